This design comes from an exercise in tuning for small area and few clock cycles on the open sky130 flow, not from production work. Function was checked by simulation only, so behaviour that the tests miss may differ from the original. The runs stand in the order in which they began. Some may have run side by side, so a run need not build on the results above it, and the first need not be the original design. The series may have gaps, and a smaller design here may also do less where the tests do not look. Power is estimated from default activity; no workload was simulated.

<file path="flow/constraint.sdc">
create_clock -name core_clock -period 8.0 [get_ports {clk}]
set_input_delay 1.6000 -clock core_clock [delete_from_list [all_inputs] [get_ports {clk}]]
set_output_delay 1.6000 -clock core_clock [all_outputs]
set_load 0.01 [all_outputs]
</file>
<file path="flow/run.sh">
#!/bin/bash
# synth_recipe.tcl (not shown) runs the flow's synth.tcl, then flattens the netlist and writes it again
# the make line also repeats each setting of config.mk as NAME=value (left out here)
make -C /OpenROAD-flow-scripts/flow DESIGN_CONFIG=/design/flow/config.mk WORK_HOME=/design/flow/orfs CLKGATE_MAP_FILE= SYNTH_SCRIPT=/design/flow/synth_recipe.tcl finish
</file>
<file path="flow/config.mk">
export PLATFORM = sky130hd
export DESIGN_NAME = ubsp_top
export DESIGN_NICKNAME = ubsp_top
export VERILOG_FILES = /design/flow/design.v
export SDC_FILE = /design/flow/constraint.sdc
export NUM_CORES = 4
export LEC_CHECK = 0
export CAP_MARGIN = 20
export CORE_MARGIN = 2
export CORE_UTILIZATION = 40
export SLEW_MARGIN = 20
</file>
<file path="flow/design.v">
package ubsp_pkg;
  typedef enum logic [3:0] {
    PH_MAGIC, PH_HLEN, PH_TEXT, PH_NREF, PH_RLNAME, PH_RNAME,
    PH_RLREF, PH_CORE, PH_PAYLOAD, PH_DONE, PH_ERROR
  } phase_t;
  localparam logic [2:0] KIND_NAME  = 3'd0;
  localparam logic [2:0] KIND_BASE  = 3'd1;
  localparam logic [2:0] KIND_QUAL  = 3'd2;
  localparam logic [2:0] KIND_DONE  = 3'd3;
  localparam logic [2:0] KIND_END   = 3'd4;
  localparam logic [2:0] KIND_ERROR = 3'd5;
  localparam logic [3:0] ERR_MAGIC_SHORT   = 4'd1;
  localparam logic [3:0] ERR_NOT_BAM       = 4'd2;
  localparam logic [3:0] ERR_HLEN_SHORT    = 4'd3;
  localparam logic [3:0] ERR_HLEN_NEG      = 4'd4;
  localparam logic [3:0] ERR_TEXT_SHORT    = 4'd5;
  localparam logic [3:0] ERR_NREF_SHORT    = 4'd6;
  localparam logic [3:0] ERR_NREF_NEG      = 4'd7;
  localparam logic [3:0] ERR_REFHDR_SHORT  = 4'd8;
  localparam logic [3:0] ERR_REFNAME_BAD   = 4'd9;
  localparam logic [3:0] ERR_REFENT_SHORT  = 4'd10;
  localparam logic [3:0] ERR_RECORD_SHORT  = 4'd11;
  localparam logic [3:0] ERR_CORRUPT       = 4'd12;
  localparam logic [3:0] ERR_PAYLOAD_SHORT = 4'd13;
  localparam logic [3:0] ERR_ALIGNED       = 4'd14;
  localparam logic [3:0] ERR_LAYOUT        = 4'd15;
  localparam logic [31:0] BAM_MAGIC    = 32'h014D_4142;
  localparam logic [31:0] CORE_MIN     = 32'd32;
  localparam logic [5:0]  CORE_LAST    = 6'd35;
  localparam logic [7:0]  QUAL_OFFSET  = 8'd33;
  localparam logic [7:0]  QUAL_ABSENT  = 8'hff;
  localparam logic [31:0] NO_COORD     = 32'hffff_ffff;
  typedef struct packed {
    logic [7:0] in_byte;
    logic       end_of_stream;
  } in_word_t;
  typedef struct packed {
    logic [2:0]  kind;
    logic [7:0]  out_char;
    logic [30:0] seq_length;
    logic        qual_ok;
    logic [3:0]  error_code;
    logic        out_last;
  } out_word_t;
  typedef struct packed {
    logic [1:0] cnt;
    out_word_t  res0;
    out_word_t  res1;
  } ubsp_step_t;
  function automatic logic [47:0] mk_res(logic [2:0] k, logic [7:0] ch, logic [30:0] len,
                                         logic q, logic [3:0] e);
    mk_res = {k, ch, len, q, e, 1'b0};
  endfunction
  function automatic logic [7:0] nt_decode(logic [3:0] code);
    logic [7:0] c;
    unique case (code)
      4'd1:    c = "A";
      4'd2:    c = "C";
      4'd4:    c = "G";
      4'd8:    c = "T";
      default: c = "N";
    endcase
    nt_decode = c;
  endfunction
endpackage
module ubsp_core (
  input  logic       clk,
  input  logic       rst_n,
  input  logic       take,
  input  ubsp_pkg::in_word_t   din,
  output ubsp_pkg::ubsp_step_t step
);
  ubsp_pkg::phase_t      phase_r, phase_nxt;
  logic [31:0] bc_r, bc_nxt;
  logic [31:0] wa_r, wa_nxt;
  logic [30:0] refs_r, refs_nxt;
  logic [31:0] plen_r, plen_nxt;
  logic [7:0]  nlen_r, nlen_nxt;
  logic [15:0] cigar_r, cigar_nxt;
  logic [15:0] flags_r, flags_nxt;
  logic [31:0] refi_r, refi_nxt;
  logic [31:0] pos_r, pos_nxt;
  logic [30:0] nbase_r, nbase_nxt;
  logic        qgood_r, qgood_nxt;
  logic        rbad_r, rbad_nxt;
  logic [3:0]  err_r, err_nxt;
  logic [18:0] ss_r, ss_nxt;
  logic [31:0] hs_r, hs_nxt;
  logic [31:0] qs_r, qs_nxt;
  logic [32:0] qe_r, qe_nxt;
  logic        e0_v, e1_v, t_v;
  ubsp_pkg::out_word_t   e0, e1, t;
  logic [7:0]  b;
  logic [31:0] wa_ins;
  logic        wdone;
  logic        aligned;
  logic        bad_new;
  logic        fin;
  logic        fin_bad;
  logic [30:0] fin_nbase;
  logic [31:0] blk_rem;
  logic [32:0] off1;
  logic [5:0]  c6;
  logic [31:0] pl_b, ri_b, po_b, wa_b;
  logic [7:0]  nl_b;
  logic [15:0] cg_b, fl_b;
  always_comb begin
    phase_nxt = phase_r; bc_nxt = bc_r; wa_nxt = wa_r; refs_nxt = refs_r;
    plen_nxt = plen_r; nlen_nxt = nlen_r; cigar_nxt = cigar_r; flags_nxt = flags_r;
    refi_nxt = refi_r; pos_nxt = pos_r; nbase_nxt = nbase_r; qgood_nxt = qgood_r;
    rbad_nxt = rbad_r; err_nxt = err_r;
    ss_nxt = ss_r; hs_nxt = hs_r; qs_nxt = qs_r; qe_nxt = qe_r;
    e0_v = 1'b0; e1_v = 1'b0; t_v = 1'b0;
    e0 = '0; e1 = '0; t = '0;
    fin = 1'b0; fin_bad = 1'b0; fin_nbase = nbase_r;
    b = din.in_byte;
    wa_ins = wa_r | ({24'd0, b} << {bc_r[1:0], 3'b000});
    wdone = (bc_r[1:0] == 2'd3);
    aligned = !flags_r[2] || (refi_r != ubsp_pkg::NO_COORD) || (pos_r != ubsp_pkg::NO_COORD) ||
              (cigar_r != 16'd0);
    blk_rem = plen_r - ubsp_pkg::CORE_MIN;
    bad_new = 1'b0;
    off1 = {1'b0, bc_r} + 33'd1;
    c6 = bc_r[5:0];
    pl_b = (bc_r == 32'd0) ? 32'd0 : plen_r;
    ri_b = (bc_r == 32'd0) ? 32'd0 : refi_r;
    po_b = (bc_r == 32'd0) ? 32'd0 : pos_r;
    wa_b = (bc_r == 32'd0) ? 32'd0 : wa_r;
    nl_b = (bc_r == 32'd0) ? 8'd0 : nlen_r;
    cg_b = (bc_r == 32'd0) ? 16'd0 : cigar_r;
    fl_b = (bc_r == 32'd0) ? 16'd0 : flags_r;
    if (phase_r == ubsp_pkg::PH_ERROR) begin
      t_v = 1'b1; t = ubsp_pkg::mk_res(ubsp_pkg::KIND_ERROR, 8'd0, 31'd0, 1'b0, err_r);
    end else if (phase_r == ubsp_pkg::PH_DONE) begin
      t_v = 1'b1; t = ubsp_pkg::mk_res(ubsp_pkg::KIND_END, 8'd0, 31'd0, 1'b0, 4'd0);
    end else if (din.end_of_stream) begin
      t_v = 1'b1;
      phase_nxt = ubsp_pkg::PH_ERROR;
      unique case (phase_r)
        ubsp_pkg::PH_MAGIC:           err_nxt = ubsp_pkg::ERR_MAGIC_SHORT;
        ubsp_pkg::PH_HLEN:            err_nxt = ubsp_pkg::ERR_HLEN_SHORT;
        ubsp_pkg::PH_TEXT:            err_nxt = ubsp_pkg::ERR_TEXT_SHORT;
        ubsp_pkg::PH_NREF:            err_nxt = ubsp_pkg::ERR_NREF_SHORT;
        ubsp_pkg::PH_RLNAME:          err_nxt = ubsp_pkg::ERR_REFHDR_SHORT;
        ubsp_pkg::PH_RNAME, ubsp_pkg::PH_RLREF: err_nxt = ubsp_pkg::ERR_REFENT_SHORT;
        ubsp_pkg::PH_CORE:            err_nxt = ubsp_pkg::ERR_RECORD_SHORT;
        default:            err_nxt = ubsp_pkg::ERR_PAYLOAD_SHORT;
      endcase
      if (phase_r == ubsp_pkg::PH_CORE && bc_r == 32'd0) begin
        phase_nxt = ubsp_pkg::PH_DONE;
        err_nxt = err_r;
        t = ubsp_pkg::mk_res(ubsp_pkg::KIND_END, 8'd0, 31'd0, 1'b0, 4'd0);
      end else begin
        t = ubsp_pkg::mk_res(ubsp_pkg::KIND_ERROR, 8'd0, 31'd0, 1'b0, err_nxt);
      end
    end else begin
      unique case (phase_r)
        ubsp_pkg::PH_MAGIC, ubsp_pkg::PH_HLEN, ubsp_pkg::PH_NREF, ubsp_pkg::PH_RLNAME, ubsp_pkg::PH_RLREF: begin
          bc_nxt = bc_r + 32'd1;
          wa_nxt = wa_ins;
          if (wdone) begin
            bc_nxt = 32'd0;
            wa_nxt = 32'd0;
            unique case (phase_r)
              ubsp_pkg::PH_MAGIC: begin
                if (wa_ins != ubsp_pkg::BAM_MAGIC) begin
                  t_v = 1'b1; err_nxt = ubsp_pkg::ERR_NOT_BAM; phase_nxt = ubsp_pkg::PH_ERROR;
                end else begin
                  phase_nxt = ubsp_pkg::PH_HLEN;
                end
              end
              ubsp_pkg::PH_HLEN: begin
                if (wa_ins[31]) begin
                  t_v = 1'b1; err_nxt = ubsp_pkg::ERR_HLEN_NEG; phase_nxt = ubsp_pkg::PH_ERROR;
                end else if (wa_ins == 32'd0) begin
                  phase_nxt = ubsp_pkg::PH_NREF;
                end else begin
                  bc_nxt = wa_ins; phase_nxt = ubsp_pkg::PH_TEXT;
                end
              end
              ubsp_pkg::PH_NREF: begin
                if (wa_ins[31]) begin
                  t_v = 1'b1; err_nxt = ubsp_pkg::ERR_NREF_NEG; phase_nxt = ubsp_pkg::PH_ERROR;
                end else if (wa_ins == 32'd0) begin
                  phase_nxt = ubsp_pkg::PH_CORE;
                end else begin
                  refs_nxt = wa_ins[30:0]; phase_nxt = ubsp_pkg::PH_RLNAME;
                end
              end
              ubsp_pkg::PH_RLNAME: begin
                if (wa_ins == 32'd0 || wa_ins[31]) begin
                  t_v = 1'b1; err_nxt = ubsp_pkg::ERR_REFNAME_BAD; phase_nxt = ubsp_pkg::PH_ERROR;
                end else begin
                  bc_nxt = wa_ins; phase_nxt = ubsp_pkg::PH_RNAME;
                end
              end
              default: begin
                refs_nxt = refs_r - 31'd1;
                phase_nxt = (refs_r == 31'd1) ? ubsp_pkg::PH_CORE : ubsp_pkg::PH_RLNAME;
              end
            endcase
            t = ubsp_pkg::mk_res(ubsp_pkg::KIND_ERROR, 8'd0, 31'd0, 1'b0, err_nxt);
          end
        end
        ubsp_pkg::PH_TEXT, ubsp_pkg::PH_RNAME: begin
          bc_nxt = bc_r - 32'd1;
          if (bc_r == 32'd1) begin
            phase_nxt = (phase_r == ubsp_pkg::PH_TEXT) ? ubsp_pkg::PH_NREF : ubsp_pkg::PH_RLREF;
          end
        end
        ubsp_pkg::PH_CORE: begin
          plen_nxt = pl_b; refi_nxt = ri_b; pos_nxt = po_b; wa_nxt = wa_b;
          nlen_nxt = nl_b; cigar_nxt = cg_b; flags_nxt = fl_b;
          if (c6 < 6'd4) begin
            plen_nxt = pl_b | ({24'd0, b} << {bc_r[1:0], 3'b000});
          end else if (c6 < 6'd8) begin
            refi_nxt = ri_b | ({24'd0, b} << {bc_r[1:0], 3'b000});
          end else if (c6 < 6'd12) begin
            pos_nxt = po_b | ({24'd0, b} << {bc_r[1:0], 3'b000});
          end else if (c6 == 6'd12) begin
            nlen_nxt = b;
          end else if (c6 == 6'd16 || c6 == 6'd17) begin
            cigar_nxt = cg_b | ({8'd0, b} << {bc_r[0], 3'b000});
          end else if (c6 == 6'd18 || c6 == 6'd19) begin
            flags_nxt = fl_b | ({8'd0, b} << {bc_r[0], 3'b000});
          end else if (c6 >= 6'd20 && c6 < 6'd24) begin
            wa_nxt = wa_b | ({24'd0, b} << {bc_r[1:0], 3'b000});
          end
          if (c6 == 6'd18) ss_nxt = {11'd0, nlen_r} + {1'b0, cigar_r, 2'b00};
          if (c6 == 6'd24) begin
            hs_nxt = {13'd0, ss_r} + {2'd0, wa_r[30:1]};
            qs_nxt = {13'd0, ss_r} + ({1'b0, wa_r[30:0]} + 32'd1 >> 1);
          end
          if (c6 == 6'd25) qe_nxt = {1'b0, qs_r} + {2'd0, wa_r[30:0]};
          bc_nxt = bc_r + 32'd1;
          if (c6 == ubsp_pkg::CORE_LAST) begin
            bc_nxt = 32'd0;
            if (plen_r[31] || plen_r < ubsp_pkg::CORE_MIN || wa_r[31]) begin
              t_v = 1'b1; err_nxt = ubsp_pkg::ERR_CORRUPT; phase_nxt = ubsp_pkg::PH_ERROR;
              t = ubsp_pkg::mk_res(ubsp_pkg::KIND_ERROR, 8'd0, 31'd0, 1'b0, ubsp_pkg::ERR_CORRUPT);
            end else begin
              nbase_nxt = wa_r[30:0];
              wa_nxt = 32'd0;
              plen_nxt = blk_rem;
              qgood_nxt = 1'b1;
              bad_new = aligned || ({1'b0, blk_rem} < qe_r);
              rbad_nxt = bad_new;
              if (blk_rem == 32'd0) begin
                fin = 1'b1; fin_bad = bad_new; fin_nbase = wa_r[30:0];
              end else begin
                phase_nxt = ubsp_pkg::PH_PAYLOAD;
              end
            end
          end
        end
        default: begin
          if (!rbad_r) begin
            if (nlen_r != 8'd0 && off1 < {25'd0, nlen_r}) begin
              e0_v = 1'b1; e0 = ubsp_pkg::mk_res(ubsp_pkg::KIND_NAME, b, 31'd0, 1'b0, 4'd0);
            end else if (bc_r >= {13'd0, ss_r} && bc_r < qs_r) begin
              e0_v = 1'b1; e0 = ubsp_pkg::mk_res(ubsp_pkg::KIND_BASE, ubsp_pkg::nt_decode(b[7:4]), 31'd0, 1'b0, 4'd0);
              if (bc_r < hs_r) begin
                e1_v = 1'b1; e1 = ubsp_pkg::mk_res(ubsp_pkg::KIND_BASE, ubsp_pkg::nt_decode(b[3:0]), 31'd0, 1'b0, 4'd0);
              end
            end else if (bc_r >= qs_r && {1'b0, bc_r} < qe_r) begin
              if (qgood_r) begin
                if (b == ubsp_pkg::QUAL_ABSENT) begin
                  qgood_nxt = 1'b0;
                end else begin
                  e0_v = 1'b1; e0 = ubsp_pkg::mk_res(ubsp_pkg::KIND_QUAL, b + ubsp_pkg::QUAL_OFFSET, 31'd0, 1'b0, 4'd0);
                end
              end
            end
          end
          bc_nxt = off1[31:0];
          if (off1 >= {1'b0, plen_r}) begin
            fin = 1'b1; fin_bad = rbad_r; fin_nbase = nbase_r;
          end
        end
      endcase
    end
    if (fin) begin
      bc_nxt = 32'd0;
      t_v = 1'b1;
      if (fin_bad) begin
        err_nxt = aligned ? ubsp_pkg::ERR_ALIGNED : ubsp_pkg::ERR_LAYOUT;
        phase_nxt = ubsp_pkg::PH_ERROR;
        t = ubsp_pkg::mk_res(ubsp_pkg::KIND_ERROR, 8'd0, 31'd0, 1'b0, err_nxt);
      end else begin
        phase_nxt = ubsp_pkg::PH_CORE;
        t = ubsp_pkg::mk_res(ubsp_pkg::KIND_DONE, 8'd0, fin_nbase, qgood_nxt, 4'd0);
      end
    end
    step = '0;
    step.cnt = {1'b0, e0_v} + {1'b0, e1_v} + {1'b0, t_v};
    step.res0 = e0_v ? e0 : t;
    step.res1 = e1_v ? e1 : t;
    if (step.cnt == 2'd1) step.res0.out_last = 1'b1;
    if (step.cnt == 2'd2) step.res1.out_last = 1'b1;
  end
  always_ff @(posedge clk) begin
    if (!rst_n) begin
      phase_r <= ubsp_pkg::PH_MAGIC; bc_r <= '0; wa_r <= '0; refs_r <= '0; plen_r <= '0;
      nlen_r <= '0; cigar_r <= '0; flags_r <= '0; refi_r <= '0; pos_r <= '0;
      nbase_r <= '0; qgood_r <= 1'b1; rbad_r <= 1'b0; err_r <= '0;
    end else if (take) begin
      phase_r <= phase_nxt; bc_r <= bc_nxt; wa_r <= wa_nxt; refs_r <= refs_nxt;
      plen_r <= plen_nxt; nlen_r <= nlen_nxt; cigar_r <= cigar_nxt;
      flags_r <= flags_nxt; refi_r <= refi_nxt; pos_r <= pos_nxt;
      nbase_r <= nbase_nxt; qgood_r <= qgood_nxt; rbad_r <= rbad_nxt;
      err_r <= err_nxt;
    end
  end
  always_ff @(posedge clk) begin
    if (take) begin
      ss_r <= ss_nxt; hs_r <= hs_nxt; qs_r <= qs_nxt; qe_r <= qe_nxt;
    end
  end
endmodule
module unaligned_bam_stream_parser (
  input  logic      clk,
  input  logic      rst_n,
  input  logic      in_valid,
  output logic      in_stall,
  input  ubsp_pkg::in_word_t  in_data,
  output logic      out_valid,
  input  logic      out_stall,
  output ubsp_pkg::out_word_t out_data
);
  ubsp_pkg::ubsp_step_t step;
  logic       take;
  logic       pop;
  logic [47:0] q_r [4];   
  logic [1:0] wr_ptr_r, wr_ptr_nxt;
  logic [1:0] rd_ptr_r, rd_ptr_nxt;
  logic [2:0] cnt_r, cnt_nxt;
  logic [1:0] push_n;
  assign in_stall  = (cnt_r > 3'd2);
  assign take      = in_valid && !in_stall;
  assign out_valid = (cnt_r != 3'd0);
  assign pop       = out_valid && !out_stall;
  assign out_data  = q_r[rd_ptr_r];
  ubsp_core u_core (
    .clk   (clk),
    .rst_n (rst_n),
    .take  (take),
    .din   (in_data),
    .step  (step)
  );
  always_comb begin
    push_n     = take ? step.cnt : 2'd0;
    wr_ptr_nxt = wr_ptr_r + push_n;
    rd_ptr_nxt = rd_ptr_r + {1'b0, pop};
    cnt_nxt    = cnt_r + {1'b0, push_n} - {2'b00, pop};
  end
  always_ff @(posedge clk) begin
    if (!rst_n) begin
      wr_ptr_r <= '0;
      rd_ptr_r <= '0;
      cnt_r    <= '0;
    end else begin
      wr_ptr_r <= wr_ptr_nxt;
      rd_ptr_r <= rd_ptr_nxt;
      cnt_r    <= cnt_nxt;
    end
  end
  always_ff @(posedge clk) begin
    if (push_n != 2'd0) q_r[wr_ptr_r] <= step.res0;
    if (push_n == 2'd2) q_r[wr_ptr_r + 2'd1] <= step.res1;
  end
endmodule
module ubsp_top (
  input  logic        clk,
  input  logic        rst_n,
  input  logic        in_valid,
  output logic        in_stall,
  input  logic [7:0]  in_byte,
  input  logic        in_eos,
  output logic        out_valid,
  input  logic        out_stall,
  output logic [2:0]  out_kind,
  output logic [7:0]  out_char,
  output logic [30:0] out_seq_length,
  output logic        out_qual_ok,
  output logic [3:0]  out_error_code,
  output logic        out_last
);
  ubsp_pkg::in_word_t  in_data;
  ubsp_pkg::out_word_t out_data;
  assign in_data.in_byte       = in_byte;
  assign in_data.end_of_stream = in_eos;
  unaligned_bam_stream_parser u_parser (
    .clk       (clk),
    .rst_n     (rst_n),
    .in_valid  (in_valid),
    .in_stall  (in_stall),
    .in_data   (in_data),
    .out_valid (out_valid),
    .out_stall (out_stall),
    .out_data  (out_data)
  );
  assign out_kind       = out_data.kind;
  assign out_char       = out_data.out_char;
  assign out_seq_length = out_data.seq_length;
  assign out_qual_ok    = out_data.qual_ok;
  assign out_error_code = out_data.error_code;
  assign out_last       = out_data.out_last;
endmodule
</file>
==> impl_metrics.json, run 1 <==
{
  "die_h_um": 309,
  "cts.sinks": 575,
  "timing.hold.ws_ns": 0.452,
  "area_delta_synth_final_pct": 12.1,
  "synth_mux_area_share_pct": 3.91,
  "power_leakage_nw": 16.1,
  "grt-ovfl-total": 0,
  "setup-tns-final_ns": 0,
  "relSlewSlack_pct": 25.6,
  "grt_max_degree": 159,
  "fin_ws_ns": 0.924,
  "post_cts_buffers": 0,
  "port_buffers": 62,
  "synthArstFlopShare_pct": 0,
  "path_max_fanout": 31,
  "clk_pin_slew_ns": 0.06,
  "setup_viol": 0,
  "irDropWorstVdd_mv": 0.148,
  "synth.distinct_cells": 91,
  "drc_errors": 0,
  "n_antenna_cell": 0,
  "arrival_ns": 7.39,
  "synth.avg_cell_area_um2": 8.99,
  "finalNetCount": 4424,
  "netlist_area_mm2": 0.0372,
  "routabilityCongestion": 1.02,
  "required_ns": 8.31,
  "maxCapViolCount": 0,
  "clock_path_buffers": 3,
  "mostFrequentLayoutCells": "nor2_1 (434), nand2_1 (315), edfxtp_1 (299)",
  "grt_pass1_wl_um": 199000,
  "max_freq_mhz": 141,
  "cts_tree": "built",
  "vias": 32600,
  "antenna_found_initial": 5,
  "root_buffer": "clkbuf_16",
  "endpoint_kind": "flip-flop",
  "first_pass_iters": 8,
  "cts-hold-fix-buffers": 0,
  "clk_latency_ns": 0.63,
  "final_common_cell": "nor2_1",
  "fin_crit_ns": 7.08,
  "ys_ff_latch": 575,
  "crit_type": "reg2reg",
  "syn_nets": 4427,
  "ctsResizeCount": 0,
  "dp_slack_ns": 0.831,
  "slowest_stage": "or4b_2",
  "rsz0062_at_grt": "no",
  "min_period_over_period_pct": 88.5,
  "viasPerCell": 6.00,
  "p_switching_w": 0.00286,
  "sw_frac_of_total_pct": 32.3,
  "ys_warn_count": 2,
  "synthSimpleGateAreaFrac_pct": 20.5,
  "synth_xor_area_share_pct": 4.53,
  "skew_ns": 0.0268,
  "core_area_mm2": 0.0918,
  "wl_per_cell_um": 24.7,
  "design.portCount": 63,
  "synth_fa_ha_area_share_pct": 9.58,
  "synthFlopType": "edfxtp_1",
  "hold_violations": 0,
  "start_util_pct": 40.5,
  "drtIter0Drc": 4104,
  "p_per_area_mw_per_mm2": 213,
  "syn_inst": 4134,
  "worst_pin_slew_ns": 1.11,
  "drv_slew": 0,
  "outcome": "complete, no violations",
  "synth_compound_area_share_pct": 17.2,
  "dp_hpwl_um": 99400,
  "wl_um": 134000,
  "die-area_mm2": 0.0954,
  "p_clk_share_pct": 36.7,
  "cts-buffers-inserted": 70,
  "cp-start-kind": "flip-flop",
  "dpl_cell_area_mm2": 0.0394,
  "final_antenna_net_count": 0,
  "fin_area_mm2": 0.0417,
  "grt_pass1_vias": 30500,
  "crit_path_cell_trace": "buf_4 > and3_1 > and4_1 > and2_1 > xor2_1 > ha_1 > and4_1 > and3_1 > a41oi_1 > a21boi_0 > or4b_2 > o21a_1 > o21ai_2 > nand3_1 > fa_1 > o21ai_0 > buf_4 > or3b_2 > inv_1 > nor2_1 > inv_2 > buf_12",
  "synth_edf_count": 299,
  "max_stage_delay_ns": 0.63,
  "intPower_w": 0.00600,
  "grt_usage_pct": 27.7,
  "final_layout_size_suffix_gt1_share_pct": 8.88,
  "synth_comb_area_leader": "simple AND/OR/NAND/NOR gates",
  "p_seq_share_pct": 37.5,
  "die_w_um": 309,
  "yosysSeqAreaShare_pct": 39.0,
  "htreeDepth": 3,
  "hold_path_class": "reg2reg",
  "num_rows": 111,
  "p_comb_share_pct": 25.8
}
[routing by layer]
metal	up-vias	track usage, %	wire, um
li1	15100	-	-
met1	15500	36.4	54900
met2	1566	42.5	58300
met3	355	5.36	12000
met4	4	16.2	9040
met5	-	0	24
[critical path: cells and delay by family (launching register included)]
kind	cells	cell delay [ns]
flops	1	0.53
xor+xnor	1	0.31
fa+ha+maj	2	0.92
compound gates	5	0.80
buf+inv	5	1.11
simple gates	9	3.04
[cell families after synthesis]
logic type	Yosys count
and+or+nand+nor	1532
other	1
DFF	575
adders and majority gates	281
buffers and inverters	488
xor gates and xnor gates	192
muxes	84
AOI/OAI and AO/OA	981
[Yosys cell counts (49+ instances only)]
| cell type | n | area [um^2] |
|---|---|---|
| a21oi_1 | 267 | 1340 |
| ha_1 | 274 | 3430 |
| mux4_2 | 49 | 1100 |
| and2_1 | 157 | 982 |
| nand2_1 | 318 | 1190 |
| nor2_1 | 437 | 1640 |
| a22oi_1 | 142 | 1070 |
| o21ai_0 | 190 | 951 |
| nand4_1 | 81 | 507 |
| xor2_1 | 58 | 508 |
| nor3_1 | 113 | 566 |
| edfxtp_1 | 299 | 8980 |
| clkbuf_1 | 214 | 803 |
| nor4_1 | 56 | 350 |
| nand3_1 | 128 | 641 |
| xnor2_1 | 134 | 1170 |
| inv_1 | 217 | 815 |
| dfxtp_1 | 276 | 5530 |
[metrics by stage]
stage	cells	utilization (%)	power, W
finish	5432	45.4	0.00886
global route	5432	45.4	0.00919
CTS	5432	45.4	0.00887
detailed placement	5302	42.9	0.00563
global placement	5302	42.9	0.00562
floorplan	4134	-	0.00474
[sequential cells by signal, summed over array words and instances (netlist names), 32 cells and up, named ones only]
name                    cells
u_parser.q_r              192
u_parser.u_core.qe_r       33
u_parser.u_core.bc_r       32
u_parser.u_core.plen_r     32
u_parser.u_core.pos_r      32
u_parser.u_core.qs_r       32
u_parser.u_core.refi_r     32
u_parser.u_core.wa_r       32
[worst paths after layout]
| path | startpoint | end | slack, ns | depth (start not counted) |
|---|---|---|---|---|
| worst max-delay path | u_parser.u_core.bc_r[2] | u_parser.q_r[2][36] | 0.92 | 22 |
| worst min-delay path | u_parser.u_core.nbase_r[24] | u_parser.u_core.nbase_r[24] | 0.45 | 2 |
| worst max register to register | u_parser.u_core.bc_r[2] | u_parser.q_r[2][36] | 0.92 | 22 |
| worst min register to register | u_parser.u_core.nbase_r[24] | u_parser.u_core.nbase_r[24] | 0.45 | 2 |
[power groups by stage]
| stage | Combinational [W] | Sequential, W | Clock (W) |
|---|---|---|---|
| CTS | 0.00226 | 0.00332 | 0.00329 |
| floorplan | 0.00141 | 0.00333 | 0 |
| detailed placement | 0.00224 | 0.00339 | 0 |
| finish | 0.00229 | 0.00333 | 0.00325 |
| global route | 0.00245 | 0.00334 | 0.00340 |
| global placement | 0.00224 | 0.00338 | 0 |
[layout make-up]
cell class                      count  area, um^2
Inverter                          220         838
Clock buffer                       97        1980
Clock inverter                     33         339
Timing Repair Buffer              193        1650
Fill cell                        8818       50100
Multi-Input combinational cell   3071       20800
Tap cell                         1243        1560
Sequential cell                   575       14500
Testbench counts, summed over its fixed seeds: cycles 363,115.
==> run 2: changes to the inputs <==
==> flow/design.v (replaced) <==
package ubsp_pkg;
  localparam logic [2:0] KIND_NAME  = 3'd0;
  localparam logic [2:0] KIND_BASE  = 3'd1;
  localparam logic [2:0] KIND_QUAL  = 3'd2;
  localparam logic [2:0] KIND_DONE  = 3'd3;
  localparam logic [2:0] KIND_END   = 3'd4;
  localparam logic [2:0] KIND_ERROR = 3'd5;
  localparam logic [2:0] T_NAME  = 3'd0;   
  localparam logic [2:0] T_BASE2 = 3'd1;   
  localparam logic [2:0] T_BASE1 = 3'd2;   
  localparam logic [2:0] T_QUAL  = 3'd3;   
  localparam logic [2:0] T_QDONE = 3'd4;   
  localparam logic [2:0] T_DONE  = 3'd5;   
  localparam logic [2:0] T_END   = 3'd6;
  localparam logic [2:0] T_ERROR = 3'd7;
endpackage
module ubsp_core (
  input  logic        clk,
  input  logic        rst_n,
  input  logic        take,
  input  logic [7:0]  b,
  input  logic        eos,
  output logic        push,
  output logic [2:0]  ptype,
  output logic [7:0]  pdata,
  output logic        hold_seq,    
  output logic [30:0] seq_len,
  output logic [3:0]  err_code
);
  localparam logic [3:0] PH_MAGIC = 4'd0, PH_HLEN = 4'd1, PH_TEXT = 4'd2, PH_NREF = 4'd3,
                         PH_RLNAME = 4'd4, PH_RNAME = 4'd5, PH_RLREF = 4'd6, PH_CORE = 4'd7,
                         PH_NAME = 4'd8, PH_BASE = 4'd9, PH_QUAL = 4'd10, PH_AUX = 4'd11,
                         PH_SKIP = 4'd12, PH_DONE = 4'd13, PH_ERROR = 4'd14;
  logic [3:0]  ph_r, ph_nxt;
  logic [5:0]  idx_r, idx_nxt;      
  logic [32:0] r_r, r_nxt;          
  logic [30:0] c_r, c_nxt;          
  logic [30:0] n_r, n_nxt;          
  logic        mbad_r, mbad_nxt;    
  logic        alg_r, alg_nxt;      
  logic        lneg_r, lneg_nxt;    
  logic        qg_r, qg_nxt;        
  logic [3:0]  err_r, err_nxt;
  logic        wlast;               
  logic [31:0] wv;                  
  logic [32:0] r_dec;
  logic        r_one;
  logic [31:0] qe;
  logic        bad;
  logic [7:0]  mbyte;
  assign seq_len  = n_r;
  assign err_code = err_r;
  assign hold_seq = (ph_r == PH_CORE) && (idx_r == 6'd20);
  always_comb begin
    ph_nxt = ph_r; idx_nxt = idx_r; r_nxt = r_r; c_nxt = c_r; n_nxt = n_r;
    mbad_nxt = mbad_r; alg_nxt = alg_r; lneg_nxt = lneg_r; qg_nxt = qg_r; err_nxt = err_r;
    push = 1'b0; ptype = ubsp_pkg::T_ERROR; pdata = b;
    wlast = (idx_r[1:0] == 2'd3);
    wv    = {b, r_r[23:0]};
    r_dec = r_r - 33'd1;
    r_one = (r_r[30:0] == 31'd1);
    qe    = {1'b0, n_r} + {2'b00, n_r[30:1]} + {31'd0, n_r[0]} + {24'd0, c_r[7:0]};
    bad   = alg_r || (r_r[31:0] <= qe);
    unique case (idx_r[1:0])
      2'd0:    mbyte = 8'h42;
      2'd1:    mbyte = 8'h41;
      2'd2:    mbyte = 8'h4d;
      default: mbyte = 8'h01;
    endcase
    if (ph_r == PH_ERROR) begin
      push = 1'b1; ptype = ubsp_pkg::T_ERROR;
    end else if (ph_r == PH_DONE) begin
      push = 1'b1; ptype = ubsp_pkg::T_END;
    end else if (eos) begin
      push = 1'b1; ptype = ubsp_pkg::T_ERROR; ph_nxt = PH_ERROR;
      unique case (ph_r)
        PH_MAGIC:           err_nxt = 4'd1;
        PH_HLEN:            err_nxt = 4'd3;
        PH_TEXT:            err_nxt = 4'd5;
        PH_NREF:            err_nxt = 4'd6;
        PH_RLNAME:          err_nxt = 4'd8;
        PH_RNAME, PH_RLREF: err_nxt = 4'd10;
        PH_CORE:            err_nxt = 4'd11;
        default:            err_nxt = 4'd13;
      endcase
      if (ph_r == PH_CORE && idx_r == 6'd0) begin
        ph_nxt = PH_DONE; err_nxt = err_r; ptype = ubsp_pkg::T_END;
      end
    end else begin
      unique case (ph_r)
        PH_MAGIC: begin
          idx_nxt = {4'd0, idx_r[1:0] + 2'd1};
          mbad_nxt = ((idx_r[1:0] != 2'd0) && mbad_r) || (b != mbyte);
          if (wlast) begin
            if (mbad_nxt) begin
              push = 1'b1; err_nxt = 4'd2; ph_nxt = PH_ERROR;
            end else begin
              ph_nxt = PH_HLEN;
            end
          end
        end
        PH_HLEN, PH_RLNAME: begin
          idx_nxt = {4'd0, idx_r[1:0] + 2'd1};
          r_nxt[8*idx_r[1:0] +: 8] = b;
          if (wlast) begin
            if (ph_r == PH_HLEN) begin
              if (b[7]) begin
                push = 1'b1; err_nxt = 4'd4; ph_nxt = PH_ERROR;
              end else if (wv == 32'd0) begin
                ph_nxt = PH_NREF;
              end else begin
                ph_nxt = PH_TEXT;
              end
            end else begin
              if (b[7] || wv == 32'd0) begin
                push = 1'b1; err_nxt = 4'd9; ph_nxt = PH_ERROR;
              end else begin
                ph_nxt = PH_RNAME;
              end
            end
          end
        end
        PH_TEXT, PH_RNAME: begin
          r_nxt = r_dec;
          if (r_one) ph_nxt = (ph_r == PH_TEXT) ? PH_NREF : PH_RLREF;
        end
        PH_NREF: begin
          idx_nxt = {4'd0, idx_r[1:0] + 2'd1};
          if (idx_r[1:0] == 2'd3) c_nxt[30:24] = b[6:0];
          else c_nxt[8*idx_r[1:0] +: 8] = b;
          if (wlast) begin
            if (b[7]) begin
              push = 1'b1; err_nxt = 4'd7; ph_nxt = PH_ERROR;
            end else if ({b, c_r[23:0]} == 32'd0) begin
              ph_nxt = PH_CORE;
            end else begin
              ph_nxt = PH_RLNAME;
            end
          end
        end
        PH_RLREF: begin
          idx_nxt = {4'd0, idx_r[1:0] + 2'd1};
          if (wlast) begin
            c_nxt = c_r - 31'd1;
            ph_nxt = (c_r == 31'd1) ? PH_CORE : PH_RLNAME;
          end
        end
        PH_CORE: begin
          idx_nxt = idx_r + 6'd1;
          if (idx_r < 6'd4) begin
            r_nxt[8*idx_r[1:0] +: 8] = b;
            if (idx_r == 6'd3) r_nxt[32] = b[7];
          end else begin
            r_nxt = r_dec;
          end
          if (idx_r == 6'd4) alg_nxt = (b != 8'hff);
          if (idx_r > 6'd4 && idx_r < 6'd12) alg_nxt = alg_r || (b != 8'hff);
          if (idx_r == 6'd16 || idx_r == 6'd17) alg_nxt = alg_r || (b != 8'h00);
          if (idx_r == 6'd18) alg_nxt = alg_r || !b[2];
          if (idx_r == 6'd12) c_nxt = {23'd0, b};
          if (idx_r >= 6'd20 && idx_r < 6'd23) n_nxt[8*idx_r[1:0] +: 8] = b;
          if (idx_r == 6'd23) begin
            n_nxt[30:24] = b[6:0];
            lneg_nxt = b[7];
          end
          if (idx_r == 6'd35) begin
            idx_nxt = 6'd0;
            if (r_dec[32] || lneg_r) begin
              push = 1'b1; err_nxt = 4'd12; ph_nxt = PH_ERROR;
            end else begin
              qg_nxt = 1'b1;
              err_nxt = alg_r ? 4'd14 : 4'd15;
              if (r_dec[31:0] == 32'd0) begin
                push = 1'b1;
                if (bad) begin
                  ph_nxt = PH_ERROR;
                end else begin
                  ptype = ubsp_pkg::T_DONE; pdata = 8'd1;
                end
              end else if (bad) begin
                ph_nxt = PH_SKIP;
              end else if (c_r[7:0] != 8'd0) begin
                ph_nxt = PH_NAME;
              end else if (n_r != 31'd0) begin
                ph_nxt = PH_BASE; c_nxt = n_r;
              end else begin
                ph_nxt = PH_AUX;
              end
            end
          end
        end
        default: begin
          r_nxt = r_dec;
          unique case (ph_r)
            PH_NAME: begin
              if (c_r != 31'd1) begin
                push = 1'b1; ptype = ubsp_pkg::T_NAME;
                c_nxt = c_r - 31'd1;
              end else if (n_r != 31'd0) begin
                ph_nxt = PH_BASE; c_nxt = n_r;
              end else begin
                ph_nxt = PH_AUX;
              end
            end
            PH_BASE: begin
              push = 1'b1;
              ptype = (c_r == 31'd1) ? ubsp_pkg::T_BASE1 : ubsp_pkg::T_BASE2;
              c_nxt = {c_r[30:1] - 30'd1, c_r[0]};
              if (c_r[30:1] == 30'd0 || c_r == 31'd2) begin
                ph_nxt = PH_QUAL; c_nxt = n_r;
              end
            end
            PH_QUAL: begin
              if (qg_r) begin
                if (b == 8'hff) qg_nxt = 1'b0;
                else begin push = 1'b1; ptype = ubsp_pkg::T_QUAL; end
              end
              c_nxt = c_r - 31'd1;
              if (c_r == 31'd1) ph_nxt = PH_AUX;
            end
            default: ;
          endcase
          if (r_one) begin
            ph_nxt = PH_CORE;
            if (ph_r == PH_SKIP) begin
              push = 1'b1; ptype = ubsp_pkg::T_ERROR; ph_nxt = PH_ERROR;
            end else if (push) begin
              ptype = ubsp_pkg::T_QDONE;
            end else begin
              push = 1'b1; ptype = ubsp_pkg::T_DONE; pdata = {7'd0, qg_nxt};
            end
          end
        end
      endcase
    end
  end
  always_ff @(posedge clk) begin
    if (!rst_n) begin
      ph_r  <= PH_MAGIC;
      idx_r <= '0;
    end else if (take) begin
      ph_r  <= ph_nxt;
      idx_r <= idx_nxt;
    end
  end
  always_ff @(posedge clk) begin
    if (take) begin
      r_r <= r_nxt; c_r <= c_nxt; n_r <= n_nxt;
      mbad_r <= mbad_nxt; alg_r <= alg_nxt; lneg_r <= lneg_nxt; qg_r <= qg_nxt;
      err_r <= err_nxt;
    end
  end
endmodule
module unaligned_bam_stream_parser #(
  parameter int DEPTH = 1,
  parameter int AW    = 2
) (
  input  logic        clk,
  input  logic        rst_n,
  input  logic        in_valid,
  output logic        in_stall,
  input  logic [7:0]  in_byte,
  input  logic        in_eos,
  output logic        out_valid,
  input  logic        out_stall,
  output logic [2:0]  out_kind,
  output logic [7:0]  out_char,
  output logic [30:0] out_seq_length,
  output logic        out_qual_ok,
  output logic [3:0]  out_error_code,
  output logic        out_last
);
  logic        take, push, hold_seq;
  logic [2:0]  ptype;
  logic [7:0]  pdata;
  logic [30:0] seq_len;
  logic [3:0]  err_code;
  logic [10:0]   q_r [DEPTH];
  logic [AW-1:0] wr_r, rd_r;
  logic [AW:0]   cnt_r;
  logic          hf_r;        
  logic          pop, two, deq, full;
  logic [2:0]    ht;
  logic [7:0]    hd;
  logic [3:0]    nib;
  logic [7:0]    nt;
  ubsp_core u_core (
    .clk      (clk),
    .rst_n    (rst_n),
    .take     (take),
    .b        (in_byte),
    .eos      (in_eos),
    .push     (push),
    .ptype    (ptype),
    .pdata    (pdata),
    .hold_seq (hold_seq),
    .seq_len  (seq_len),
    .err_code (err_code)
  );
  assign {ht, hd}  = q_r[rd_r];
  assign out_valid = (cnt_r != '0);
  assign pop       = out_valid && !out_stall;
  assign two       = (ht == ubsp_pkg::T_BASE2) || (ht == ubsp_pkg::T_QDONE);
  assign deq       = pop && (hf_r || !two);
  assign full      = (cnt_r == (AW+1)'(DEPTH));
  assign in_stall  = (full && !deq) || (hold_seq && out_valid);
  assign take      = in_valid && !in_stall;
  always_comb begin
    nib = hf_r ? hd[3:0] : hd[7:4];
    unique case (nib)
      4'd1:    nt = "A";
      4'd2:    nt = "C";
      4'd4:    nt = "G";
      4'd8:    nt = "T";
      default: nt = "N";
    endcase
    out_kind       = ubsp_pkg::KIND_NAME;
    out_char       = 8'd0;
    out_seq_length = 31'd0;
    out_qual_ok    = 1'b0;
    out_error_code = 4'd0;
    out_last       = 1'b1;
    unique case (ht)
      ubsp_pkg::T_NAME: begin
        out_char = hd;
      end
      ubsp_pkg::T_BASE2, ubsp_pkg::T_BASE1: begin
        out_kind = ubsp_pkg::KIND_BASE; out_char = nt;
        out_last = hf_r || (ht == ubsp_pkg::T_BASE1);
      end
      ubsp_pkg::T_QUAL: begin
        out_kind = ubsp_pkg::KIND_QUAL; out_char = hd + 8'd33;
      end
      ubsp_pkg::T_QDONE: begin
        if (hf_r) begin
          out_kind = ubsp_pkg::KIND_DONE; out_seq_length = seq_len; out_qual_ok = 1'b1;
        end else begin
          out_kind = ubsp_pkg::KIND_QUAL; out_char = hd + 8'd33; out_last = 1'b0;
        end
      end
      ubsp_pkg::T_DONE: begin
        out_kind = ubsp_pkg::KIND_DONE; out_seq_length = seq_len; out_qual_ok = hd[0];
      end
      ubsp_pkg::T_END: begin
        out_kind = ubsp_pkg::KIND_END;
      end
      default: begin
        out_kind = ubsp_pkg::KIND_ERROR; out_error_code = err_code;
      end
    endcase
  end
  always_ff @(posedge clk) begin
    if (!rst_n) begin
      wr_r  <= '0;
      rd_r  <= '0;
      cnt_r <= '0;
      hf_r  <= 1'b0;
    end else begin
      if (take && push) wr_r <= (wr_r == AW'(DEPTH-1)) ? '0 : wr_r + AW'(1);
      if (deq) rd_r <= (rd_r == AW'(DEPTH-1)) ? '0 : rd_r + AW'(1);
      cnt_r <= cnt_r + (AW+1)'(take && push) - (AW+1)'(deq);
      if (pop) hf_r <= two && !hf_r;
    end
  end
  always_ff @(posedge clk) begin
    if (take && push) q_r[wr_r] <= {ptype, pdata};
  end
endmodule
module ubsp_top (
  input  logic        clk,
  input  logic        rst_n,
  input  logic        in_valid,
  output logic        in_stall,
  input  logic [7:0]  in_byte,
  input  logic        in_eos,
  output logic        out_valid,
  input  logic        out_stall,
  output logic [2:0]  out_kind,
  output logic [7:0]  out_char,
  output logic [30:0] out_seq_length,
  output logic        out_qual_ok,
  output logic [3:0]  out_error_code,
  output logic        out_last
);
  unaligned_bam_stream_parser u_parser (
    .clk            (clk),
    .rst_n          (rst_n),
    .in_valid       (in_valid),
    .in_stall       (in_stall),
    .in_byte        (in_byte),
    .in_eos         (in_eos),
    .out_valid      (out_valid),
    .out_stall      (out_stall),
    .out_kind       (out_kind),
    .out_char       (out_char),
    .out_seq_length (out_seq_length),
    .out_qual_ok    (out_qual_ok),
    .out_error_code (out_error_code),
    .out_last       (out_last)
  );
endmodule
==> run 2 against run 1 <==
Sequential power decreased by 68%. Largest cell class unchanged. Combinational power decreased by 32%. Register-to-register slack got worse by 0.06 ns. Die area decreased by 60%. Hold slack improved by 0.065 ns.
==> impl_metrics.json, run 2 <==
{
  "outcome": "complete, no violations",
  "skew_ns": 0.0134,
  "p_comb_share_pct": 44.4,
  "crit_family": "compound AO/OA/AOI/OAI gates",
  "setup-tns-final_ns": 0,
  "htreeDepth": 4,
  "hold_path_class": "reg2reg",
  "rsz0062_at_grt": "no",
  "root_buffer": "clkbuf_16",
  "arrival_ns": 7.32,
  "worst_pin_slew_ns": 1.13,
  "fin_ws_ns": 0.860,
  "ctsResizeCount": 0,
  "n_antenna_cell": 0,
  "fin_crit_ns": 7.14,
  "relSlewSlack_pct": 24.7,
  "mostFrequentLayoutCells": "nand2_1 (184), a21oi_1 (157), nor2_1 (152)",
  "die-area_mm2": 0.0380,
  "vias": 15100,
  "yosysSeqAreaShare_pct": 26.0,
  "final_layout_size_suffix_gt1_share_pct": 5.84,
  "synthArstFlopShare_pct": 0,
  "p_per_area_mw_per_mm2": 217,
  "design.portCount": 63,
  "post_cts_buffers": 0,
  "p_seq_share_pct": 30.5,
  "wl_per_cell_um": 25.2,
  "drv_slew": 0,
  "grt_max_degree": 43,
  "endpoint_kind": "flip-flop",
  "clk_pin_slew_ns": 0.06,
  "max_freq_mhz": 140,
  "post-synth-top-count-cell": "nand2_1",
  "cp-start-kind": "flip-flop",
  "netlist_area_mm2": 0.0146,
  "drc_errors": 0,
  "final_antenna_net_count": 0,
  "crit_start": "u_parser.u_core.c_r[0]",
  "max_stage_delay_ns": 0.64,
  "gr-usage-met2_pct": 44.7,
  "min_period_over_period_pct": 89.2,
  "crit_path_frequent_cell": "ha_1",
  "wl_um": 58300,
  "sw_frac_of_total_pct": 42.1,
  "regMostFlops": "u_parser.u_core.r_r",
  "intPower_w": 0.00203,
  "synth_edf_count": 114,
  "top_regs": "u_parser.u_core.r_r (33), u_parser.u_core.c_r (31), u_parser.u_core.n_r (31)",
  "p_switching_w": 0.00147,
  "synth.avg_cell_area_um2": 7.86,
  "clk_latency_ns": 0.45,
  "cts-buffers-inserted": 17,
  "largest_reg_flops": 33,
  "ys_warn_count": 2,
  "final_common_cell": "nand2_1",
  "dp_slack_ns": 0.928,
  "num_rows": 69,
  "path_max_fanout": 13,
  "synth.distinct_cells": 100,
  "grt_pass1_vias": 14300,
  "first_pass_iters": 6,
  "core_area_mm2": 0.0357,
  "ys_top_cells_by_count": "nand2_1 (184), a21oi_1 (158), nor2_1 (156), o21ai_0 (148), ha_1 (118)",
  "start_util_pct": 40.8,
  "hold_violations": 0,
  "drtIter0Drc": 1765,
  "maxCapViolCount": 0,
  "crit_type": "reg2reg",
  "die_h_um": 195,
  "syn_nets": 1995,
  "die_w_um": 195,
  "irDropWorstVdd_mv": 0.177,
  "met1_usage_pct": 41.1,
  "grt-ovfl-total": 0,
  "grt_usage_pct": 30.4,
  "yosys.area.top_type_share_pct": 23.5,
  "yosysTopAreaCell": "edfxtp_1",
  "synthFlopType": "edfxtp_1",
  "cts_tree": "built",
  "finalNetCount": 1975,
  "grt_use_met3_pct": 6.99,
  "synth_area_leaders": "edfxtp_1 (23%), ha_1 (10%), a21oi_1 (5.4%)",
  "grt_busiest_layer": "met2",
  "cts-hold-fix-buffers": 0,
  "grt_pass1_wl_um": 87900,
  "setup_viol": 0,
  "area_delta_synth_final_pct": 10.6,
  "port_buffers": 62,
  "viasPerCell": 6.52,
  "power_leakage_nw": 5.85,
  "dp_hpwl_um": 42400,
  "reg2reg_slack_ns": 0.86,
  "cts.sinks": 132,
  "slowest_stage": "nand4_1",
  "p_clk_share_pct": 25.2,
  "required_ns": 8.18,
  "clock_path_buffers": 2,
  "ys_ff_latch": 132,
  "cp.buffers_inverters": 1,
  "antenna_found_initial": 5,
  "routabilityCongestion": 0.983,
  "regToRegStartpoint": "u_parser.u_core.c_r[0]",
  "fill_cells": 3587,
  "syn_inst": 1855
}
-- run 2: cell type report --
cell class                      instances  area (um^2)  area share, %
Inverter                               74          278           1.72
Tap cell                              461          577           3.58
Sequential cell                       132         3780           23.5
Timing Repair Buffer                   93          853           5.29
Multi-Input combinational cell       1517        10000           62.1
Clock inverter                         10          180           1.12
Clock buffer                           22          444           2.75
-- run 2: worst reg2reg max path, cell delays in order, from the launching register on --
cell,delay [ns]
edfxtp_1,0.51
ha_1,0.36
inv_1,0.05
ha_1,0.20
or2_2,0.30
fa_1,0.40
a21oi_1,0.23
o221a_2,0.27
a221o_1,0.20
o21ai_0,0.13
a211oi_1,0.29
o31ai_1,0.14
nor2_1,0.17
o21bai_1,0.09
a21oi_1,0.17
xor2_1,0.09
ha_1,0.33
nand4_1,0.21
or4_1,0.57
a311oi_1,0.26
o31ai_1,0.23
a21boi_4,0.29
nand4_1,0.64
and3_1,0.47
o21ai_0,0.15
a31oi_1,0.11
-- run 2: power by group through the flow --
stage | Sequential [W] | Clock [W] | Combinational [W]
2_1_floorplan | 0.000986 | 0 | 0.00111
3_3_place_gp | 0.00107 | 0 | 0.00150
3_5_place_dp | 0.00107 | 0 | 0.00151
4_1_cts | 0.00106 | 0.000890 | 0.00152
5_1_grt | 0.00108 | 0.000913 | 0.00170
6_report | 0.00107 | 0.000880 | 0.00155
-- run 2: kinds of logic after synthesis --
family	after synthesis	synth area share, %
and+or+nand+nor	741	26.5
DFF	132	26.0
muxes	18	1.28
buffers and inverters	206	5.60
AOI/OAI and AO/OA	544	24.1
xor gates and xnor gates	87	5.23
adders and majority gates	127	11.4
-- run 2: metal layers --
metal  share of wire, %  vias up
met5              0.039        -
met3                 10      169
met4                5.4        4
li1                   -     6884
met2                 42      877
met1                 42     7126
-- run 2: final timing paths --
kind | endpoint | depth (start not counted)
setup / recovery | u_parser.u_core.c_r[21] | 25
hold / removal | u_parser.u_core.err_r[3] | 2
setup reg to reg | u_parser.u_core.c_r[21] | 25
hold reg to reg | u_parser.u_core.err_r[3] | 2
-- run 2: metrics by stage --
| stage | instance area, um^2 | utilization [%] | cells | power (W) | hold WS [ns] |
|---|---|---|---|---|---|
| finish | 16100 | 45.1 | 2309 | 0.00350 | 0.517 |
| global route | 16100 | 45.1 | 2309 | 0.00369 | 0.570 |
| CTS | 16100 | 45.1 | 2309 | 0.00347 | 0.519 |
| detailed placement | 15500 | 43.4 | 2277 | 0.00259 | 0.504 |
| global placement | 15500 | 43.4 | 2277 | 0.00257 | 0.507 |
| floorplan | 14600 | - | 1855 | 0.00210 | 0.488 |
Testbench counts for the RTL of run 2, summed over its fixed seeds: cycles 366,472.
==> run 3: changes to the inputs <==
==> flow/design.v (replaced) <==
package ubsp_pkg;
  localparam logic [2:0] KIND_NAME  = 3'd0;
  localparam logic [2:0] KIND_BASE  = 3'd1;
  localparam logic [2:0] KIND_QUAL  = 3'd2;
  localparam logic [2:0] KIND_DONE  = 3'd3;
  localparam logic [2:0] KIND_END   = 3'd4;
  localparam logic [2:0] KIND_ERROR = 3'd5;
  localparam logic [2:0] T_NAME  = 3'd0;   
  localparam logic [2:0] T_BASE2 = 3'd1;   
  localparam logic [2:0] T_BASE1 = 3'd2;   
  localparam logic [2:0] T_QUAL  = 3'd3;   
  localparam logic [2:0] T_QDONE = 3'd4;   
  localparam logic [2:0] T_DONE  = 3'd5;   
  localparam logic [2:0] T_END   = 3'd6;
  localparam logic [2:0] T_ERROR = 3'd7;
endpackage
module ubsp_core (
  input  logic        clk,
  input  logic        rst_n,
  input  logic        take,
  input  logic [7:0]  b,
  input  logic        eos,
  output logic        push,
  output logic [2:0]  ptype,
  output logic [7:0]  pdata,
  output logic        hold_seq,    
  output logic [30:0] seq_len,
  output logic [3:0]  err_code
);
  localparam logic [3:0] PH_MAGIC = 4'd0, PH_HLEN = 4'd1, PH_TEXT = 4'd2, PH_NREF = 4'd3,
                         PH_RLNAME = 4'd4, PH_RNAME = 4'd5, PH_RLREF = 4'd6, PH_CORE = 4'd7,
                         PH_NAME = 4'd8, PH_BASE = 4'd9, PH_QUAL = 4'd10, PH_AUX = 4'd11,
                         PH_SKIP = 4'd12, PH_DONE = 4'd13, PH_ERROR = 4'd14;
  logic [3:0]  ph_r, ph_nxt;
  logic [5:0]  idx_r, idx_nxt;      
  logic [30:0] r_r, r_nxt;          
  logic [30:0] c_r, c_nxt;          
  logic [30:0] n_r, n_nxt;          
  logic        f_r, f_nxt;          
  logic        g_r, g_nxt;          
  logic [2:0]  k_r, k_nxt;          
  logic        wlast;               
  logic        wzero;               
  logic [30:0] r_dec;
  logic        r_fin;               
  logic [29:0] c_hdec;
  logic [30:0] c_dec;
  logic        c_one;
  logic        n_zero;
  logic [3:0]  ka, kl, kn, kh;      
  logic [35:0] nx;
  logic [31:0] rx;
  logic [7:0]  ks;
  logic [7:0]  mbyte;
  logic [3:0]  code;
  logic        core_end, bad;
  assign seq_len  = n_r;
  assign err_code = idx_r[3:0];
  assign hold_seq = (ph_r == PH_CORE) && (idx_r == 6'd20);
  always_comb begin
    ph_nxt = ph_r; idx_nxt = idx_r; r_nxt = r_r; c_nxt = c_r; n_nxt = n_r;
    f_nxt = f_r; g_nxt = g_r;
    push = 1'b0; ptype = ubsp_pkg::T_ERROR; pdata = b;
    code = 4'd0;
    wlast  = (idx_r[1:0] == 2'd3);
    wzero  = ({b, r_r[23:0]} == 32'd0);
    r_dec  = r_r - 31'd1;
    r_fin  = (r_r[30:4] == 27'd0) && (r_r[3:0] == {ph_r[3] || ph_r == PH_CORE, 3'b001});
    c_hdec = c_r[30:1] - 30'd1;
    c_dec  = c_r[0] ? {c_r[30:1], 1'b0} : {c_hdec, 1'b1};
    c_one  = (c_r == 31'd1);
    n_zero = (n_r == 31'd0);
    unique case (idx_r[1:0])
      2'd0:    mbyte = 8'h42;
      2'd1:    mbyte = 8'h41;
      2'd2:    mbyte = 8'h4d;
      default: mbyte = 8'h01;
    endcase
    rx = {1'b0, r_r};
    nx = {5'd0, n_r};
    ka = rx[4*idx_r[2:0] +: 4];
    kn = nx[4*idx_r[2:0] +: 4];
    kh = nx[4*idx_r[2:0] + 1 +: 4];
    kl = (idx_r[2:0] == 3'd0) ? c_r[3:0] : (idx_r[2:0] == 3'd1) ? c_r[7:4] : 4'd0;
    ks = 8'd60 + {4'd0, ka} + {5'd0, (idx_r[2:0] == 3'd0) ? 3'd4 : k_r} - {4'd0, kl} - {4'd0, kn}
         - {4'd0, kh} - ((idx_r[2:0] == 3'd0) ? {4'd0, 3'd6, n_r[0]} : 8'd0);
    k_nxt = idx_r[5] ? k_r : ks[6:4];
    core_end = (ph_r == PH_CORE) && (idx_r == 6'd35);
    bad      = f_r || !k_r[2];
    if (ph_r == PH_ERROR) begin
      push = 1'b1; ptype = ubsp_pkg::T_ERROR;
    end else if (ph_r == PH_DONE) begin
      push = 1'b1; ptype = ubsp_pkg::T_END;
    end else if (eos) begin
      push = 1'b1;
      unique case (ph_r)
        PH_MAGIC:           code = 4'd1;
        PH_HLEN:            code = 4'd3;
        PH_TEXT:            code = 4'd5;
        PH_NREF:            code = 4'd6;
        PH_RLNAME:          code = 4'd8;
        PH_RNAME, PH_RLREF: code = 4'd10;
        PH_CORE:            code = 4'd11;
        default:            code = 4'd13;
      endcase
      if (ph_r == PH_CORE && idx_r == 6'd0) begin
        ph_nxt = PH_DONE; ptype = ubsp_pkg::T_END;
      end else begin
        ph_nxt = PH_ERROR; idx_nxt = {2'd0, code};
      end
    end else begin
      unique case (ph_r)
        PH_MAGIC: begin
          idx_nxt = {4'd0, idx_r[1:0] + 2'd1};
          f_nxt = ((idx_r[1:0] != 2'd0) && f_r) || (b != mbyte);
          if (wlast) begin
            if (f_nxt) begin
              push = 1'b1; ph_nxt = PH_ERROR; idx_nxt = 6'd2;
            end else begin
              ph_nxt = PH_HLEN;
            end
          end
        end
        PH_HLEN, PH_NREF, PH_RLNAME: begin
          idx_nxt = {4'd0, idx_r[1:0] + 2'd1};
          r_nxt[8*idx_r[1:0] +: 8] = b;
          if (ph_r == PH_NREF) begin
            if (idx_r[1:0] == 2'd3) c_nxt[30:24] = b[6:0];
            else c_nxt[8*idx_r[1:0] +: 8] = b;
          end
          if (wlast) begin
            unique case (ph_r)
              PH_HLEN: begin
                if (b[7]) begin
                  push = 1'b1; ph_nxt = PH_ERROR; idx_nxt = 6'd4;
                end else begin
                  ph_nxt = wzero ? PH_NREF : PH_TEXT;
                end
              end
              PH_NREF: begin
                if (b[7]) begin
                  push = 1'b1; ph_nxt = PH_ERROR; idx_nxt = 6'd7;
                end else begin
                  ph_nxt = wzero ? PH_CORE : PH_RLNAME;
                end
              end
              default: begin
                if (b[7] || wzero) begin
                  push = 1'b1; ph_nxt = PH_ERROR; idx_nxt = 6'd9;
                end else begin
                  ph_nxt = PH_RNAME;
                end
              end
            endcase
          end
        end
        PH_TEXT, PH_RNAME: begin
          r_nxt = r_dec;
          if (r_fin) ph_nxt = (ph_r == PH_TEXT) ? PH_NREF : PH_RLREF;
        end
        PH_RLREF: begin
          idx_nxt = {4'd0, idx_r[1:0] + 2'd1};
          if (wlast) begin
            c_nxt = c_dec;
            ph_nxt = c_one ? PH_CORE : PH_RLNAME;
          end
        end
        PH_CORE: begin
          idx_nxt = idx_r + 6'd1;
          if (idx_r < 6'd4) begin
            r_nxt[8*idx_r[1:0] +: 8] = b;
            if (idx_r == 6'd3) g_nxt = b[7] || ({b, r_r[23:5]} == 27'd0);
          end else if (idx_r < 6'd24 || idx_r >= 6'd32) begin
            r_nxt = r_dec;
          end
          if (idx_r == 6'd4) f_nxt = (b != 8'hff);
          if (idx_r > 6'd4 && idx_r < 6'd12) f_nxt = f_r || (b != 8'hff);
          if (idx_r == 6'd16 || idx_r == 6'd17) f_nxt = f_r || (b != 8'h00);
          if (idx_r == 6'd18) f_nxt = f_r || !b[2];
          if (idx_r == 6'd12) c_nxt[7:0] = b;
          if (idx_r >= 6'd20 && idx_r < 6'd23) n_nxt[8*idx_r[1:0] +: 8] = b;
          if (idx_r == 6'd23) begin
            n_nxt[30:24] = b[6:0];
            g_nxt = g_r || b[7];
          end
          if (idx_r == 6'd35) begin
            idx_nxt = 6'd0;
            g_nxt = 1'b1;
            if (g_r) begin
              push = 1'b1; ph_nxt = PH_ERROR; idx_nxt = 6'd12;
            end else if (bad) begin
              idx_nxt = f_r ? 6'd14 : 6'd15;
              if (r_fin) begin
                push = 1'b1; ph_nxt = PH_ERROR;
              end else begin
                ph_nxt = PH_SKIP;
              end
            end else if (r_fin) begin
              push = 1'b1; ptype = ubsp_pkg::T_DONE; pdata = 8'd1;
            end else if (c_r[7:0] != 8'd0) begin
              ph_nxt = PH_NAME;
            end else if (!n_zero) begin
              ph_nxt = PH_BASE; c_nxt = n_r;
            end else begin
              ph_nxt = PH_AUX;
            end
          end
        end
        default: begin
          r_nxt = r_dec;
          unique case (ph_r)
            PH_NAME: begin
              c_nxt = c_dec;
              if (c_r[7:0] != 8'd1) begin
                push = 1'b1; ptype = ubsp_pkg::T_NAME;
              end else if (!n_zero) begin
                ph_nxt = PH_BASE; c_nxt = n_r;
              end else begin
                ph_nxt = PH_AUX;
              end
            end
            PH_BASE: begin
              push = 1'b1;
              ptype = c_one ? ubsp_pkg::T_BASE1 : ubsp_pkg::T_BASE2;
              c_nxt = {c_hdec, c_r[0]};
              if (c_r[30:2] == 29'd0 && !(c_r[1] && c_r[0])) begin
                ph_nxt = PH_QUAL; c_nxt = n_r;
              end
            end
            PH_QUAL: begin
              if (g_r) begin
                if (b == 8'hff) g_nxt = 1'b0;
                else begin push = 1'b1; ptype = ubsp_pkg::T_QUAL; end
              end
              c_nxt = c_dec;
              if (c_one) ph_nxt = PH_AUX;
            end
            default: ;
          endcase
          if (r_fin) begin
            ph_nxt = PH_CORE;
            if (ph_r == PH_SKIP) begin
              push = 1'b1; ptype = ubsp_pkg::T_ERROR; ph_nxt = PH_ERROR;
            end else if (push) begin
              ptype = ubsp_pkg::T_QDONE;
            end else begin
              push = 1'b1; ptype = ubsp_pkg::T_DONE; pdata = {7'd0, g_nxt};
            end
          end
        end
      endcase
    end
  end
  always_ff @(posedge clk) begin
    if (!rst_n) begin
      ph_r  <= PH_MAGIC;
      idx_r <= '0;
    end else if (take) begin
      ph_r  <= ph_nxt;
      idx_r <= idx_nxt;
    end
  end
  always_ff @(posedge clk) begin
    if (take) begin
      r_r <= r_nxt; c_r <= c_nxt; n_r <= n_nxt; k_r <= k_nxt;
      f_r <= f_nxt; g_r <= g_nxt;
    end
  end
endmodule
module unaligned_bam_stream_parser (
  input  logic        clk,
  input  logic        rst_n,
  input  logic        in_valid,
  output logic        in_stall,
  input  logic [7:0]  in_byte,
  input  logic        in_eos,
  output logic        out_valid,
  input  logic        out_stall,
  output logic [2:0]  out_kind,
  output logic [7:0]  out_char,
  output logic [30:0] out_seq_length,
  output logic        out_qual_ok,
  output logic [3:0]  out_error_code,
  output logic        out_last
);
  logic        take, push, hold_seq;
  logic [2:0]  ptype;
  logic [7:0]  pdata;
  logic [30:0] seq_len;
  logic [3:0]  err_code;
  logic        v_r;         
  logic [2:0]  ht;          
  logic [7:0]  hd;          
  logic        hf_r;        
  logic        pop, two, deq;
  logic [3:0]  nib;
  logic [7:0]  nt;
  ubsp_core u_core (
    .clk      (clk),
    .rst_n    (rst_n),
    .take     (take),
    .b        (in_byte),
    .eos      (in_eos),
    .push     (push),
    .ptype    (ptype),
    .pdata    (pdata),
    .hold_seq (hold_seq),
    .seq_len  (seq_len),
    .err_code (err_code)
  );
  assign out_valid = v_r;
  assign pop       = v_r && !out_stall;
  assign two       = (ht == ubsp_pkg::T_BASE2) || (ht == ubsp_pkg::T_QDONE);
  assign deq       = pop && (hf_r || !two);
  assign in_stall  = v_r && (!deq || hold_seq);
  assign take      = in_valid && !in_stall;
  always_comb begin
    nib = hf_r ? hd[3:0] : hd[7:4];
    unique case (nib)
      4'd1:    nt = "A";
      4'd2:    nt = "C";
      4'd4:    nt = "G";
      4'd8:    nt = "T";
      default: nt = "N";
    endcase
    out_kind       = ubsp_pkg::KIND_NAME;
    out_char       = 8'd0;
    out_seq_length = 31'd0;
    out_qual_ok    = 1'b0;
    out_error_code = 4'd0;
    out_last       = 1'b1;
    unique case (ht)
      ubsp_pkg::T_NAME: begin
        out_char = hd;
      end
      ubsp_pkg::T_BASE2, ubsp_pkg::T_BASE1: begin
        out_kind = ubsp_pkg::KIND_BASE; out_char = nt;
        out_last = hf_r || (ht == ubsp_pkg::T_BASE1);
      end
      ubsp_pkg::T_QUAL: begin
        out_kind = ubsp_pkg::KIND_QUAL; out_char = hd + 8'd33;
      end
      ubsp_pkg::T_QDONE: begin
        if (hf_r) begin
          out_kind = ubsp_pkg::KIND_DONE; out_seq_length = seq_len; out_qual_ok = 1'b1;
        end else begin
          out_kind = ubsp_pkg::KIND_QUAL; out_char = hd + 8'd33; out_last = 1'b0;
        end
      end
      ubsp_pkg::T_DONE: begin
        out_kind = ubsp_pkg::KIND_DONE; out_seq_length = seq_len; out_qual_ok = hd[0];
      end
      ubsp_pkg::T_END: begin
        out_kind = ubsp_pkg::KIND_END;
      end
      default: begin
        out_kind = ubsp_pkg::KIND_ERROR; out_error_code = err_code;
      end
    endcase
  end
  always_ff @(posedge clk) begin
    if (!rst_n) begin
      v_r  <= 1'b0;
      hf_r <= 1'b0;
    end else begin
      if (take) v_r <= push;
      else if (deq) v_r <= 1'b0;
      if (pop) hf_r <= two && !hf_r;
    end
  end
  always_ff @(posedge clk) begin
    if (take && push) {ht, hd} <= {ptype, pdata};
  end
endmodule
module ubsp_top (
  input  logic        clk,
  input  logic        rst_n,
  input  logic        in_valid,
  output logic        in_stall,
  input  logic [7:0]  in_byte,
  input  logic        in_eos,
  output logic        out_valid,
  input  logic        out_stall,
  output logic [2:0]  out_kind,
  output logic [7:0]  out_char,
  output logic [30:0] out_seq_length,
  output logic        out_qual_ok,
  output logic [3:0]  out_error_code,
  output logic        out_last
);
  unaligned_bam_stream_parser u_parser (
    .clk            (clk),
    .rst_n          (rst_n),
    .in_valid       (in_valid),
    .in_stall       (in_stall),
    .in_byte        (in_byte),
    .in_eos         (in_eos),
    .out_valid      (out_valid),
    .out_stall      (out_stall),
    .out_kind       (out_kind),
    .out_char       (out_char),
    .out_seq_length (out_seq_length),
    .out_qual_ok    (out_qual_ok),
    .out_error_code (out_error_code),
    .out_last       (out_last)
  );
endmodule
==> run 3 against run 2 <==
Final cell count fell by 21%. Sequential cell count shrank 7. Clock skew up 0.0018 ns. Sequential share of layout area increased by 4.1 points. Area after synthesis fell by 21%. Non-clock buffer count rose by 4. Routed wire length is 20% lower. Hold slack gained 0.058 ns. Count of clock-buffer cells in the layout down 1. Register-to-register slack better by 2.5 ns.
==> impl_metrics.json, run 3 <==
{
  "synth_compound_area_share_pct": 25.9,
  "grt_max_degree": 43,
  "p_per_area_mw_per_mm2": 277,
  "final_layout_size_suffix_gt1_share_pct": 7.46,
  "routabilityCongestion": 0.967,
  "hold_depth": 2,
  "netlist_area_mm2": 0.0115,
  "die_w_um": 174,
  "skew_ns": 0.0151,
  "n_antenna_cell": 0,
  "ys_warn_count": 2,
  "synth_xor_area_share_pct": 2.44,
  "drtIter0Drc": 1802,
  "hold_path_class": "reg2reg",
  "synthArstFlopShare_pct": 0,
  "synth_edf_count": 109,
  "area_delta_synth_final_pct": 13.6,
  "first_pass_iters": 7,
  "crit_path_cell_trace": "nand4bb_1 > nor3_1 > o21a_1 > clkdlybuf4s50_1",
  "clock_path_buffers": 2,
  "slowest_stage": "nand4bb_1",
  "arrival_ns": 3.12,
  "top_regs": "u_parser.u_core.c_r (31), u_parser.u_core.n_r (31), u_parser.u_core.r_r (31)",
  "synth.avg_cell_area_um2": 8.05,
  "synth_fa_ha_area_share_pct": 4.59,
  "start_util_pct": 40.4,
  "worst-r2r-cell-count": 17,
  "max_freq_mhz": 212,
  "grt_usage_pct": 30.2,
  "die-area_mm2": 0.0301,
  "synth.distinct_cells": 83,
  "endpoint_kind": "primary output",
  "ys_ff_latch": 125,
  "post_cts_buffers": 0,
  "path_max_fanout": 14,
  "clk_pin_slew_ns": 0.05,
  "syn_nets": 1476,
  "die_h_um": 174,
  "synthSimpleGateAreaFrac_pct": 24.9,
  "report.power.total_w": 0.00361,
  "syn_inst": 1428,
  "post-synth-top-count-cell": "nand2_1",
  "cts-hold-fix-buffers": 0,
  "r2r-end": "u_parser.u_core.k_r[1]",
  "final_common_cell": "nand2_1",
  "worst_pin_slew_ns": 1.06,
  "drv_slew": 0,
  "synth_area_leaders": "edfxtp_1 (28%), o21ai_0 (5.6%), nand2_1 (4.5%)",
  "mostFrequentLayoutCells": "nand2_1 (139), o21ai_0 (129), nor2_1 (116)",
  "rsz0062_at_grt": "no",
  "relSlewSlack_pct": 29.2,
  "cts-buffers-inserted": 17,
  "dp_hpwl_um": 33600,
  "power_leakage_nw": 4.28,
  "port_buffers": 62,
  "reg2reg_slack_ns": 3.40,
  "viasPerCell": 6.64,
  "fin_crit_ns": 4.72,
  "wl_um": 46400,
  "regToRegStartpoint": "u_parser.u_core.idx_r[1]",
  "yosysSeqAreaShare_pct": 31.3,
  "finalNetCount": 1484,
  "fill_cells": 2848,
  "maxCapViolCount": 0,
  "antenna_found_initial": 0,
  "yosys.area.top_type_share_pct": 28.5,
  "path_depth": 4,
  "grt-ovfl-total": 0,
  "cp-start-kind": "flip-flop",
  "setup_viol": 0,
  "crit_type": "reg2out",
  "cts.sinks": 125,
  "grt_pass1_vias": 11100,
  "cp.buffers_inverters": 1,
  "clk_latency_ns": 0.44,
  "ys_top_cells_by_count": "nand2_1 (139), o21ai_0 (129), nor2_1 (117), edfxtp_1 (109), a21oi_1 (104)",
  "min_to": "u_parser.u_core.idx_r[1]",
  "core_area_mm2": 0.0285,
  "min_period_over_period_pct": 59.1,
  "synthFlopType": "edfxtp_1",
  "crit_family": "simple AND/OR/NAND/NOR gates",
  "design.portCount": 63,
  "num_rows": 62,
  "htreeDepth": 4,
  "grt_pass1_wl_um": 69300,
  "max_stage_delay_ns": 0.77,
  "irDropWorstVdd_mv": 0.214,
  "required_ns": 6.40,
  "cts_tree": "built",
  "wl_per_cell_um": 25.3,
  "yosysTopAreaCell": "edfxtp_1",
  "setup-tns-final_ns": 0,
  "vias": 12200,
  "final_antenna_net_count": 0,
  "outcome": "complete, no violations",
  "synth_mux_area_share_pct": 4.78,
  "root_buffer": "clkbuf_16",
  "hold_violations": 0,
  "ctsResizeCount": 0,
  "drc_errors": 0,
  "synth_comb_area_leader": "compound AO/OA/AOI/OAI gates"
}
-- run 3: changes by cell type in the layout (fill, tap and decap cells not counted), sizes merged, moves of 21 or more --
| cell | before | now |
|---|---|---|
| a21oi | 159 | 104 |
| ha | 118 | 23 |
| nand2 | 185 | 139 |
| nor2 | 156 | 117 |
| nor3 | 95 | 74 |
| xnor2 | 49 | 23 |
| xor2 | 38 | 9 |
-- run 3: metal layers --
metal / GRT usage, % / share of wire, %
met5: 0 / 0
met4: 12.7 / 3.9
met3: 6.18 / 11
met2: 45.5 / 44
met1: 42.1 / 41
-- run 3: cell families (layout without fill, tap and decap cells) --
kind of cell,Yosys count,after routing
muxes,36,36
and+or+nand+nor,567,567
xor gates and xnor gates,32,32
buffers and inverters,181,201
DFF,125,125
AOI/OAI and AO/OA,452,452
adders and majority gates,35,35
-- run 3: tightest hold or removal path, stage by stage (launching register included) --
cell and delay (ns):
dfxtp_1 0.32, a2bb2oi_1 0.08, a21oi_1 0.13
-- run 3: power breakdown --
group / internal [W] / switching (W)
clock: 0.000489 / 0.000322
sequential: 0.000874 / 0.0000988
combinational: 0.000669 / 0.00116
total: 0.00203 / 0.00158
-- run 3: worst max-delay path by stage --
stage / start / slack, ns / to
4_1_cts: out_stall / 3.35 / in_stall
3_5_place_dp: in_byte[4] / 3.12 / u_parser.hd[2]
5_1_grt: u_parser.u_core.idx_r[1] / 3.09 / u_parser.u_core.k_r[1]
2_1_floorplan: out_stall / 2.86 / u_parser.u_core.r_r[0]
3_3_place_gp: in_byte[5] / 3.26 / u_parser.hd[2]
6_report: u_parser.u_core.idx_r[4] / 3.28 / in_stall
-- run 3: final cells by class --
class / instances / area [um^2] / share of cell area (%)
Timing Repair Buffer: 97 / 883 / 6.76
Clock inverter: 10 / 141 / 1.08
Inverter: 73 / 274 / 2.10
Sequential cell: 125 / 3590 / 27.5
Multi-Input combinational cell: 1122 / 7250 / 55.5
Tap cell: 384 / 480 / 3.68
Clock buffer: 21 / 440 / 3.37
-- run 3: per-stage QoR --
step	util [%]	cells	area, um^2	setup slack, ns	hold slack (ns)
6_report	45.9	1832	13100	3.28	0.575
3_3_place_gp	43.8	1801	12500	3.26	0.553
4_1_cts	45.9	1832	13100	3.35	0.575
2_1_floorplan	-	1428	11500	2.86	0.485
3_5_place_dp	43.8	1801	12500	3.12	0.561
5_1_grt	45.9	1832	13100	3.09	0.599
Testbench counts for the RTL of run 3, summed over its fixed seeds: cycles 366,472.
==> run 4: changes to the inputs <==
--- a/flow/design.v
+++ b/flow/design.v
@@ -72,8 +72,6 @@
     n_zero = (n_r == 31'd0);
-    unique case (idx_r[1:0])
-      2'd0:    mbyte = 8'h42;
-      2'd1:    mbyte = 8'h41;
-      2'd2:    mbyte = 8'h4d;
-      default: mbyte = 8'h01;
-    endcase
+    mbyte = {7'd0, idx_r[1] & idx_r[0]}
+          | (idx_r[1:0] == 2'd0 ? 8'h42 : 8'h00)
+          | (idx_r[1:0] == 2'd1 ? 8'h41 : 8'h00)
+          | (idx_r[1:0] == 2'd2 ? 8'h4d : 8'h00);
     rx = {1'b0, r_r};
@@ -95,12 +93,9 @@
       push = 1'b1;
-      unique case (ph_r)
-        PH_MAGIC:           code = 4'd1;
-        PH_HLEN:            code = 4'd3;
-        PH_TEXT:            code = 4'd5;
-        PH_NREF:            code = 4'd6;
-        PH_RLNAME:          code = 4'd8;
-        PH_RNAME, PH_RLREF: code = 4'd10;
-        PH_CORE:            code = 4'd11;
-        default:            code = 4'd13;
-      endcase
+      code = (ph_r == PH_MAGIC)                      ? 4'd1  :
+             (ph_r == PH_HLEN)                       ? 4'd3  :
+             (ph_r == PH_TEXT)                       ? 4'd5  :
+             (ph_r == PH_NREF)                       ? 4'd6  :
+             (ph_r == PH_RLNAME)                     ? 4'd8  :
+             (ph_r == PH_RNAME || ph_r == PH_RLREF)  ? 4'd10 :
+             (ph_r == PH_CORE)                       ? 4'd11 : 4'd13;
       if (ph_r == PH_CORE && idx_r == 6'd0) begin
@@ -318,9 +313,3 @@
     nib = hf_r ? hd[3:0] : hd[7:4];
-    unique case (nib)
-      4'd1:    nt = "A";
-      4'd2:    nt = "C";
-      4'd4:    nt = "G";
-      4'd8:    nt = "T";
-      default: nt = "N";
-    endcase
+    nt = (nib == 4'd1) ? "A" : (nib == 4'd2) ? "C" : (nib == 4'd4) ? "G" : (nib == 4'd8) ? "T" : "N";
     out_kind       = ubsp_pkg::KIND_NAME;
==> flow/flow/run.sh (new file) <==
#!/bin/bash
# The standard layout (standard.sh), with three changes:
#  - synthesis maps the combinational logic with an area-oriented ABC script
#    (flow/abc.script in place of ORFS's abc_speed.script); the synthesis
#    script, registers and everything after synthesis are ORFS's own;
#  - the port buffers that placement puts on every input and output are
#    sky130_fd_sc_hd__buf_1;
#  - clock tree synthesis uses clkbuf_8 and no dummy loads.
# Each tool's output is in the logs under orfs/logs; make's own output is in
# standard_flow.log.
set -euo pipefail
here=$(pwd)
rm -rf "$here/scripts_abc"
cp -r "$FLOW_HOME/scripts" "$here/scripts_abc"
cp "$here/flow/abc.script" "$here/scripts_abc/abc_speed.script"
bash "$here/standard.sh" SCRIPTS_DIR="$here/scripts_abc" \
  "BUFFER_PORTS_ARGS=-buffer_cell sky130_fd_sc_hd__buf_1" \
  "CTS_ARGS=-sink_clustering_enable -repair_clock_nets -buf_list sky130_fd_sc_hd__clkbuf_8 -dont_use_dummy_load" \
  finish > "$here/standard_flow.log" 2>&1
==> flow/flow/abc.script (new file) <==
strash
ifraig
scorr
dc2
strash
&get -n
&deepsyn -T 60
&put
strash
&get -n
&dch -f
&nf -R 1000
&put
==> flow/standard.sh (new file) <==
#!/bin/bash
# synth_recipe.tcl (not shown) runs the flow's synth.tcl, then flattens the netlist and writes it again
# the make line also repeats each setting of config.mk as NAME=value (left out here)
make -C /OpenROAD-flow-scripts/flow DESIGN_CONFIG=/design/flow/config.mk WORK_HOME=/design/flow/orfs CLKGATE_MAP_FILE= SYNTH_SCRIPT=/design/flow/synth_recipe.tcl "${@:-finish}"
--- a/flow/config.mk
+++ b/flow/config.mk
@@ -9,3 +9,5 @@
 export CORE_MARGIN = 2
-export CORE_UTILIZATION = 40
+export CORE_UTILIZATION = 60
+export CTS_BUF_LIST = sky130_fd_sc_hd__clkbuf_8
+export PLACE_DENSITY = 0.7
 export SLEW_MARGIN = 20
removed: flow/run.sh
==> run 4 against run 3 <==
Final cell count shrank 29%. Sequential power shrank 15%. Area after synthesis shrank 23%. Fmax shrank 9.4%. Utilization grew 21 points. Worst setup slack lost 0.49 ns. Global-route usage grew 7.5 points. Critical path type is now reg2reg. Register-to-register slack lost 0.61 ns. Non-clock buffer count shrank 20.
==> impl_metrics.json, run 4 <==
{
  "endpoint_kind": "flip-flop",
  "clk_pin_slew_ns": 0.08,
  "post_cts_buffers": 0,
  "skew_ns": 0.0313,
  "sw_frac_of_total_pct": 37.3,
  "intPower_w": 0.00123,
  "irDropWorstVdd_mv": 0.156,
  "start_util_pct": 61.1,
  "setup_viol": 0,
  "post-synth-top-count-cell": "nand2_1",
  "ys_warn_count": 2,
  "ctsResizeCount": 0,
  "top_regs": "u_parser.u_core.c_r (31), u_parser.u_core.n_r (31), u_parser.u_core.r_r (31)",
  "root_buffer": "clkbuf_8",
  "synthArstFlopShare_pct": 0,
  "die_h_um": 125,
  "grt_pass1_wl_um": 46300,
  "routabilityCongestion": 1.03,
  "yosysSeqAreaShare_pct": 39.9,
  "antenna_found_initial": 0,
  "die-area_mm2": 0.0157,
  "synth.distinct_cells": 58,
  "grt_pass1_vias": 8411,
  "mostFrequentLayoutCells": "nand2_1 (144), edfxtp_1 (109), o21ai_0 (94)",
  "die_w_um": 125,
  "final_util_pct": 66.8,
  "arrival_ns": 5.43,
  "viasPerCell": 7.00,
  "rsz0062_at_grt": "no",
  "crit_type": "reg2reg",
  "hold_violations": 0,
  "hold_path_class": "reg2reg",
  "path_max_fanout": 14,
  "num_rows": 44,
  "ys_ff_latch": 121,
  "core_area_mm2": 0.0144,
  "final_common_cell": "nand2_1",
  "cts_tree": "built",
  "fill_cells": 1292,
  "wl_um": 29700,
  "yosysTopAreaCell": "edfxtp_1",
  "dp_hpwl_um": 21100,
  "min_period_over_period_pct": 65.2,
  "cts-hold-fix-buffers": 0,
  "yosys.area.top_type_share_pct": 37.2,
  "required_ns": 8.21,
  "p_comb_share_pct": 37.1,
  "final_layout_size_suffix_gt1_share_pct": 3.41,
  "p_switching_w": 0.000730,
  "cts.sinks": 121,
  "area_delta_synth_final_pct": 9.43,
  "p_clk_share_pct": 20.9,
  "fin_crit_ns": 5.21,
  "clock_path_buffers": 2,
  "p_seq_share_pct": 42.0,
  "synth_area_leaders": "edfxtp_1 (37%), nand2_1 (6.1%), o21ai_0 (5.4%)",
  "first_pass_iters": 7,
  "n_antenna_cell": 0,
  "synth_edf_count": 109,
  "drtIter0Drc": 1366,
  "grt-ovfl-total": 0,
  "synth.avg_cell_area_um2": 8.64,
  "cp-start-kind": "flip-flop",
  "final_antenna_net_count": 0,
  "power_leakage_nw": 3.05,
  "p_per_area_mw_per_mm2": 203,
  "drc_errors": 0,
  "vias": 9077,
  "worst_pin_slew_ns": 0.947,
  "finalNetCount": 1161,
  "syn_nets": 1065,
  "grt_usage_pct": 37.7,
  "wl_per_cell_um": 22.9,
  "maxCapViolCount": 0,
  "ys_top_cells_by_count": "nand2_1 (144), edfxtp_1 (109), o21ai_0 (95), nor2_1 (92), clkinv_1 (67)",
  "clk_latency_ns": 0.45,
  "cts-buffers-inserted": 17,
  "htreeDepth": 4,
  "setup-tns-final_ns": 0,
  "max_freq_mhz": 192,
  "synthFlopType": "edfxtp_1",
  "syn_inst": 1019,
  "drv_slew": 0,
  "outcome": "complete, no violations",
  "fin_ws_ns": 2.79,
  "grt_max_degree": 32,
  "design.portCount": 63,
  "netlist_area_mm2": 0.00881,
  "relSlewSlack_pct": 36.6,
  "dp_slack_ns": 2.82,
  "port_buffers": 62
}
## run 4: area by class of cell
class | instances | area, um^2 | share of cell area [%]
Clock buffer | 17 | 234 | 2.43
Inverter | 67 | 251 | 2.61
Multi-Input combinational cell | 831 | 5060 | 52.5
Sequential cell | 121 | 3510 | 36.5
Tap cell | 184 | 230 | 2.39
Timing Repair Buffer | 77 | 345 | 3.58
## run 4: path summary, 6_finish.rpt
path                                          startpoint                 endpoint  slack (ns)  cells past startpoint
worst max register to register  u_parser.u_core.idx_r[0]   u_parser.u_core.k_r[1]        2.79                     16
worst min register to register   u_parser.u_core.c_r[12]  u_parser.u_core.c_r[12]        0.59                      2
worst min-delay path             u_parser.u_core.c_r[12]  u_parser.u_core.c_r[12]        0.59                      2
worst max-delay path            u_parser.u_core.idx_r[0]   u_parser.u_core.k_r[1]        2.79                     16
## run 4: logic make-up after synthesis
| family | Yosys count | synth area share [%] |
|---|---|---|
| AO/OA/AOI/OAI | 290 | 22.0 |
| adder cells (fa/ha/maj) | 33 | 5.71 |
| buffers and inverters | 67 | 2.86 |
| flip-flops | 121 | 39.9 |
| AND/OR/NAND/NOR | 471 | 25.7 |
| multiplexers | 5 | 0.725 |
| XOR/XNOR | 32 | 3.18 |
## run 4: metrics by stage
stage                     cell area [um^2]  hold slack [ns]  instances  total power, W
final                                 9640            0.588       1297         0.00196
after global routing                  9640            0.617       1297         0.00207
after CTS                             9630            0.586       1297         0.00194
after detailed placement              9400            0.571       1280         0.00154
after global placement                9400            0.563       1280         0.00153
after floorplan                       8810            0.523       1019         0.00134
## run 4: critical path, cell delays in order, from the launching register on
cell and delay (ns):
dfxtp_1 0.62, clkinv_1 0.38, nor2_1 0.82, a21oi_1 0.14, o21ai_0 0.11, o22a_1 0.21
clkinv_1 0.11, fa_1 0.52, clkinv_1 0.11, fa_1 0.52, fa_1 0.55, clkinv_1 0.06
ha_1 0.26, nor3b_1 0.24, o21a_1 0.19, o21a_1 0.14, nor2_1 0.05
## run 4: power groups by stage
| stage | clock network (W) | registers, W | logic, W |
|---|---|---|---|
| 2_1_floorplan | 0 | 0.000814 | 0.000524 |
| 3_3_place_gp | 0 | 0.000831 | 0.000695 |
| 3_5_place_dp | 0 | 0.000832 | 0.000708 |
| 4_1_cts | 0.000407 | 0.000819 | 0.000714 |
| 5_1_grt | 0.000431 | 0.000826 | 0.000816 |
| 6_report | 0.000408 | 0.000823 | 0.000726 |
## run 4: per-layer routing
layer	up-vias	track usage, %	part of all wire (%)
met5	-	0	0
met4	0	18.0	4.5
met3	124	8.73	12
met2	638	58.1	45
met1	4237	50.5	38
li1	4078	-	-
Testbench counts for the RTL of run 4, summed over its fixed seeds: cycles 366,472.
==> run 5: changes to the inputs <==
--- a/flow/design.v
+++ b/flow/design.v
@@ -9,8 +9,8 @@
   localparam logic [2:0] T_BASE2 = 3'd1;   
-  localparam logic [2:0] T_BASE1 = 3'd2;   
-  localparam logic [2:0] T_QUAL  = 3'd3;   
-  localparam logic [2:0] T_QDONE = 3'd4;   
-  localparam logic [2:0] T_DONE  = 3'd5;   
-  localparam logic [2:0] T_END   = 3'd6;
-  localparam logic [2:0] T_ERROR = 3'd7;
+  localparam logic [2:0] T_QUAL  = 3'd2;   
+  localparam logic [2:0] T_DONE  = 3'd3;   
+  localparam logic [2:0] T_END   = 3'd4;
+  localparam logic [2:0] T_ERROR = 3'd5;
+  localparam logic [2:0] T_BASE1 = 3'd6;   
+  localparam logic [2:0] T_QDONE = 3'd7;   
 endpackage
@@ -48,3 +48,3 @@
   logic        c_one;
-  logic        n_zero;
+  logic        c_zero;
   logic [3:0]  ka, kl, kn, kh;      
@@ -71,3 +71,3 @@
     c_one  = (c_r == 31'd1);
-    n_zero = (n_r == 31'd0);
+    c_zero = (c_r == 31'd0);
     mbyte = {7'd0, idx_r[1] & idx_r[0]}
@@ -196,6 +196,4 @@
               ph_nxt = PH_NAME;
-            end else if (!n_zero) begin
-              ph_nxt = PH_BASE; c_nxt = n_r;
             end else begin
-              ph_nxt = PH_AUX;
+              ph_nxt = PH_BASE; c_nxt = n_r;
             end
@@ -210,6 +208,4 @@
                 push = 1'b1; ptype = ubsp_pkg::T_NAME;
-              end else if (!n_zero) begin
-                ph_nxt = PH_BASE; c_nxt = n_r;
               end else begin
-                ph_nxt = PH_AUX;
+                ph_nxt = PH_BASE; c_nxt = n_r;
               end
@@ -217,7 +213,9 @@
             PH_BASE: begin
-              push = 1'b1;
-              ptype = c_one ? ubsp_pkg::T_BASE1 : ubsp_pkg::T_BASE2;
-              c_nxt = {c_hdec, c_r[0]};
-              if (c_r[30:2] == 29'd0 && !(c_r[1] && c_r[0])) begin
-                ph_nxt = PH_QUAL; c_nxt = n_r;
+              if (!c_zero) begin
+                push = 1'b1;
+                ptype = c_one ? ubsp_pkg::T_BASE1 : ubsp_pkg::T_BASE2;
+                c_nxt = {c_hdec, c_r[0]};
+                if (c_r[30:2] == 29'd0 && !(c_r[1] && c_r[0])) begin
+                  ph_nxt = PH_QUAL; c_nxt = n_r;
+                end
               end
@@ -309,4 +307,5 @@
   assign deq       = pop && (hf_r || !two);
-  assign in_stall  = v_r && (!deq || hold_seq);
+  assign in_stall  = v_r && ((!deq && push) || hold_seq);
   assign take      = in_valid && !in_stall;
+  logic is_base, is_qual, is_done;
   always_comb begin
@@ -314,36 +313,12 @@
     nt = (nib == 4'd1) ? "A" : (nib == 4'd2) ? "C" : (nib == 4'd4) ? "G" : (nib == 4'd8) ? "T" : "N";
-    out_kind       = ubsp_pkg::KIND_NAME;
-    out_char       = 8'd0;
-    out_seq_length = 31'd0;
-    out_qual_ok    = 1'b0;
-    out_error_code = 4'd0;
-    out_last       = 1'b1;
-    unique case (ht)
-      ubsp_pkg::T_NAME: begin
-        out_char = hd;
-      end
-      ubsp_pkg::T_BASE2, ubsp_pkg::T_BASE1: begin
-        out_kind = ubsp_pkg::KIND_BASE; out_char = nt;
-        out_last = hf_r || (ht == ubsp_pkg::T_BASE1);
-      end
-      ubsp_pkg::T_QUAL: begin
-        out_kind = ubsp_pkg::KIND_QUAL; out_char = hd + 8'd33;
-      end
-      ubsp_pkg::T_QDONE: begin
-        if (hf_r) begin
-          out_kind = ubsp_pkg::KIND_DONE; out_seq_length = seq_len; out_qual_ok = 1'b1;
-        end else begin
-          out_kind = ubsp_pkg::KIND_QUAL; out_char = hd + 8'd33; out_last = 1'b0;
-        end
-      end
-      ubsp_pkg::T_DONE: begin
-        out_kind = ubsp_pkg::KIND_DONE; out_seq_length = seq_len; out_qual_ok = hd[0];
-      end
-      ubsp_pkg::T_END: begin
-        out_kind = ubsp_pkg::KIND_END;
-      end
-      default: begin
-        out_kind = ubsp_pkg::KIND_ERROR; out_error_code = err_code;
-      end
-    endcase
+    is_base = (ht == ubsp_pkg::T_BASE2) || (ht == ubsp_pkg::T_BASE1);
+    is_qual = (ht == ubsp_pkg::T_QUAL) || (ht == ubsp_pkg::T_QDONE && !hf_r);
+    is_done = (ht == ubsp_pkg::T_DONE) || (ht == ubsp_pkg::T_QDONE && hf_r);
+    out_kind       = is_base ? ubsp_pkg::KIND_BASE : is_qual ? ubsp_pkg::KIND_QUAL :
+                     is_done ? ubsp_pkg::KIND_DONE : ht;
+    out_char       = (ht == ubsp_pkg::T_NAME) ? hd : is_base ? nt : is_qual ? hd + 8'd33 : 8'd0;
+    out_seq_length = is_done ? seq_len : 31'd0;
+    out_qual_ok    = is_done && (hd[0] || ht == ubsp_pkg::T_QDONE);
+    out_error_code = (ht == ubsp_pkg::T_ERROR) ? err_code : 4'd0;
+    out_last       = hf_r || !two;
   end
@@ -354,3 +329,3 @@
     end else begin
-      if (take) v_r <= push;
+      if (take && push) v_r <= 1'b1;
       else if (deq) v_r <= 1'b0;
--- a/flow/config.mk
+++ b/flow/config.mk
@@ -9,5 +9,4 @@
 export CORE_MARGIN = 2
-export CORE_UTILIZATION = 60
-export CTS_BUF_LIST = sky130_fd_sc_hd__clkbuf_8
-export PLACE_DENSITY = 0.7
+export CORE_UTILIZATION = 50
+export PLACE_DENSITY = 0.65
 export SLEW_MARGIN = 20
==> run 5 against run 4 <==
Largest cell class unchanged. Final area rose by 0.74%. Utilization fell by 10 points. Critical endpoint is now in_stall. Non-clock buffer count grew 5. Still clean on timing, DRC and antenna. Critical path type is now reg2out.
==> impl_metrics.json, run 5 <==
{
  "min_period_over_period_pct": 78.1,
  "cts_tree": "built",
  "rsz0062_at_grt": "no",
  "dpl_cell_area_mm2": 0.00948,
  "root_buffer": "clkbuf_8",
  "gr-usage-met2_pct": 50.9,
  "skew_ns": 0.0304,
  "ys_warn_count": 2,
  "irDropWorstVdd_mv": 0.367,
  "die_w_um": 137,
  "p_switching_w": 0.000766,
  "synth_area_leaders": "edfxtp_1 (37%), nand2_1 (6.1%), o21ai_0 (5.2%)",
  "ys_ff_latch": 121,
  "syn_inst": 1000,
  "dp_hpwl_um": 22500,
  "yosysSeqAreaShare_pct": 40.0,
  "routabilityCongestion": 0.970,
  "p_per_area_mw_per_mm2": 208,
  "final_common_cell": "nand2_1",
  "regArea_mm2": 0.00351,
  "sw_frac_of_total_pct": 37.9,
  "first_pass_iters": 6,
  "top_regs": "u_parser.u_core.c_r (31), u_parser.u_core.n_r (31), u_parser.u_core.r_r (31)",
  "n_antenna_cell": 0,
  "cts.sinks": 121,
  "port_buffers": 62,
  "synth_edf_count": 109,
  "core_area_mm2": 0.0172,
  "fill_cells": 1580,
  "p_comb_share_pct": 38.7,
  "viasPerCell": 6.66,
  "setup_viol": 0,
  "relSlewSlack_pct": 33.6,
  "cts-buffers-inserted": 17,
  "mostFrequentLayoutCells": "nand2_1 (142), edfxtp_1 (109), nor2_1 (93)",
  "hold_violations": 0,
  "cts-hold-fix-buffers": 0,
  "grt-ovfl-total": 0,
  "drtIter0Drc": 1163,
  "required_ns": 6.40,
  "htreeDepth": 4,
  "wl_um": 30700,
  "grt_busiest_layer": "met2",
  "post-synth-top-count-cell": "nand2_1",
  "dp_cells": 1307,
  "start_util_pct": 51.0,
  "num_rows": 48,
  "report.power.total_w": 0.00202,
  "fin_cells": 1324,
  "final_antenna_net_count": 0,
  "reg2reg_slack_ns": 2.20,
  "synth.avg_cell_area_um2": 8.78,
  "final_layout_size_suffix_gt1_share_pct": 3.82,
  "setup-tns-final_ns": 0,
  "hold_path_class": "reg2reg",
  "post_cts_buffers": 0,
  "netlist_area_mm2": 0.00878,
  "arrival_ns": 4.65,
  "syn_nets": 1047,
  "grt_pass1_wl_um": 47100,
  "drc_errors": 0,
  "ys_top_cells_by_count": "nand2_1 (142), edfxtp_1 (109), nor2_1 (93), o21ai_0 (92), a21oi_1 (58)",
  "endpoint_kind": "primary output",
  "outcome": "complete, no violations",
  "r2r-end": "u_parser.u_core.n_r[25]",
  "grt_use_met3_pct": 6.26,
  "area_delta_synth_final_pct": 10.5,
  "design.portCount": 63,
  "die_h_um": 137,
  "multi_input_area_mm2": 0.00509,
  "clock_path_buffers": 2,
  "crit_start": "u_parser.u_core.idx_r[0]",
  "drv_slew": 0,
  "worst-r2r-cell-count": 15,
  "clk_latency_ns": 0.45,
  "p_clk_share_pct": 20.3,
  "grt_usage_pct": 33.6,
  "cp-start-kind": "flip-flop",
  "power_leakage_nw": 3.18,
  "finalNetCount": 1148,
  "vias": 8816,
  "maxCapViolCount": 0,
  "antenna_found_initial": 0,
  "ctsResizeCount": 0,
  "grt_max_degree": 33,
  "worst_pin_slew_ns": 0.988,
  "fin_area_mm2": 0.00971,
  "regToRegStartpoint": "u_parser.u_core.idx_r[0]",
  "met1_usage_pct": 49.6,
  "synthArstFlopShare_pct": 0,
  "max_freq_mhz": 160,
  "synth.distinct_cells": 58,
  "intPower_w": 0.00126,
  "fin_crit_ns": 6.25,
  "synthFlopType": "edfxtp_1",
  "yosysTopAreaCell": "edfxtp_1",
  "crit_path_end": "in_stall",
  "path_max_fanout": 20,
  "wl_per_cell_um": 23.2,
  "grt_pass1_vias": 7956,
  "clk_pin_slew_ns": 0.07,
  "yosys.area.top_type_share_pct": 37.3,
  "crit_type": "reg2out",
  "p_seq_share_pct": 41.0,
  "die-area_mm2": 0.0186
}
run 5: layout make-up:
| cell class | instances | share of cell area [%] |
|---|---|---|
| clock buffer | 17 | 2.41 |
| timing repair buffer | 82 | 3.94 |
| inverter | 54 | 2.09 |
| multi-input combinational | 825 | 52.5 |
| tap | 225 | 2.90 |
| sequential | 121 | 36.2 |
run 5: critical path: stages (launching register included):
cell and delay [ns]:
dfxtp_1 0.47, clkinv_1 0.23, ha_1 0.70, clkinv_1 0.47, ha_1 0.38, nand4b_1 0.16, or3_1 0.40, a21oi_1 0.30
a41oi_1 0.14, nand2_1 0.23, and3_1 0.23, nor2_1 0.06, a31oi_1 0.21, clkinv_1 0.09, buf_1 0.13
run 5: logic make-up after synthesis:
logic type | share of synthesized area (%)
DFF | 40.0
and+or+nand+nor | 24.4
buffers and inverters | 2.31
muxes | 0.855
adders and majority gates | 5.87
AOI/OAI and AO/OA | 23.1
xor gates and xnor gates | 3.39
run 5: worst min-delay path by stage:
stage	start	end	slack, ns	depth (start not counted)
after floorplan	u_parser.u_core.c_r[23]	u_parser.u_core.c_r[23]	0.52	2
after global placement	u_parser.u_core.c_r[23]	u_parser.u_core.c_r[23]	0.54	2
after detailed placement	u_parser.u_core.c_r[23]	u_parser.u_core.c_r[23]	0.54	2
after CTS	u_parser.u_core.c_r[23]	u_parser.u_core.c_r[23]	0.56	2
after global routing	u_parser.u_core.c_r[23]	u_parser.u_core.c_r[23]	0.59	2
final	u_parser.u_core.c_r[23]	u_parser.u_core.c_r[23]	0.57	2
run 5: power by group through the flow:
stage / Combinational, W / Clock, W / Sequential [W]
3_5_place_dp: 0.000776 / 0 / 0.000839
5_1_grt: 0.000894 / 0.000438 / 0.000835
3_3_place_gp: 0.000763 / 0 / 0.000841
2_1_floorplan: 0.000550 / 0 / 0.000821
6_report: 0.000782 / 0.000410 / 0.000830
4_1_cts: 0.000778 / 0.000414 / 0.000827
run 5: stage by stage:
step           setup slack [ns]  util [%]  hold WS (ns)
6_report                   1.75      56.3         0.570
5_1_grt                    1.43      56.3         0.593
4_1_cts                    1.87      56.3         0.560
3_5_place_dp               2.12      55.0         0.544
3_3_place_gp               2.20      54.9         0.542
2_1_floorplan              1.55         -         0.520
run 5: routing by layer:
layer | up-vias | part of all wire (%)
li1 | 4022 | -
met1 | 4165 | 43
met2 | 564 | 44
met3 | 65 | 10
met4 | 0 | 2.4
met5 | - | 0
Testbench counts for the RTL of run 5, summed over its fixed seeds: cycles 365,892.
==> run 6: changes to the inputs <==
--- a/flow/design.v
+++ b/flow/design.v
@@ -37,6 +37,6 @@
   logic [30:0] c_r, c_nxt;          
+  logic        f_r;                 
+  logic [2:0]  k_r;                 
   logic [30:0] n_r, n_nxt;          
-  logic        f_r, f_nxt;          
   logic        g_r, g_nxt;          
-  logic [2:0]  k_r, k_nxt;          
   logic        wlast;               
@@ -61,3 +61,5 @@
     ph_nxt = ph_r; idx_nxt = idx_r; r_nxt = r_r; c_nxt = c_r; n_nxt = n_r;
-    f_nxt = f_r; g_nxt = g_r;
+    g_nxt = g_r;
+    f_r = c_r[11];
+    k_r = c_r[10:8];
     push = 1'b0; ptype = ubsp_pkg::T_ERROR; pdata = b;
@@ -84,3 +86,2 @@
          - {4'd0, kh} - ((idx_r[2:0] == 3'd0) ? {4'd0, 3'd6, n_r[0]} : 8'd0);
-    k_nxt = idx_r[5] ? k_r : ks[6:4];
     core_end = (ph_r == PH_CORE) && (idx_r == 6'd35);
@@ -109,5 +110,5 @@
           idx_nxt = {4'd0, idx_r[1:0] + 2'd1};
-          f_nxt = ((idx_r[1:0] != 2'd0) && f_r) || (b != mbyte);
+          c_nxt[11] = ((idx_r[1:0] != 2'd0) && f_r) || (b != mbyte);
           if (wlast) begin
-            if (f_nxt) begin
+            if (c_nxt[11]) begin
               push = 1'b1; ph_nxt = PH_ERROR; idx_nxt = 6'd2;
@@ -170,7 +171,8 @@
           end
-          if (idx_r == 6'd4) f_nxt = (b != 8'hff);
-          if (idx_r > 6'd4 && idx_r < 6'd12) f_nxt = f_r || (b != 8'hff);
-          if (idx_r == 6'd16 || idx_r == 6'd17) f_nxt = f_r || (b != 8'h00);
-          if (idx_r == 6'd18) f_nxt = f_r || !b[2];
+          if (idx_r == 6'd4) c_nxt[11] = (b != 8'hff);
+          if (idx_r > 6'd4 && idx_r < 6'd12) c_nxt[11] = f_r || (b != 8'hff);
+          if (idx_r == 6'd16 || idx_r == 6'd17) c_nxt[11] = f_r || (b != 8'h00);
+          if (idx_r == 6'd18) c_nxt[11] = f_r || !b[2];
           if (idx_r == 6'd12) c_nxt[7:0] = b;
+          if (!idx_r[5]) c_nxt[10:8] = ks[6:4];
           if (idx_r >= 6'd20 && idx_r < 6'd23) n_nxt[8*idx_r[1:0] +: 8] = b;
@@ -257,4 +259,3 @@
     if (take) begin
-      r_r <= r_nxt; c_r <= c_nxt; n_r <= n_nxt; k_r <= k_nxt;
-      f_r <= f_nxt; g_r <= g_nxt;
+      r_r <= r_nxt; c_r <= c_nxt; n_r <= n_nxt; g_r <= g_nxt;
     end
--- a/flow/config.mk
+++ b/flow/config.mk
@@ -9,4 +9,4 @@
 export CORE_MARGIN = 2
-export CORE_UTILIZATION = 50
-export PLACE_DENSITY = 0.65
+export CORE_UTILIZATION = 60
+export PLACE_DENSITY = 0.7
 export SLEW_MARGIN = 20
==> run 6 against run 5 <==
Still clean. Clock power is 1% lower. Critical path depth stayed put. Count of clock-buffer cells in the layout stayed put. Fmax is 8.4% lower. Register-to-register slack worse by 1.0 ns. Via count hardly changed. Area after synthesis is 2.1% lower. Critical endpoint is now u_parser.u_core.c_r[15]. Largest cell class unchanged.
==> impl_metrics.json, run 6 <==
{
  "outcome": "complete, no violations",
  "irDropWorstVdd_mv": 0.137,
  "port_buffers": 62,
  "ctsResizeCount": 0,
  "ys_warn_count": 2,
  "synth.avg_cell_area_um2": 8.70,
  "clk_pin_slew_ns": 0.08,
  "final_common_cell": "nand2_1",
  "crit_type": "reg2reg",
  "drv_slew": 0,
  "vias": 8808,
  "power_leakage_nw": 3.11,
  "htreeDepth": 4,
  "reg2reg_slack_ns": 1.17,
  "worst_pin_slew_ns": 1.16,
  "post_cts_buffers": 0,
  "relSlewSlack_pct": 23.0,
  "setup-tns-final_ns": 0,
  "viasPerCell": 6.97,
  "rsz0062_at_grt": "no",
  "fill_cells": 1219,
  "mostFrequentLayoutCells": "nand2_1 (151), edfxtp_1 (105), nor2_1 (88)",
  "antenna_found_initial": 0,
  "design.portCount": 63,
  "post-synth-top-count-cell": "nand2_1",
  "grt_pass1_vias": 8001,
  "wl_met3_um": 4080,
  "max_freq_mhz": 147,
  "required_ns": 8.08,
  "syn_inst": 988,
  "min_period_over_period_pct": 85.3,
  "clk_latency_ns": 0.47,
  "final_util_pct": 67.7,
  "fin_crit_ns": 6.83,
  "hold_violations": 0,
  "met2_wirelength_um": 12800,
  "grt_usage_pct": 39.5,
  "root_buffer": "clkbuf_8",
  "cts-buffers-inserted": 17,
  "cts-hold-fix-buffers": 0,
  "path_max_fanout": 12,
  "endpoint_kind": "flip-flop",
  "final_antenna_net_count": 0,
  "synth.distinct_cells": 57,
  "netlist_area_mm2": 0.00860,
  "highest_layer": "met4",
  "routabilityCongestion": 1.03,
  "cts_tree": "built",
  "area_delta_synth_final_pct": 9.78,
  "synth_area_leaders": "edfxtp_1 (37%), nand2_1 (6.6%), o21ai_0 (4.6%)",
  "die-area_mm2": 0.0153,
  "maxCapViolCount": 0,
  "num_rows": 43,
  "clock_path_buffers": 2,
  "drtIter0Drc": 1476,
  "arrival_ns": 6.90,
  "grt_max_degree": 33,
  "wl_um": 29700,
  "yosysSeqAreaShare_pct": 39.5,
  "final_layout_size_suffix_gt1_share_pct": 3.60,
  "skew_ns": 0.0329,
  "finalNetCount": 1131,
  "cp-start-kind": "flip-flop",
  "synth_edf_count": 105,
  "n_antenna_cell": 0,
  "first_pass_iters": 9,
  "yosysTopAreaCell": "edfxtp_1",
  "p_per_area_mw_per_mm2": 209,
  "dp_hpwl_um": 21400,
  "top_regs": "u_parser.u_core.c_r (31), u_parser.u_core.n_r (31), u_parser.u_core.r_r (31)",
  "synthFlopType": "edfxtp_1",
  "setup_viol": 0,
  "drc_errors": 0,
  "wl_met1_um": 11500,
  "yosys.area.top_type_share_pct": 36.7,
  "die_h_um": 124,
  "grt-ovfl-total": 0,
  "synthArstFlopShare_pct": 0,
  "hold_path_class": "reg2reg",
  "grt_pass1_wl_um": 44700,
  "syn_nets": 1033,
  "start_util_pct": 61.7,
  "ys_ff_latch": 117,
  "cts.sinks": 117,
  "die_w_um": 124,
  "ys_top_cells_by_count": "nand2_1 (151), edfxtp_1 (105), nor2_1 (88), o21ai_0 (79), a21oi_1 (58)",
  "wl_per_cell_um": 23.5,
  "core_area_mm2": 0.0139
}
[run 6: cell types whose count changed after synthesis, moves of 5 or more]
| cell | delta |
|---|---|
| o21ai_0 | -13 |
| nand2_1 | +9 |
| o22ai_1 | +8 |
| xnor2_1 | -8 |
| a31oi_1 | -7 |
| nand4_1 | -6 |
| or3_1 | -6 |
| xor2_1 | +6 |
| nand3_1 | +5 |
| nor2_1 | -5 |
| nor2b_1 | +5 |
[run 6: area by class of cell]
cell class                      instances  area [um^2]  area share (%)
Multi-Input combinational cell        816         5020            53.2
Sequential cell                       117         3390            36.0
Tap cell                              180          225            2.39
Clock buffer                           17          234            2.48
Timing Repair Buffer                   79          360            3.82
Inverter                               55          206            2.19
[run 6: worst paths after layout]
kind	startpoint	to	cells past startpoint
worst max-delay path	u_parser.u_core.c_r[18]	u_parser.u_core.c_r[15]	14
worst min-delay path	u_parser.u_core.c_r[13]	u_parser.u_core.c_r[13]	2
worst max register to register	u_parser.u_core.c_r[18]	u_parser.u_core.c_r[15]	14
worst min register to register	u_parser.u_core.c_r[13]	u_parser.u_core.c_r[13]	2
[run 6: cells by family after synthesis]
| family | share of synthesized area [%] |
|---|---|
| XOR/XNOR | 3.26 |
| multiplexers | 0.990 |
| AO/OA/AOI/OAI | 23.0 |
| flip-flops | 39.5 |
| buffers and inverters | 2.40 |
| adder cells (fa/ha/maj) | 5.71 |
| AND/OR/NAND/NOR | 25.2 |
[run 6: worst max-delay path, stage by stage (launching register included)]
cell and delay (ns):
edfxtp_1 0.43, or4_1 0.64, nor4_1 0.47, nand4b_1 0.28, nor2_1 0.23, nand3_1 0.16, or3_1 0.42, nor4_1 0.56
nor3_1 0.22, nor4_1 0.53, o221ai_1 0.36, or2_0 0.40, nor4_1 0.55, o21ai_0 0.30, nor2_1 0.86
[run 6: stage by stage]
stage	hold WS [ns]	setup slack [ns]	total power [W]	instances	instance area, um^2
after floorplan	0.508	1.71	0.00131	988	8600
after global placement	0.548	1.47	0.00152	1247	9200
after detailed placement	0.555	1.43	0.00155	1247	9200
after CTS	0.564	1.38	0.00195	1264	9430
after global routing	0.622	0.691	0.00208	1264	9440
final	0.569	1.17	0.00198	1264	9440
[run 6: power breakdown]
group | total (W) | switching [W] | internal [W]
Combinational | 0.000794 | 0.000495 | 0.000299
Sequential | 0.000777 | 0.0000583 | 0.000719
Clock | 0.000405 | 0.000219 | 0.000186
Total | 0.00198 | 0.000773 | 0.00120
[run 6: layer usage]
metal / GRT usage (%) / vias to the layer above
met5: 0 / -
met2: 58.2 / 695
met4: 16.7 / 0
li1: - / 3951
met1: 54.0 / 4049
met3: 12.3 / 113
Testbench counts for the RTL of run 6, summed over its fixed seeds: cycles 365,892.
==> run 7: changes to the inputs <==
--- a/flow/config.mk
+++ b/flow/config.mk
@@ -9,4 +9,4 @@
 export CORE_MARGIN = 2
-export CORE_UTILIZATION = 60
-export PLACE_DENSITY = 0.7
+export CORE_UTILIZATION = 50
+export PLACE_DENSITY = 0.65
 export SLEW_MARGIN = 20
==> run 7 against run 6 <==
Still clean. Die area increased by 19%. Final area up 0.81%. Count of clock-buffer cells in the layout stayed put. Total power grew 5.8%. Hold slack got worse by 0.017 ns. Critical path depth increased by 1. Clock skew grew 0.0055 ns. Largest cell class unchanged. Largest power group unchanged.
==> impl_metrics.json, run 7 <==
{
  "grt-ovfl-total": 0,
  "yosysSeqAreaShare_pct": 39.5,
  "synth_xor_area_share_pct": 3.57,
  "synth_comb_area_leader": "simple AND/OR/NAND/NOR gates",
  "fin_area_mm2": 0.00951,
  "grt_max_degree": 32,
  "drc_errors": 0,
  "syn_inst": 994,
  "grt_pass1_wl_um": 47900,
  "mostFrequentLayoutCells": "nand2_1 (156), edfxtp_1 (105), o21ai_0 (93)",
  "highest_layer": "met4",
  "clk_latency_ns": 0.47,
  "routabilityCongestion": 0.995,
  "synth_area_leaders": "edfxtp_1 (37%), nand2_1 (6.8%), o21ai_0 (5.4%)",
  "synth_compound_area_share_pct": 23.0,
  "met2_wirelength_um": 14100,
  "cts_tree": "built",
  "fill_cells": 1611,
  "hold_violations": 0,
  "dp_hpwl_um": 22900,
  "p_per_area_mw_per_mm2": 220,
  "irDropWorstVdd_mv": 0.138,
  "relSlewSlack_pct": 24.1,
  "max_freq_mhz": 179,
  "viasPerCell": 6.73,
  "path_max_fanout": 6,
  "crit_path_cell_trace": "or3_1 > or4_1 > or2_0 > nor2_1 > nand3b_1 > nor2_1 > nand2_1 > nor4_1 > buf_4 > nand4_1 > nand4_1 > nand2_1 > a32oi_1 > clkinv_1 > buf_1",
  "wl_met3_um": 3630,
  "max_stage_delay_ns": 0.48,
  "top_regs": "u_parser.u_core.c_r (31), u_parser.u_core.n_r (31), u_parser.u_core.r_r (31)",
  "dpl_cell_area_mm2": 0.00928,
  "final_layout_size_suffix_gt1_share_pct": 4.02,
  "synth_mux_area_share_pct": 0.510,
  "ctsResizeCount": 0,
  "synth.avg_cell_area_um2": 8.64,
  "wl_um": 31200,
  "htreeDepth": 4,
  "slowest_stage": "edfxtp_1",
  "synthArstFlopShare_pct": 0,
  "endpoint_kind": "primary output",
  "post_cts_buffers": 0,
  "arrival_ns": 4.00,
  "ys_ff_latch": 117,
  "worst_pin_slew_ns": 1.13,
  "cp-start-kind": "flip-flop",
  "setup-tns-final_ns": 0,
  "yosysTopAreaCell": "edfxtp_1",
  "crit_type": "reg2out",
  "synth.distinct_cells": 57,
  "synthSimpleGateAreaFrac_pct": 25.3,
  "vias": 8839,
  "final_common_cell": "nand2_1",
  "core_area_mm2": 0.0167,
  "cts.sinks": 117,
  "root_buffer": "clkbuf_8",
  "setup_viol": 0,
  "grt_pass1_vias": 8144,
  "drv_slew": 0,
  "wl_per_cell_um": 23.8,
  "finalNetCount": 1141,
  "synth_edf_count": 105,
  "clock_path_buffers": 2,
  "post-synth-top-count-cell": "nand2_1",
  "antenna_found_initial": 0,
  "netlist_area_mm2": 0.00859,
  "synthFlopType": "edfxtp_1",
  "required_ns": 6.40,
  "first_pass_iters": 6,
  "final_antenna_net_count": 0,
  "synth_fa_ha_area_share_pct": 5.71,
  "yosys.area.top_type_share_pct": 36.7,
  "rsz0062_at_grt": "no",
  "hold_path_class": "reg2reg",
  "grt_usage_pct": 34.8,
  "start_util_pct": 51.4,
  "cts-buffers-inserted": 17,
  "num_rows": 47,
  "port_buffers": 62,
  "fin_crit_ns": 5.60,
  "maxCapViolCount": 0,
  "timing.hold.ws_ns": 0.553,
  "min_period_over_period_pct": 69.9,
  "syn_nets": 1039,
  "ys_warn_count": 2,
  "design.portCount": 63,
  "die-area_mm2": 0.0182,
  "outcome": "complete, no violations",
  "cts-hold-fix-buffers": 0,
  "wl_met1_um": 12700,
  "n_antenna_cell": 0,
  "ys_top_cells_by_count": "nand2_1 (156), edfxtp_1 (105), o21ai_0 (93), nor2_1 (82), nor3_1 (58)",
  "drtIter0Drc": 1066,
  "power_leakage_nw": 3.11,
  "clk_pin_slew_ns": 0.06,
  "die_w_um": 135,
  "die_h_um": 135,
  "area_delta_synth_final_pct": 10.7,
  "skew_ns": 0.0384
}
-- run 7: cell types whose count changed after synthesis, sizes merged, moves of 6 or more --
cell / before / now
a21oi: 58 / 46
a22o: 20 / 11
and2: 42 / 30
and3: 14 / 20
nand3: 29 / 23
nor2: 88 / 82
nor2b: 25 / 14
nor3: 37 / 58
o21ai: 79 / 93
xor2: 17 / 23
-- run 7: worst paths after layout --
path                              end  cells after the start                     start  slack (ns)
min reg2reg  u_parser.u_core.idx_r[4]                      2  u_parser.u_core.idx_r[4]        0.55
max reg2reg    u_parser.u_core.c_r[8]                     17  u_parser.u_core.idx_r[0]        2.48
max                          in_stall                     15    u_parser.u_core.c_r[8]        2.40
min          u_parser.u_core.idx_r[4]                      2  u_parser.u_core.idx_r[4]        0.55
-- run 7: area by class of cell --
cell class                      count  area (um^2)  area share [%]
Clock buffer                       17          234            2.46
Inverter                           55          206            2.17
Multi-Input combinational cell    822         5010            52.7
Sequential cell                   117         3390            35.7
Tap cell                          220          275            2.89
Timing Repair Buffer               83          390            4.10
-- run 7: layer usage --
metal / GRT usage (%) / vias up
li1: - / 4004
met1: 48.7 / 4186
met2: 54.5 / 571
met3: 7.55 / 78
met4: 10.6 / 0
met5: 0 / -
-- run 7: worst max-delay path: cells and delay by family, from the launching register on --
kind | cells | cell delay [ns]
simple gates | 11 | 2.37
flops | 1 | 0.48
buf+inv | 3 | 0.43
compound gates | 1 | 0.26
-- run 7: per-stage QoR --
step	utilization, %	setup slack, ns	total power, W	cells
final	57.0	2.40	0.00209	1314
after global routing	57.0	2.01	0.00221	1314
after detailed placement	55.5	2.34	0.00167	1297
after global placement	55.5	2.47	0.00165	1297
after floorplan	-	2.00	0.00139	994
after CTS	56.9	2.42	0.00207	1314
-- run 7: cells by family (layout without fill, tap and decap cells) --
kind of cell / Yosys count / in the layout
AND/OR/NAND/NOR: 453 / 453
multiplexers: 3 / 3
AO/OA/AOI/OAI: 299 / 299
XOR/XNOR: 35 / 35
flip-flops: 117 / 117
adder cells (fa/ha/maj): 32 / 32
buffers and inverters: 55 / 155
-- run 7: power by group --
group,leakage (nW),switching [W],internal (W)
Sequential,1.06,0.0000700,0.000738
Combinational,1.93,0.000548,0.000317
Clock,0.122,0.000230,0.000186
Total,3.11,0.000848,0.00124
==> run 8: changes to the inputs <==
==> flow/flow/abc.script (replaced) <==
strash
ifraig
scorr
dc2
strash
&get -n
&deepsyn -T 150
&put
strash
&get -n
&dch -f
&nf -R 1000
&put
--- a/flow/config.mk
+++ b/flow/config.mk
@@ -9,4 +9,4 @@
 export CORE_MARGIN = 2
-export CORE_UTILIZATION = 50
-export PLACE_DENSITY = 0.65
+export CORE_UTILIZATION = 60
+export PLACE_DENSITY = 0.7
 export SLEW_MARGIN = 20
==> run 8 against run 7 <==
Clock skew shrank 0.0074 ns. Utilization grew 11 points. Still clean. Final cell count shrank 4.9%.
==> impl_metrics.json, run 8 <==
{
  "grt-ovfl-total": 0,
  "die_h_um": 123,
  "antenna_found_initial": 0,
  "hold_depth": 2,
  "post_cts_buffers": 0,
  "clock_path_buffers": 2,
  "cts-hold-fix-buffers": 0,
  "power_leakage_nw": 3.08,
  "p_switching_w": 0.000717,
  "syn_inst": 970,
  "ys_ff_latch": 117,
  "final_antenna_net_count": 0,
  "dp_hpwl_um": 21000,
  "setup-tns-final_ns": 0,
  "relSlewSlack_pct": 24.2,
  "viasPerCell": 7.07,
  "fin_area_mm2": 0.00942,
  "wl_um": 29500,
  "rsz0062_at_grt": "no",
  "root_buffer": "clkbuf_8",
  "arrival_ns": 5.29,
  "ctsResizeCount": 0,
  "hold_start": "u_parser.u_core.idx_r[3]",
  "die-area_mm2": 0.0152,
  "clk_pin_slew_ns": 0.07,
  "dp_slack_ns": 1.55,
  "synth_edf_count": 105,
  "hold_path_class": "reg2reg",
  "p_seq_share_pct": 40.3,
  "outcome": "complete, no violations",
  "grt_pass1_vias": 7787,
  "sw_frac_of_total_pct": 37.8,
  "cp-start-kind": "flip-flop",
  "num_rows": 43,
  "dpl_cell_area_mm2": 0.00918,
  "worst_pin_slew_ns": 1.13,
  "ys_top_cells_by_count": "nand2_1 (121), edfxtp_1 (105), nor2_1 (89), o21ai_0 (76), nor3_1 (59)",
  "finalNetCount": 1116,
  "irDropWorstVdd_mv": 0.157,
  "endpoint_kind": "primary output",
  "yosysTopAreaCell": "edfxtp_1",
  "first_pass_iters": 9,
  "setup_viol": 0,
  "post-synth-top-count-cell": "nand2_1",
  "design.portCount": 63,
  "cts.sinks": 117,
  "final_layout_size_suffix_gt1_share_pct": 4.02,
  "intPower_w": 0.00118,
  "regToRegStartpoint": "u_parser.u_core.c_r[18]",
  "p_per_area_mw_per_mm2": 201,
  "final_common_cell": "nand2_1",
  "core_area_mm2": 0.0139,
  "crit_type": "reg2out",
  "drtIter0Drc": 1440,
  "area_delta_synth_final_pct": 10.2,
  "r2r-end": "u_parser.u_core.c_r[13]",
  "grt_usage_pct": 39.6,
  "wl_per_cell_um": 23.6,
  "synth.avg_cell_area_um2": 8.82,
  "netlist_area_mm2": 0.00855,
  "yosysSeqAreaShare_pct": 39.7,
  "top_regs": "u_parser.u_core.c_r (31), u_parser.u_core.n_r (31), u_parser.u_core.r_r (31)",
  "hold_violations": 0,
  "yosys.area.top_type_share_pct": 36.9,
  "routabilityCongestion": 1.01,
  "cts-buffers-inserted": 17,
  "reg2reg_slack_ns": 1.40,
  "cts_tree": "built",
  "maxCapViolCount": 0,
  "fin_crit_ns": 6.89,
  "required_ns": 6.40,
  "n_antenna_cell": 0,
  "clk_latency_ns": 0.47,
  "path_max_fanout": 4,
  "grt_pass1_wl_um": 44600,
  "synth_area_leaders": "edfxtp_1 (37%), nand2_1 (5.3%), o21ai_0 (4.4%)",
  "syn_nets": 1015,
  "mostFrequentLayoutCells": "nand2_1 (121), edfxtp_1 (105), nor2_1 (89)",
  "synth.distinct_cells": 56,
  "max_freq_mhz": 145,
  "worst-r2r-cell-count": 15,
  "drv_slew": 0,
  "htreeDepth": 4,
  "skew_ns": 0.0310,
  "min_period_over_period_pct": 86.2,
  "p_comb_share_pct": 38.8,
  "port_buffers": 62,
  "p_clk_share_pct": 20.9,
  "start_util_pct": 61.6,
  "synthFlopType": "edfxtp_1",
  "vias": 8835,
  "fin_ws_ns": 1.11,
  "min_to": "u_parser.u_core.idx_r[3]",
  "grt_max_degree": 36,
  "drc_errors": 0,
  "die_w_um": 123,
  "synthArstFlopShare_pct": 0,
  "ys_warn_count": 2
}
[run 8: cell types whose count changed after synthesis, sizes merged, moves of 10 or more]
cell and delta:
a22o +16, and2 -19, and3 +11, nand2 -35, o21ai -17, xor2 -10
[run 8: how the worst max path moves through the flow]
stage | slack [ns] | endpoint | startpoint
6_report | 1.11 | in_stall | u_parser.u_core.c_r[18]
3_5_place_dp | 1.55 | u_parser.u_core.c_r[19] | u_parser.u_core.c_r[18]
5_1_grt | 0.84 | in_stall | u_parser.u_core.c_r[18]
2_1_floorplan | 1.08 | u_parser.u_core.n_r[0] | u_parser.u_core.c_r[18]
4_1_cts | 1.18 | in_stall | u_parser.u_core.c_r[18]
3_3_place_gp | 1.76 | u_parser.u_core.c_r[19] | u_parser.u_core.c_r[18]
[run 8: critical path, cell delays in order, from the launching register on]
cell      delay [ns]
edfxtp_1        0.40
or3_1           0.43
or3_1           0.40
nor2_1          0.16
or4b_1          0.51
or2_0           0.25
or4_1           0.45
or4_1           0.53
o311ai_0        0.64
nor2_1          0.16
or2_0           0.28
a31oi_1         0.37
clkinv_1        0.11
buf_1           0.14
[run 8: routing by layer]
metal / part of all wire (%) / up-vias / GRT usage, %
met4: 4.5 / 0 / 15.6
li1: - / 3939 / -
met2: 44 / 681 / 59.0
met5: 0 / - / 0
met3: 14 / 120 / 12.8
met1: 38 / 4095 / 53.7
[run 8: cell type report]
class | instances | area (um^2)
tap | 180 | 225
timing repair buffer | 82 | 383
fill | 1165 | 4460
sequential | 117 | 3390
multi-input combinational | 798 | 4980
clock buffer | 17 | 234
inverter | 55 | 206
[run 8: cells by family (layout without fill, tap and decap cells)]
family                   Yosys count  after routing  share of synthesized area [%]
multiplexers                       7              7                          0.980
adder cells (fa/ha/maj)           32             32                           5.73
flip-flops                       117            117                           39.7
XOR/XNOR                          34             34                           3.48
AO/OA/AOI/OAI                    297            297                           23.4
buffers and inverters             55            154                           2.41
AND/OR/NAND/NOR                  428            428                           24.3
[run 8: per-stage QoR]
stage	util (%)	hold slack (ns)	power, W	std cells
global placement	66.1	0.588	0.00148	1232
detailed placement	66.1	0.599	0.00149	1232
finish	67.9	0.621	0.00189	1249
floorplan	-	0.520	0.00127	970
global route	67.9	0.643	0.00201	1249
CTS	67.8	0.609	0.00187	1249
[run 8: power groups by stage]
stage	registers (W)	logic [W]	clock network [W]
2_1_floorplan	0.000765	0.000508	0
3_3_place_gp	0.000772	0.000703	0
3_5_place_dp	0.000772	0.000716	0
4_1_cts	0.000760	0.000720	0.000393
5_1_grt	0.000766	0.000825	0.000419
6_report	0.000763	0.000736	0.000396
==> run 9: changes to the inputs <==
--- a/flow/config.mk
+++ b/flow/config.mk
@@ -9,4 +9,4 @@
 export CORE_MARGIN = 2
-export CORE_UTILIZATION = 60
-export PLACE_DENSITY = 0.7
+export CORE_UTILIZATION = 50
+export PLACE_DENSITY = 0.65
 export SLEW_MARGIN = 20
==> run 9 against run 8 <==
Still clean on timing, DRC and antenna. Sequential cell count unchanged. Utilization down 11 points. Via count down 2.2%. Hold slack worse by 0.037 ns. Clock power up 3%. Largest cell class unchanged.
==> impl_metrics.json, run 9 <==
{
  "drtIter0Drc": 1171,
  "vias": 8637,
  "setup-tns-final_ns": 0,
  "crit_start": "u_parser.u_core.c_r[18]",
  "dpl_cell_area_mm2": 0.00925,
  "routabilityCongestion": 0.968,
  "netlist_area_mm2": 0.00855,
  "report.power.total_w": 0.00191,
  "cts-buffers-inserted": 17,
  "core_area_mm2": 0.0166,
  "ys_warn_count": 2,
  "die_w_um": 135,
  "max_stage_delay_ns": 0.59,
  "ctsResizeCount": 0,
  "synth.distinct_cells": 56,
  "clk_latency_ns": 0.46,
  "grt_pass1_vias": 7801,
  "htreeDepth": 4,
  "timing.hold.ws_ns": 0.583,
  "port_buffers": 62,
  "area_delta_synth_final_pct": 11.1,
  "maxCapViolCount": 0,
  "hold_path_class": "reg2reg",
  "min_period_over_period_pct": 85.5,
  "clock_path_buffers": 2,
  "drc_errors": 0,
  "cp-start-kind": "flip-flop",
  "synth.avg_cell_area_um2": 8.82,
  "relSlewSlack_pct": 27.6,
  "rsz0062_at_grt": "no",
  "fin_area_mm2": 0.00950,
  "worst_pin_slew_ns": 1.08,
  "top_regs": "u_parser.u_core.c_r (31), u_parser.u_core.n_r (31), u_parser.u_core.r_r (31)",
  "regToRegStartpoint": "u_parser.u_core.c_r[18]",
  "final_layout_size_suffix_gt1_share_pct": 4.30,
  "grt_pass1_wl_um": 46300,
  "grt_max_degree": 32,
  "crit_path_cell_trace": "or3_1 > or3_1 > nor2_1 > or4b_1 > or2_0 > or4_1 > or4_1 > o311ai_0 > nor2_1 > or2_0 > a31oi_1 > clkinv_1 > buf_1",
  "dp_hpwl_um": 21700,
  "skew_ns": 0.0269,
  "design.portCount": 63,
  "hold_start": "u_parser.v_r",
  "outcome": "complete, no violations",
  "fin_crit_ns": 6.84,
  "synthArstFlopShare_pct": 0,
  "max_freq_mhz": 146,
  "first_pass_iters": 9,
  "drv_slew": 0,
  "grt_usage_pct": 33.6,
  "die_h_um": 135,
  "p_per_area_mw_per_mm2": 201,
  "post-synth-top-count-cell": "nand2_1",
  "required_ns": 6.40,
  "yosys.area.top_type_share_pct": 36.9,
  "cts-hold-fix-buffers": 0,
  "final_antenna_net_count": 0,
  "syn_nets": 1015,
  "arrival_ns": 5.24,
  "path_max_fanout": 4,
  "die-area_mm2": 0.0182,
  "clk_pin_slew_ns": 0.08,
  "n_antenna_cell": 0,
  "yosysTopAreaCell": "edfxtp_1",
  "start_util_pct": 51.4,
  "grt-ovfl-total": 0,
  "fin_cells": 1291,
  "slowest_stage": "o311ai_0",
  "setup_viol": 0,
  "synthFlopType": "edfxtp_1",
  "final_common_cell": "nand2_1",
  "post_cts_buffers": 0,
  "root_buffer": "clkbuf_8",
  "synth_edf_count": 105,
  "syn_inst": 970,
  "wl_per_cell_um": 23.4,
  "synth_area_leaders": "edfxtp_1 (37%), nand2_1 (5.3%), o21ai_0 (4.4%)",
  "antenna_found_initial": 0,
  "irDropWorstVdd_mv": 0.104,
  "mostFrequentLayoutCells": "nand2_1 (121), edfxtp_1 (105), nor2_1 (89)",
  "num_rows": 47,
  "yosysSeqAreaShare_pct": 39.7,
  "endpoint_kind": "primary output",
  "crit_type": "reg2out",
  "dp_cells": 1274,
  "cts.sinks": 117,
  "wl_um": 30200,
  "hold_violations": 0,
  "power_leakage_nw": 3.09,
  "ys_top_cells_by_count": "nand2_1 (121), edfxtp_1 (105), nor2_1 (89), o21ai_0 (76), nor3_1 (59)",
  "ys_ff_latch": 117,
  "viasPerCell": 6.69,
  "finalNetCount": 1118,
  "cts_tree": "built"
}
==> run 9: cell counts after synthesis <==
No cell type changed its count.
==> run 9: area by class of cell <==
| type | count | area [um^2] |
|---|---|---|
| sequential | 117 | 3390 |
| inverter | 55 | 206 |
| timing repair buffer | 84 | 398 |
| clock buffer | 17 | 234 |
| fill | 1596 | 7140 |
| tap | 220 | 275 |
| multi-input combinational | 798 | 4990 |
==> run 9: stage by stage <==
step	setup slack, ns	utilization [%]
2_1_floorplan	1.08	-
3_3_place_gp	1.71	55.6
3_5_place_dp	1.61	55.6
4_1_cts	1.22	57.0
5_1_grt	0.951	57.1
6_report	1.16	57.1
==> run 9: metal layers <==
metal | vias to the layer above | part of all wire [%] | track usage (%)
met4 | 0 | 2.7 | 10.4
met2 | 541 | 44 | 50.6
met1 | 4085 | 43 | 49.4
met5 | - | 0 | 0
li1 | 3941 | - | -
met3 | 70 | 11 | 5.71
==> run 9: path summary, 6_finish.rpt <==
kind	endpoint	slack, ns	cells after the start
worst max-delay path	in_stall	1.16	13
worst min-delay path	u_parser.v_r	0.58	2
worst max register to register	u_parser.u_core.c_r[13]	1.49	15
worst min register to register	u_parser.v_r	0.58	2
==> run 9: where the power goes <==
group / internal [W] / leakage (nW) / switching, W
Combinational: 0.000277 / 1.92 / 0.000465
Sequential: 0.000716 / 1.05 / 0.0000417
Clock: 0.000187 / 0.122 / 0.000222
==> run 9: logic make-up (layout without fill, tap and decap cells) <==
kind of cell | count (synthesis) | after routing | synth area share [%]
adder cells (fa/ha/maj) | 32 | 32 | 5.73
flip-flops | 117 | 117 | 39.7
AO/OA/AOI/OAI | 297 | 297 | 23.4
AND/OR/NAND/NOR | 428 | 428 | 24.3
XOR/XNOR | 34 | 34 | 3.48
buffers and inverters | 55 | 156 | 2.41
multiplexers | 7 | 7 | 0.980
==> run 9: critical path, delay by kind of cell, from the launching register on <==
| family | cells | cell delay (ns) |
|---|---|---|
| AO/OA/AOI/OAI | 2 | 0.92 |
| buffers and inverters | 2 | 0.25 |
| flip-flops | 1 | 0.40 |
| AND/OR/NAND/NOR | 9 | 3.20 |
==> run 10: changes to the inputs <==
==> flow/flow/abc.script (replaced) <==
strash
ifraig
scorr
dc2
strash
&get -n
&deepsyn -T 300
&put
strash
&get -n
&dch -f
&nf -R 1000
&put
--- a/flow/config.mk
+++ b/flow/config.mk
@@ -9,4 +9,4 @@
 export CORE_MARGIN = 2
-export CORE_UTILIZATION = 50
-export PLACE_DENSITY = 0.65
+export CORE_UTILIZATION = 60
+export PLACE_DENSITY = 0.7
 export SLEW_MARGIN = 20
==> run 10 against run 9 <==
Sequential power increased by 6.9%. First-iteration DRC count increased by 11%. Critical path type unchanged. Worst setup slack improved by 0.89 ns. Highest routed layer unchanged. Critical endpoint unchanged. Total power increased by 9.0%. Clock skew decreased by 0.0028 ns. Utilization increased by 10 points. Clock power decreased by 1%. Area after synthesis increased by 0.23%.
==> impl_metrics.json, run 10 <==
{
  "outcome": "complete, no violations",
  "wl_um": 29100,
  "antenna_found_initial": 0,
  "relSlewSlack_pct": 37.0,
  "post_cts_buffers": 0,
  "start_util_pct": 61.5,
  "grt_max_degree": 35,
  "num_rows": 43,
  "grt_pass1_vias": 7761,
  "top_regs": "u_parser.u_core.c_r (31), u_parser.u_core.n_r (31), u_parser.u_core.r_r (31)",
  "cts-buffers-inserted": 17,
  "power_leakage_nw": 3.06,
  "die-area_mm2": 0.0153,
  "timing.hold.ws_ns": 0.610,
  "cp.buffers_inverters": 3,
  "grt_usage_pct": 39.2,
  "path_max_fanout": 20,
  "synth_edf_count": 105,
  "ys_ff_latch": 117,
  "syn_nets": 1033,
  "core_area_mm2": 0.0139,
  "clock_path_buffers": 2,
  "final_antenna_net_count": 0,
  "dpl_cell_area_mm2": 0.00917,
  "irDropWorstVdd_mv": 0.130,
  "fin_crit_ns": 5.95,
  "drv_slew": 0,
  "fin_cells": 1264,
  "synthArstFlopShare_pct": 0,
  "root_buffer": "clkbuf_8",
  "die_h_um": 124,
  "drtIter0Drc": 1304,
  "cp-start-kind": "flip-flop",
  "yosysTopAreaCell": "edfxtp_1",
  "worst_pin_slew_ns": 0.942,
  "final_util_pct": 67.6,
  "grt-ovfl-total": 0,
  "synth.distinct_cells": 54,
  "dp_cells": 1246,
  "ys_top_cells_by_count": "nand2_1 (138), edfxtp_1 (105), nor2_1 (94), o21ai_0 (80), clkinv_1 (63)",
  "design.portCount": 63,
  "crit_path_cell_trace": "clkinv_1 > ha_1 > xnor2_1 > a221oi_1 > nand4_1 > o21a_1 > a211oi_1 > o21ai_0 > nor2_1 > nor2_1 > a21oi_1 > clkinv_1 > buf_1",
  "max_stage_delay_ns": 0.81,
  "final_layout_size_suffix_gt1_share_pct": 3.79,
  "grt_pass1_wl_um": 44100,
  "ys_warn_count": 2,
  "crit_type": "reg2out",
  "final_common_cell": "nand2_1",
  "die_w_um": 124,
  "hold_violations": 0,
  "post-synth-top-count-cell": "nand2_1",
  "setup_viol": 0,
  "p_per_area_mw_per_mm2": 221,
  "clk_pin_slew_ns": 0.07,
  "netlist_area_mm2": 0.00857,
  "synthFlopType": "edfxtp_1",
  "synth_area_leaders": "edfxtp_1 (37%), nand2_1 (6.0%), o21ai_0 (4.7%)",
  "synth.avg_cell_area_um2": 8.68,
  "yosysSeqAreaShare_pct": 39.6,
  "slowest_stage": "dfxtp_1",
  "endpoint_kind": "primary output",
  "wl_per_cell_um": 23.0,
  "routabilityCongestion": 1.00,
  "area_delta_synth_final_pct": 9.82,
  "cts-hold-fix-buffers": 0,
  "crit_family": "compound AO/OA/AOI/OAI gates",
  "hold_path_class": "reg2reg",
  "maxCapViolCount": 0,
  "port_buffers": 62,
  "yosys.area.top_type_share_pct": 36.8,
  "dp_hpwl_um": 20900,
  "first_pass_iters": 7,
  "clk_latency_ns": 0.47,
  "cts_tree": "built",
  "fill_cells": 1197,
  "drc_errors": 0,
  "min_period_over_period_pct": 74.4,
  "mostFrequentLayoutCells": "nand2_1 (138), edfxtp_1 (105), nor2_1 (92)",
  "arrival_ns": 4.35,
  "rsz0062_at_grt": "no",
  "vias": 8692,
  "viasPerCell": 6.88,
  "finalNetCount": 1130,
  "fin_area_mm2": 0.00942,
  "cts.sinks": 117,
  "setup-tns-final_ns": 0,
  "htreeDepth": 4,
  "max_freq_mhz": 168,
  "ctsResizeCount": 0,
  "required_ns": 6.40,
  "skew_ns": 0.0241,
  "syn_inst": 988
}
run 10: through the flow:
stage          total power (W)  setup WS, ns
6_report               0.00208          2.05
5_1_grt                0.00222          1.71
4_1_cts                0.00205          2.12
3_5_place_dp           0.00166          2.18
3_3_place_gp           0.00164          2.32
2_1_floorplan          0.00141          1.95
run 10: cell type report:
cell class / instances / area [um^2] / area share (%)
Tap cell: 180 / 225 / 2.39
Clock buffer: 17 / 234 / 2.49
Sequential cell: 117 / 3390 / 36.0
Inverter: 63 / 236 / 2.51
Timing Repair Buffer: 78 / 353 / 3.75
Multi-Input combinational cell: 808 / 4970 / 52.8
Antenna cell: 1 / 2.50 / 0.0266
run 10: tightest hold or removal path, delay by kind of cell (launching register included):
family	cells	cell delay, ns
compound gates	1	0.08
flops	1	0.36
simple gates	1	0.07
run 10: logic make-up after synthesis:
logic type                 count (synthesis)  synth area share (%)
AOI/OAI and AO/OA                        291                  22.5
buffers and inverters                     63                  2.76
and+or+nand+nor                          440                  24.6
muxes                                      6                 0.861
xor gates and xnor gates                  39                  3.98
adders and majority gates                 32                  5.72
DFF                                      117                  39.6
run 10: final timing paths:
kind	from	to	slack [ns]	cells past startpoint
max reg2reg	u_parser.u_core.idx_r[0]	u_parser.u_core.c_r[9]	2.21	17
min	u_parser.u_core.c_r[18]	u_parser.u_core.c_r[18]	0.61	2
max	u_parser.u_core.idx_r[0]	in_stall	2.05	13
min reg2reg	u_parser.u_core.c_r[18]	u_parser.u_core.c_r[18]	0.61	2
run 10: metal layers:
metal / up-vias / track usage, % / routed length, um
met3: 104 / 12.2 / 3690
met2: 611 / 57.7 / 12800
li1: 3901 / - / -
met5: - / 0 / 0
met1: 4076 / 54.0 / 11500
met4: 0 / 15.3 / 1130
run 10: power by group:
part	internal (W)	total [W]	switching [W]	leakage (nW)
combinational	0.000326	0.000867	0.000541	1.87
sequential	0.000735	0.000809	0.0000733	1.06
clock	0.000186	0.000404	0.000218	0.122
total	0.00125	0.00208	0.000832	3.06

## separate check: timing with driven ports
The flow's constraints put no driver on any port. The routed layouts listed below were extracted and timed again, unchanged, in two steps.
Step 1: set_driving_cell puts a clkbuf_16 on clk and a buf_2 on each other input, an assumption about the parent block.
Step 2 also shifts input and output timing later by t, the mid clock arrival at the registers, as if the neighbouring blocks saw the same clock.
a / b / c = no drivers / after step 1 / after step 2; a / b = the first two.
run | t (ns) | setup slack, ns | worst hold slack (ns)
run 1 | 0.685 | 0.924 / 0.924 / 0.649 | 0.452 / 0.452 / 0.452
run 2 | 0.501 | 0.860 / 0.860 / 0.860 | 0.517 / 0.517 / 0.517
run 3 | 0.487 | 3.275 / 3.223 / 3.088 | 0.575 / 0.575 / 0.575
run 4 | 0.476 | 2.786 / 2.786 / 2.786 | 0.588 / 0.588 / 0.588
run 5 | 0.475 | 1.750 / 1.710 / 1.951 | 0.570 / 0.570 / 0.570
run 6 | 0.493 | 1.174 / 1.174 / 1.131 | 0.569 / 0.569 / 0.569
run 7 | 0.491 | 2.405 / 2.363 / 2.296 | 0.553 / 0.553 / 0.553
run 8 | 0.486 | 1.106 / 1.069 / 1.396 | 0.621 / 0.621 / 0.621
run 9 | 0.483 | 1.162 / 1.122 / 1.489 | 0.583 / 0.583 / 0.583
run 10 | 0.498 | 2.050 / 2.009 / 2.186 | 0.610 / 0.610 / 0.610
After both steps setup and hold are still met in every run listed. For run 1, which loses most, drivers alone change the setup slack by 0.000 ns; drivers and shift together by -0.275 ns.
